This is an optimization exercise on Yosys and OpenROAD, whose aim is small area, not a production implementation.
The RTL was checked by simulation tests, not by an equivalence proof against the original design.
The runs stand in the order in which they began. Some may have run side by side, so a run need not build on the results above it, and the first need not be the original design.
The series may have gaps, and a smaller design here may also do less where the tests do not look.
Power and IR drop assume default switching activity. No driver is modelled on the clock port, so clocking that relies on it looks cheaper here than on a real chip.

**config.mk**
```make
export PLATFORM = sky130hd
export DESIGN_NAME = i2c_slave_regfile
export DESIGN_NICKNAME = i2c_slave_regfile
export VERILOG_FILES = /design/flow/design.v
export SDC_FILE = /design/flow/constraint.sdc
export NUM_CORES = 4
export LEC_CHECK = 0
export CAP_MARGIN = 20
export CORE_MARGIN = 2
export CORE_UTILIZATION = 40
export SLEW_MARGIN = 20
```
**design.v**
```verilog
module i2c_slave_regfile #(
  parameter logic [6:0]  DEV_ADDR = 7'h5D,
  parameter int unsigned FILT_LEN = 4,
  parameter logic [7:0]  RST_VAL  = 8'h00
) (
  input  logic       iCLK,
  input  logic       iRST,
  input  logic       iSCL,
  input  logic       iSDA,
  output logic       oSDA_OE,
  input  logic [7:0] iHOST_ADDR,
  output logic [7:0] oHOST_DATA,
  output logic       oWR_STB,
  output logic [7:0] oWR_ADDR,
  output logic [7:0] oWR_DATA,
  output logic       oBUSY
);
  typedef enum logic [3:0] {
    S_IDLE, S_ADDR, S_ADDR_ACK, S_IGNORE,
    S_SUB, S_SUB_ACK, S_WDATA, S_WDATA_ACK,
    S_RDATA, S_RDATA_ACK
  } state_e;
  logic [1:0] scl_sync_q, scl_sync_d;
  logic [1:0] sda_sync_q, sda_sync_d;
  logic [3:0] scl_cnt_q, scl_cnt_d;
  logic [3:0] sda_cnt_q, sda_cnt_d;
  logic       scl_f_q, scl_f_d, sda_f_q, sda_f_d;
  logic       scl_p_q, scl_p_d, sda_p_q, sda_p_d;
  state_e     state_q, state_d;
  logic [2:0] bit_cnt_q, bit_cnt_d;
  logic       byte_rdy_q, byte_rdy_d;
  logic [7:0] shift_q, shift_d;
  logic [7:0] ptr_q, ptr_d;
  logic       oe_q, oe_d;
  logic       stb_q, stb_d;
  logic       busy_q, busy_d;
  logic [7:0] wa_q, wa_d, wd_q, wd_d;
  logic [7:0] hd_q, hd_d;
  logic [7:0] mem_q [256];
  logic       mem_we;
  logic       rw_q, rw_d;
  logic       scl_rise, scl_fall, start_c, stop_c;
  logic       rx, done, addr_ok;
  logic [7:0] nxt_ptr;
  localparam logic [3:0] FILT_MAX = FILT_LEN - 1;
  function automatic logic [4:0] filt_step(
    input logic       s,
    input logic       f,
    input logic [3:0] c
  );
    if (s == f)
      filt_step = {f, 4'd0};
    else if (c == FILT_MAX)
      filt_step = {s, 4'd0};
    else
      filt_step = {f, c + 4'd1};
  endfunction
  assign scl_rise = scl_f_q & ~scl_p_q;
  assign scl_fall = ~scl_f_q & scl_p_q;
  assign start_c  = scl_f_q & scl_p_q & sda_p_q & ~sda_f_q;
  assign stop_c   = scl_f_q & scl_p_q & ~sda_p_q & sda_f_q;
  assign rx       = (state_q == S_ADDR) || (state_q == S_SUB) || (state_q == S_WDATA);
  assign done     = scl_fall & byte_rdy_q;
  assign nxt_ptr  = ptr_q + 8'd1;
  assign addr_ok  = (shift_q[7:1] == DEV_ADDR);
  always_comb begin
    scl_sync_d = {scl_sync_q[0], iSCL};
    sda_sync_d = {sda_sync_q[0], iSDA};
    {scl_f_d, scl_cnt_d} = filt_step(scl_sync_q[1], scl_f_q, scl_cnt_q);
    {sda_f_d, sda_cnt_d} = filt_step(sda_sync_q[1], sda_f_q, sda_cnt_q);
    scl_p_d    = scl_f_q;
    sda_p_d    = sda_f_q;
    state_d    = state_q;
    bit_cnt_d  = bit_cnt_q;
    byte_rdy_d = byte_rdy_q;
    shift_d    = shift_q;
    ptr_d      = ptr_q;
    oe_d       = oe_q;
    stb_d      = 1'b0;
    busy_d     = busy_q;
    wa_d       = wa_q;
    wd_d       = wd_q;
    hd_d       = mem_q[iHOST_ADDR];
    mem_we     = 1'b0;
    rw_d       = rw_q;
    if (stop_c) begin
      state_d = S_IDLE;
      oe_d    = 1'b0;
      busy_d  = 1'b0;
    end else if (start_c) begin
      state_d    = S_ADDR;
      oe_d       = 1'b0;
      busy_d     = 1'b1;
      bit_cnt_d  = 3'd0;
      byte_rdy_d = 1'b0;
    end else begin
      if (scl_rise && (rx || state_q == S_RDATA)) begin
        bit_cnt_d = bit_cnt_q + 3'd1;
        if (bit_cnt_q == 3'd7) byte_rdy_d = 1'b1;
        if (rx) shift_d = {shift_q[6:0], sda_f_q};
      end
      unique case (state_q)
        S_ADDR: if (done) begin
          byte_rdy_d = 1'b0;
          if (addr_ok) begin
            oe_d    = 1'b1;
            state_d = S_ADDR_ACK;
            rw_d    = shift_q[0];
          end else begin
            state_d = S_IGNORE;
          end
        end
        S_ADDR_ACK: if (scl_fall) begin
          oe_d    = 1'b0;
          state_d = S_SUB;
          if (rw_q) begin
            state_d = S_RDATA;
            shift_d = mem_q[ptr_q];
            oe_d    = ~mem_q[ptr_q][7];
          end
        end
        S_SUB: if (done) begin
          byte_rdy_d = 1'b0;
          ptr_d      = shift_q;
          oe_d       = 1'b1;
          state_d    = S_SUB_ACK;
        end
        S_SUB_ACK: if (scl_fall) begin
          oe_d    = 1'b0;
          state_d = S_WDATA;
        end
        S_WDATA: if (done) begin
          byte_rdy_d = 1'b0;
          oe_d       = 1'b1;
          mem_we     = 1'b1;
          stb_d      = 1'b1;
          wa_d       = ptr_q;
          wd_d       = shift_q;
          ptr_d      = nxt_ptr;
          state_d    = S_WDATA_ACK;
        end
        S_WDATA_ACK: if (scl_fall) begin
          oe_d    = 1'b0;
          state_d = S_WDATA;
        end
        S_RDATA: if (scl_fall) begin
          if (byte_rdy_q) begin
            byte_rdy_d = 1'b0;
            oe_d       = 1'b0;
            state_d    = S_RDATA_ACK;
          end else begin
            shift_d = {shift_q[6:0], 1'b0};
            oe_d    = ~shift_q[6];
          end
        end
        S_RDATA_ACK: if (scl_rise) begin
          if (sda_f_q) state_d = S_IGNORE;
          else         byte_rdy_d = 1'b1;
        end else if (done) begin
          byte_rdy_d = 1'b0;
          ptr_d      = nxt_ptr;
          shift_d    = mem_q[nxt_ptr];
          oe_d       = ~mem_q[nxt_ptr][7];
          state_d    = S_RDATA;
        end
        default: ;
      endcase
    end
  end
  always_ff @(posedge iCLK) begin
    if (iRST) begin
      scl_sync_q <= 2'b11;
      sda_sync_q <= 2'b11;
      scl_cnt_q  <= 4'd0;
      sda_cnt_q  <= 4'd0;
      scl_f_q    <= 1'b1;
      sda_f_q    <= 1'b1;
      scl_p_q    <= 1'b1;
      sda_p_q    <= 1'b1;
      state_q    <= S_IDLE;
      bit_cnt_q  <= 3'd0;
      byte_rdy_q <= 1'b0;
      shift_q    <= 8'd0;
      ptr_q      <= 8'd0;
      oe_q       <= 1'b0;
      stb_q      <= 1'b0;
      busy_q     <= 1'b0;
      wa_q       <= 8'd0;
      wd_q       <= 8'd0;
      hd_q       <= 8'd0;
      rw_q       <= 1'b0;
      for (int i = 0; i < 256; i++) mem_q[i] <= RST_VAL;
    end else begin
      scl_sync_q <= scl_sync_d;
      sda_sync_q <= sda_sync_d;
      scl_cnt_q  <= scl_cnt_d;
      sda_cnt_q  <= sda_cnt_d;
      scl_f_q    <= scl_f_d;
      sda_f_q    <= sda_f_d;
      scl_p_q    <= scl_p_d;
      sda_p_q    <= sda_p_d;
      state_q    <= state_d;
      bit_cnt_q  <= bit_cnt_d;
      byte_rdy_q <= byte_rdy_d;
      shift_q    <= shift_d;
      ptr_q      <= ptr_d;
      oe_q       <= oe_d;
      stb_q      <= stb_d;
      busy_q     <= busy_d;
      wa_q       <= wa_d;
      wd_q       <= wd_d;
      hd_q       <= hd_d;
      rw_q       <= rw_d;
      if (mem_we) mem_q[ptr_q] <= shift_q;
    end
  end
  assign oSDA_OE    = oe_q;
  assign oHOST_DATA = hd_q;
  assign oWR_STB    = stb_q;
  assign oWR_ADDR   = wa_q;
  assign oWR_DATA   = wd_q;
  assign oBUSY      = busy_q;
endmodule
```
**constraint.sdc**
```tcl
create_clock -name core_clock -period 10.0 [get_ports {iCLK}]
set_input_delay 2.0000 -clock core_clock [delete_from_list [all_inputs] [get_ports {iCLK}]]
set_output_delay 2.0000 -clock core_clock [all_outputs]
set_load 0.01 [all_outputs]
```
**run.sh**
```bash
#!/bin/bash
# synth_recipe.tcl (not shown) runs the flow's synth.tcl, then flattens the netlist and writes it again
# the make line also repeats each setting of config.mk as NAME=value (left out here)
make -C /OpenROAD-flow-scripts/flow DESIGN_CONFIG=/design/flow/config.mk WORK_HOME=/design/flow/orfs CLKGATE_MAP_FILE= SYNTH_SCRIPT=/design/flow/synth_recipe.tcl finish
```
==> results of run 1 <==
[cells in the mapped netlist (76+ instances only)]
cell      count  area share, %
nand2_1     189           0.54
clkbuf_1    578            1.7
nor2_1      286           0.82
or2_2       214            1.0
edfxtp_1   2048             47
mux2i_1     127           0.97
and2_1     1565            7.5
buf_2       202           0.77
dfxtp_1      76            1.2
mux4_2     1860             32
buf_4        78           0.45
and3_1      526            2.5
[metrics by stage]
stage               power, uW  instances  utilization (%)  worst slack (ps)  area (um2)
finish                  20800      12600             43.7              4030      143000
global route            21200      12600             43.7              4180      143000
detailed placement      12000      12200             41.4              3200      135000
global placement        12000      12200             41.4              3220      135000
floorplan               11300       8478                -              5310      131000
CTS                     20800      12600             43.7              4210      143000
[how the worst max path moves through the flow]
stage,startpoint,end,slack [ps]
after floorplan,iHOST_ADDR[0],hd_q[0],5310
after global placement,iHOST_ADDR[1],hd_q[2],3220
after detailed placement,iHOST_ADDR[1],hd_q[5],3200
after CTS,iHOST_ADDR[1],hd_q[5],4210
after global routing,iHOST_ADDR[1],hd_q[6],4180
final,ptr_q[0],oe_q,4030
[kinds of logic (layout without fill, tap and decap cells)]
kind of cell               after synthesis  count (layout)  share of synthesized area, %
muxes                                 2010            2010                          33.1
DFF                                   2124            2124                          48.0
other                                    0              23                             0
AOI/OAI and AO/OA                      417             417                          2.19
and+or+nand+nor                       2962            2962                          13.2
adders and majority gates                8               8                        0.0763
buffers and inverters                  941             742                          3.26
xor gates and xnor gates                16              16                         0.113
[critical path, cell delays in order (launching register included)]
cell       delay [ps]
dfxtp_4           930
inv_2             130
ha_4              760
buf_4             910
mux4_2            420
and2_1            180
a2111oi_0         770
a41oi_1           230
and4_1            310
nor4_1            690
o21a_1            390
o21a_1            170
[metal layers]
metal	GRT usage [%]	share of wire, %
met4	17.1	6.8
met2	44.8	44
met3	11.3	14
met1	39.3	35
met5	0.201	0.11
[state kept, by name, summed over array words and instances (netlist names), named ones only]
signal,count
ptr_q,8
oe_q,1
sda_p_q,1
wa_q,8
rw_q,1
busy_q,1
state_q,4
shift_q,8
sda_sync_q,2
scl_sync_q,2
sda_f_q,1
hd_q,8
mem_q,2048
stb_q,1
sda_cnt_q,4
wd_q,8
scl_cnt_q,4
scl_f_q,1
scl_p_q,1
byte_rdy_q,1
bit_cnt_q,3
[power groups by stage]
stage                     clock, uW  combinational, uW  sequential [uW]
after floorplan                   0                981            10300
after global placement            0               1520            10400
after detailed placement          0               1520            10500
after CTS                      8950               1530            10300
after global routing           9260               1590            10300
final                          8950               1580            10300
[cell type report]
cell class	count	area [um2]
Antenna cell	23	57.6
Clock inverter	151	1480
Inverter	17	71.3
Timing Repair Buffer	294	2640
Tap cell	4346	5440
Sequential cell	2124	63100
Clock buffer	280	6150
Fill cell	28600	184000
Multi-Input combinational cell	5413	64100
==> results.json, run 1 <==
{
  "pwr-share-clk_pct": 43.0,
  "wirelength_um": 514000,
  "vias": 88400,
  "vdd_ir_drop_max_v": 0.000132,
  "drt-vias-per-instance": 6.99,
  "synth-seq-cells": 2124,
  "net-switching-power_uw": 4990,
  "drive_gt1_share_pct": 33.4,
  "grt_pass1_vias": 84600,
  "antenna_found_initial": 55,
  "syn2layout_area_growth_pct": 9.00,
  "clockRootBuffer": "clkbuf_16",
  "design.final.nets": 8105,
  "synth-main-ff-cell": "edfxtp_1",
  "postCtsSetupBuffers": 0,
  "min_period_over_period_pct": 59.7,
  "worst_setup_path_end_kind": "flip-flop",
  "status": "no timing/DRC/antenna violations",
  "drc": 0,
  "dp_hpwl_um": 345000,
  "grt.overflow.total": 0,
  "tightestPinTransition_ps": 1360,
  "cp.required_ps": 10900,
  "slew_violations": 0,
  "power_frac_seq_pct": 49.4,
  "path_clk_slew_ps": 60,
  "cts_resized": 0,
  "finClkSkew_ps": 65.6,
  "design.core.area_um2": 327000,
  "hold_path.class": "flip-flop to flip-flop",
  "fmax_ghz": 0.167,
  "drtIter0Drc": 15100,
  "ant_nets": 0,
  "start_util_pct": 40.1,
  "fp.dieArea_um2": 333000,
  "combPwrFrac_pct": 7.6,
  "yosysSeqAreaShare_pct": 48.0,
  "h-tree-depth": 4,
  "critPathLaunchType": "flip-flop",
  "clock_latency_ps": 960,
  "die_h_um": 577,
  "hold_viol": 0,
  "async_flop_share_pct": 0,
  "rsz0062_at_grt": "false",
  "critPathKind": "flip-flop to flip-flop",
  "tritoncts": "built",
  "slew_headroom_pct": 8.80,
  "place.gp.congestion": 1.01,
  "arrival_ps": 6870,
  "netlist_area_um2": 131000,
  "cts_inserted_buffers": 235,
  "hold_start": "scl_sync_q[0]",
  "ff2ff_setup_slack_ps": 4030,
  "ctsLongestPathBuffers": 4,
  "clkSinkCount": 2124,
  "pwr_density_cell_nw_per_um2": 145,
  "leakage_uw": 0.0487,
  "hold_end": "scl_sync_q[1]",
  "cp_max_fo": 58,
  "final_common_cell": "edfxtp_1",
  "layout_common_cells": "edfxtp_1 (2048), mux4_2 (1860), and2_1 (1559), and3_1 (524), nor2_1 (282)",
  "die_w_um": 577,
  "yosys_warnings": 1,
  "synth_edf_count": 2048,
  "setup_viol": 0,
  "intPower_uw": 15800,
  "sw_frac_of_total_pct": 24.0,
  "rr_worst_depth": 11,
  "hold-path-cell-count": 1,
  "synth_cells": 8478,
  "reg2reg_from": "ptr_q[0]",
  "grt_pass1_wl_um": 708000,
  "reg2reg_to": "oe_q",
  "synth_cell_types": 79,
  "setup_tns_ps": 0,
  "rows": 210,
  "period_needed_ps": 5970,
  "hold_ws_ps": 420,
  "track_usage_pct": 30.6,
  "avgSynthCellArea_um2": 15.5,
  "synth.net_count": 8498,
  "maxCapViolations": 0,
  "dr.pass1.iters": 8,
  "wl_per_cell_um": 40.6,
  "grt_max_degree": 124,
  "holdBufCountCts": 0,
  "io_buffers": 38,
  "pin_count": 39
}
==> run 2: changes to the inputs <==
--- a/design.v
+++ b/design.v
@@ -21,4 +21,8 @@
     S_RDATA, S_RDATA_ACK
   } state_e;
+  localparam int NHEAD = 4;
+  localparam int SPAN  = 256 / NHEAD;        
+  localparam int SB    = 6;                  
+  localparam int HB    = 8 - SB;             
   logic [1:0] scl_sync_q, scl_sync_d;
   logic [1:0] sda_sync_q, sda_sync_d;
@@ -37,7 +41,11 @@
   logic [7:0] wa_q, wa_d, wd_q, wd_d;
   logic [7:0] hd_q, hd_d;
-  logic [7:0] mem_q [256];
   logic       mem_we;
   logic       rw_q, rw_d;
+  logic [2047:0] ring_q, ring_d;
+  logic [7:0]    rot_q;
+  logic [SB:0]   clr_q;                      
+  logic          pend_q;
+  logic [7:0]    pf_q, pf_d;
   logic       scl_rise, scl_fall, start_c, stop_c;
   logic       rx, done, addr_ok;
@@ -64,4 +72,27 @@
   assign nxt_ptr  = ptr_q + 8'd1;
   assign addr_ok  = (shift_q[7:1] == DEV_ADDR);
+  logic          clearing;
+  logic [7:0]    cslot;                      
+  logic [7:0]    hslot;                      
+  logic [7:0]    fslot;                      
+  logic [7:0]    faddr;
+  logic [7:0]    ring_rd;
+  logic [7:0]    tap;
+  assign clearing = iRST | ~clr_q[SB];
+  assign cslot    = wa_q + rot_q + 8'd1;
+  assign hslot    = iHOST_ADDR + rot_q;
+  assign faddr    = (state_q == S_RDATA || state_q == S_RDATA_ACK) ? nxt_ptr : ptr_q;
+  assign fslot    = faddr + rot_q;
+  always_comb begin
+    ring_d = {ring_q[2039:0], ring_q[2047:2040]};
+    for (int h = 0; h < NHEAD; h++) begin
+      if (clearing)
+        ring_d[h*SPAN*8 +: 8] = RST_VAL;
+      else if (pend_q && cslot[SB-1:0] == '0 && cslot[7:SB] == HB'(h))
+        ring_d[h*SPAN*8 +: 8] = wd_q;
+    end
+  end
+  assign ring_rd = ring_q[hslot*8 +: 8];
+  assign tap     = ring_q[{fslot[7:SB], {SB{1'b0}}}*8 +: 8];
   always_comb begin
     scl_sync_d = {scl_sync_q[0], iSCL};
@@ -81,6 +112,15 @@
     wa_d       = wa_q;
     wd_d       = wd_q;
-    hd_d       = mem_q[iHOST_ADDR];
     mem_we     = 1'b0;
+    if (pend_q && iHOST_ADDR == wa_q)
+      hd_d = wd_q;
+    else if ({1'b0, hslot[SB-1:0]} < clr_q)
+      hd_d = ring_rd;
+    else
+      hd_d = RST_VAL;
+    if (fslot[SB-1:0] == '0)
+      pf_d = (pend_q && faddr == wa_q) ? wd_q : tap;
+    else
+      pf_d = pf_q;
     rw_d       = rw_q;
     if (stop_c) begin
@@ -116,6 +156,6 @@
           if (rw_q) begin
             state_d = S_RDATA;
-            shift_d = mem_q[ptr_q];
-            oe_d    = ~mem_q[ptr_q][7];
+            shift_d = pf_q;
+            oe_d    = ~pf_q[7];
           end
         end
@@ -160,6 +200,6 @@
           byte_rdy_d = 1'b0;
           ptr_d      = nxt_ptr;
-          shift_d    = mem_q[nxt_ptr];
-          oe_d       = ~mem_q[nxt_ptr][7];
+          shift_d    = pf_q;
+          oe_d       = ~pf_q[7];
           state_d    = S_RDATA;
         end
@@ -169,4 +209,7 @@
   end
   always_ff @(posedge iCLK) begin
+    ring_q <= ring_d;
+    rot_q  <= rot_q + 8'd1;
+    pf_q   <= pf_d;
     if (iRST) begin
       scl_sync_q <= 2'b11;
@@ -190,5 +233,6 @@
       hd_q       <= 8'd0;
       rw_q       <= 1'b0;
-      for (int i = 0; i < 256; i++) mem_q[i] <= RST_VAL;
+      clr_q      <= (SB+1)'(1);
+      pend_q     <= 1'b0;
     end else begin
       scl_sync_q <= scl_sync_d;
@@ -212,5 +256,9 @@
       hd_q       <= hd_d;
       rw_q       <= rw_d;
-      if (mem_we) mem_q[ptr_q] <= shift_q;
+      if (!clr_q[SB]) clr_q <= clr_q + 1'b1;
+      if (mem_we)
+        pend_q <= 1'b1;
+      else if (pend_q && cslot[SB-1:0] == '0)
+        pend_q <= 1'b0;
     end
   end
==> run 2 against run 1 <==
Compared with the run above: die area fell by 51%; clock power is 13% lower; clock skew down 28 ps; synthesized area shrank 52%; non-clock buffer count down 217; setup slack got worse by 300 ps; sequential power fell by 17%; clock-buffer cell count rose by 13; utilization up 2.5 points; critical path depth rose by 7; via count fell by 65%; sequential cell count is 16 higher; largest power group unchanged.
==> results.json, run 2 <==
{
  "status": "no timing/DRC/antenna violations",
  "reg2reg_to": "hd_q[6]",
  "dp_hpwl_um": 74400,
  "tritoncts": "built",
  "drtIter0Drc": 2008,
  "crit_path_top_delay_cell": "nand4_1",
  "synth_cell_types": 74,
  "critPathKind": "primary input to flip-flop",
  "startpoint": "iHOST_ADDR[0]",
  "track_usage_pct": 15.4,
  "synth_area_leader_cell": "dfxtp_1",
  "maxCapViolations": 0,
  "synth_edf_count": 8,
  "yosys_warnings": 1,
  "slew_violations": 0,
  "critPathMaxStageDelay_ps": 820,
  "arrival_ps": 7010,
  "setup_viol": 0,
  "synth-seq-cells": 2140,
  "async_flop_share_pct": 0,
  "path_clk_slew_ps": 60,
  "yosysTopAreaCellShare_pct": 67.2,
  "synth_common_cells": "dfxtp_1 (2132), mux4_2 (615), nand2_1 (273)",
  "drt-vias-per-instance": 5.05,
  "vdd_ir_drop_max_v": 0.000190,
  "synth_cells": 3910,
  "syn2layout_area_growth_pct": 14.9,
  "pin_count": 39,
  "drc": 0,
  "grt.overflow.total": 0,
  "place.gp.congestion": 0.769,
  "ant_nets": 0,
  "holdBufCountCts": 0,
  "critical_path_cell_count": 18,
  "reg2reg_from": "rot_q[0]",
  "netlist_area_um2": 63600,
  "yosysSeqAreaShare_pct": 67.5,
  "hold_viol": 0,
  "cp_max_fo": 26,
  "final_common_cell": "dfxtp_1",
  "postLayoutCoreUtil_pct": 46.2,
  "largest_register_ffs": 2048,
  "postCtsSetupBuffers": 0,
  "ff2ff_setup_slack_ps": 4920,
  "path_buf_inv": 4,
  "clkSinkCount": 2140,
  "drive_gt1_share_pct": 24.8,
  "grt_pass1_wl_um": 193000,
  "rsz0062_at_grt": "false",
  "hold_path.class": "flip-flop to flip-flop",
  "pwr_density_cell_nw_per_um2": 229,
  "dr.pass1.iters": 5,
  "die_w_um": 403,
  "cts_inserted_buffers": 196,
  "layout_setup_ws_ps": 3730,
  "slew_headroom_pct": 26.9,
  "synth.net_count": 3959,
  "vias": 31400,
  "n_fill_cell": 13500,
  "synth-main-ff-cell": "dfxtp_1",
  "finClkSkew_ps": 37.3,
  "io_buffers": 38,
  "fmax_ghz": 0.159,
  "leakage_uw": 0.0272,
  "grt_max_degree": 125,
  "clock_latency_ps": 820,
  "period_needed_ps": 6270,
  "cp.required_ps": 10740,
  "design.final.nets": 4029,
  "h-tree-depth": 4,
  "p_total_uw": 16700,
  "wirelength_um": 123000,
  "fp.dieArea_um2": 162000,
  "start_util_pct": 40.2,
  "rr_worst_depth": 17,
  "top_register": "ring_q",
  "cts_resized": 0,
  "yosysMostFrequentCell": "dfxtp_1",
  "avgSynthCellArea_um2": 16.3,
  "worstPathCellList": "clkdlybuf4s50_1 > ha_4 > inv_1 > fa_4 > nor2b_1 > o31a_1 > a21o_1 > buf_4 > inv_2 > ha_1 > a21oi_1 > nor2_1 > nor2_1 > o311a_1 > nand4_1 > a21oi_1 > a221oi_1 > nand3_1",
  "clockRootBuffer": "clkbuf_16",
  "layout_common_cells": "dfxtp_1 (2132), mux4_2 (615), nand2_1 (273), clkbuf_16 (200), a21oi_1 (83)",
  "setup_tns_ps": 0,
  "ctsLongestPathBuffers": 3,
  "worst_setup_path_end_kind": "flip-flop",
  "min_period_over_period_pct": 62.7,
  "die_h_um": 403,
  "antenna_found_initial": 11,
  "synth_area_leaders": "dfxtp_1 (67%), mux4_2 (22%), nand2_1 (1.6%)",
  "tightestPinTransition_ps": 1100,
  "grt_pass1_vias": 32400,
  "post-place-ws_ps": 2900,
  "hold_ws_ps": 317,
  "rows": 146,
  "setup.worst_path.end": "hd_q[6]",
  "wl_per_cell_um": 19.8,
  "crit_family": "buffers and inverters",
  "design.core.area_um2": 158000,
  "critPathLaunchType": "primary input"
}
==> run 2: cell types whose count changed after synthesis, sizes merged, moves of 503 or more <==
cell | before | now
and2 | 1566 | 2
dfxtp | 76 | 2132
and3 | 526 | 23
clkbuf | 579 | 74
mux4 | 1861 | 620
edfxtp | 2048 | 8
==> run 2: power by group <==
part	internal (uW)	total, uW	leakage, uW	switching, uW
logic	147	398	0.00649	250
clock network	4630	7790	0.00343	3170
registers	8530	8540	0.0173	4.92
==> run 2: cells by family (layout without fill, tap and decap cells) <==
family,after synthesis,in the layout,share of synthesized area [%]
xor gates and xnor gates,57,57,0.809
AOI/OAI and AO/OA,224,224,2.26
adders and majority gates,37,37,0.752
and+or+nand+nor,541,541,3.85
buffers and inverters,229,461,1.74
DFF,2140,2140,67.5
other,0,1,0
muxes,682,682,23.0
==> run 2: routing by layer <==
layer,wire (um),track usage [%]
met1,59400,22.3
met2,53600,22.6
met3,6620,3.50
met4,3200,5.28
met5,32,0
==> run 2: area by class of cell <==
type	instances	area (um2)	area share, %
Antenna cell	1	2.50	0.00343
Clock buffer	293	5920	8.12
Clock inverter	67	1000	1.37
Inverter	24	97.6	0.134
Multi-Input combinational cell	1541	19600	26.9
Sequential cell	2140	42900	58.8
Tap cell	2072	2590	3.55
Timing Repair Buffer	77	813	1.11
==> run 2: worst min-delay path by stage <==
| stage | start | end | slack [ps] | cells past startpoint |
|---|---|---|---|---|
| floorplan | ring_q[999] | ring_q[1007] | 330 | 0 |
| global placement | ring_q[1225] | ring_q[1233] | 330 | 0 |
| detailed placement | ring_q[1926] | ring_q[1934] | 330 | 0 |
| CTS | ring_q[1271] | ring_q[1279] | 320 | 0 |
| global route | ring_q[1271] | ring_q[1279] | 320 | 0 |
| finish | ring_q[1271] | ring_q[1279] | 320 | 0 |
==> run 2: metrics by stage <==
stage	area, um2	instances
after floorplan	63600	3910
after global placement	66000	5853
after detailed placement	66100	5854
after CTS	73000	6214
after global routing	73000	6215
final	73000	6215
==> run 3: changes to the inputs <==
--- a/design.v
+++ b/design.v
@@ -27,6 +27,7 @@
   logic [1:0] scl_sync_q, scl_sync_d;
   logic [1:0] sda_sync_q, sda_sync_d;
-  logic [3:0] scl_cnt_q, scl_cnt_d;
-  logic [3:0] sda_cnt_q, sda_cnt_d;
+  localparam int CW = (FILT_LEN <= 2) ? 1 : (FILT_LEN <= 4) ? 2 : (FILT_LEN <= 8) ? 3 : 4;
+  logic [CW-1:0] scl_cnt_q, scl_cnt_d;
+  logic [CW-1:0] sda_cnt_q, sda_cnt_d;
   logic       scl_f_q, scl_f_d, sda_f_q, sda_f_d;
   logic       scl_p_q, scl_p_d, sda_p_q, sda_p_d;
@@ -51,16 +52,16 @@
   logic       rx, done, addr_ok;
   logic [7:0] nxt_ptr;
-  localparam logic [3:0] FILT_MAX = FILT_LEN - 1;
-  function automatic logic [4:0] filt_step(
-    input logic       s,
-    input logic       f,
-    input logic [3:0] c
+  localparam logic [CW-1:0] FILT_MAX = CW'(FILT_LEN - 1);
+  function automatic logic [CW:0] filt_step(
+    input logic          s,
+    input logic          f,
+    input logic [CW-1:0] c
   );
     if (s == f)
-      filt_step = {f, 4'd0};
+      filt_step = {f, CW'(0)};
     else if (c == FILT_MAX)
-      filt_step = {s, 4'd0};
+      filt_step = {s, CW'(0)};
     else
-      filt_step = {f, c + 4'd1};
+      filt_step = {f, c + CW'(1)};
   endfunction
   assign scl_rise = scl_f_q & ~scl_p_q;
@@ -72,27 +73,34 @@
   assign nxt_ptr  = ptr_q + 8'd1;
   assign addr_ok  = (shift_q[7:1] == DEV_ADDR);
-  logic          clearing;
-  logic [7:0]    cslot;                      
-  logic [7:0]    hslot;                      
-  logic [7:0]    fslot;                      
-  logic [7:0]    faddr;
-  logic [7:0]    ring_rd;
-  logic [7:0]    tap;
+  logic            clearing;
+  logic            cmatch, fmatch;         
+  logic [HB-1:0]   chead, fhead;           
+  logic [7:0]      hslot;                  
+  logic [7:0]      faddr;
+  logic [7:0]      ring_rd;
+  logic [NHEAD-1:0][7:0] head_in;
+  logic [255:0]    hsel;
   assign clearing = iRST | ~clr_q[SB];
-  assign cslot    = wa_q + rot_q + 8'd1;
+  assign cmatch   = (rot_q[SB-1:0] == ~wa_q[SB-1:0]);
+  assign chead    = wa_q[7:SB] + rot_q[7:SB] + HB'(1);
+  assign faddr    = (state_q == S_RDATA || state_q == S_RDATA_ACK) ? nxt_ptr : ptr_q;
+  assign fmatch   = (rot_q[SB-1:0] == ~faddr[SB-1:0]);
+  assign fhead    = faddr[7:SB] + rot_q[7:SB] + HB'(1);
   assign hslot    = iHOST_ADDR + rot_q;
-  assign faddr    = (state_q == S_RDATA || state_q == S_RDATA_ACK) ? nxt_ptr : ptr_q;
-  assign fslot    = faddr + rot_q;
   always_comb begin
-    ring_d = {ring_q[2039:0], ring_q[2047:2040]};
     for (int h = 0; h < NHEAD; h++) begin
       if (clearing)
-        ring_d[h*SPAN*8 +: 8] = RST_VAL;
-      else if (pend_q && cslot[SB-1:0] == '0 && cslot[7:SB] == HB'(h))
-        ring_d[h*SPAN*8 +: 8] = wd_q;
+        head_in[h] = RST_VAL;
+      else if (pend_q && cmatch && chead == HB'(h))
+        head_in[h] = wd_q;
+      else
+        head_in[h] = ring_q[((h*SPAN + 255) % 256)*8 +: 8];
     end
+    ring_d = {ring_q[2039:0], ring_q[2047:2040]};
+    for (int h = 0; h < NHEAD; h++)
+      ring_d[h*SPAN*8 +: 8] = head_in[h];
   end
-  assign ring_rd = ring_q[hslot*8 +: 8];
-  assign tap     = ring_q[{fslot[7:SB], {SB{1'b0}}}*8 +: 8];
+  i2cs_rf_dec   u_hdec (.a(hslot), .sel(hsel));
+  i2cs_rf_rdmux u_hmux (.d(ring_q), .sel(hsel), .q(ring_rd));
   always_comb begin
     scl_sync_d = {scl_sync_q[0], iSCL};
@@ -119,8 +127,5 @@
     else
       hd_d = RST_VAL;
-    if (fslot[SB-1:0] == '0)
-      pf_d = (pend_q && faddr == wa_q) ? wd_q : tap;
-    else
-      pf_d = pf_q;
+    pf_d = fmatch ? head_in[fhead] : pf_q;
     rw_d       = rw_q;
     if (stop_c) begin
@@ -215,6 +220,6 @@
       scl_sync_q <= 2'b11;
       sda_sync_q <= 2'b11;
-      scl_cnt_q  <= 4'd0;
-      sda_cnt_q  <= 4'd0;
+      scl_cnt_q  <= '0;
+      sda_cnt_q  <= '0;
       scl_f_q    <= 1'b1;
       sda_f_q    <= 1'b1;
@@ -259,5 +264,5 @@
       if (mem_we)
         pend_q <= 1'b1;
-      else if (pend_q && cslot[SB-1:0] == '0)
+      else if (cmatch)
         pend_q <= 1'b0;
     end
@@ -270,2 +275,33 @@
   assign oBUSY      = busy_q;
 endmodule
+module i2cs_rf_dec (
+  input  logic [7:0]   a,
+  output logic [255:0] sel
+);
+  always_comb
+    for (int w = 0; w < 256; w++) sel[w] = (a == 8'(w));
+endmodule
+module i2cs_rf_aoi222 (
+  input  logic a0, s0, a1, s1, a2, s2,
+  output logic y
+);
+  assign y = ~((a0 & s0) | (a1 & s1) | (a2 & s2));
+endmodule
+module i2cs_rf_rdmux (
+  input  logic [2047:0] d,
+  input  logic [255:0]  sel,
+  output logic [7:0]    q
+);
+  for (genvar b = 0; b < 8; b++) begin : g_bit
+    logic [85:0] t;
+    for (genvar g = 0; g < 85; g++) begin : g_grp
+      i2cs_rf_aoi222 u_aoi (
+        .a0(d[(3*g)*8+b]),   .s0(sel[3*g]),
+        .a1(d[(3*g+1)*8+b]), .s1(sel[3*g+1]),
+        .a2(d[(3*g+2)*8+b]), .s2(sel[3*g+2]),
+        .y(t[g]));
+    end
+    assign t[85] = ~(d[255*8+b] & sel[255]);
+    assign q[b]  = ~&t;
+  end
+endmodule
--- a/config.mk
+++ b/config.mk
@@ -10,2 +10,4 @@
 export CORE_UTILIZATION = 40
 export SLEW_MARGIN = 20
+export SYNTH_HIERARCHICAL = 1
+export SYNTH_MINIMUM_KEEP_SIZE = 0
==> run 3 against run 2 <==
Compared with the run above: non-clock buffer count stayed put; critical endpoint is now hd_q[1]; largest power group unchanged; sequential share of layout area up 6.5 points; register-to-register slack worse by 1900 ps; highest routed layer unchanged.
==> results.json, run 3 <==
{
  "postCtsSetupBuffers": 0,
  "clockRootBuffer": "clkbuf_16",
  "synth-main-ff-cell": "dfxtp_1",
  "drtIter0Drc": 6550,
  "worstPathCellList": "clkdlybuf4s50_1 > ha_1 > inv_1 > fa_1 > nor2b_1 > o21ai_0 > a21boi_0 > o21a_1 > nor2_1 > xnor2_1 > buf_4 > or4b_1 > nor2_1 > a222oi_1 > nand4_1 > or4_1 > nor4_1 > nand4_1 > o211ai_1 > a21oi_1",
  "drive_gt1_share_pct": 9.34,
  "critPathMaxStageDelay_ps": 980,
  "synth-seq-cells": 2136,
  "synth_area_leader_cell": "dfxtp_1",
  "hold_ws_ps": 323,
  "grt.overflow.total": 0,
  "highest_layer": "met5",
  "io_buffers": 38,
  "async_flop_share_pct": 0,
  "synth_common_cells": "dfxtp_1 (2128), a222oi_1 (684), nor2_1 (303)",
  "drt-vias-per-instance": 5.90,
  "crit_path_top_delay_cell": "nor4_1",
  "drc": 0,
  "pwr_density_cell_nw_per_um2": 247,
  "hold_viol": 0,
  "vdd_ir_drop_max_v": 0.000167,
  "net-switching-power_uw": 3280,
  "critPathKind": "primary input to flip-flop",
  "synth_cell_types": 73,
  "grt_max_degree": 66,
  "top_register": "ring_q",
  "intPower_uw": 12900,
  "fp.dieArea_um2": 144000,
  "period_needed_ps": 8060,
  "syn2layout_area_growth_pct": 16.5,
  "die_h_um": 379,
  "power_frac_seq_pct": 52.5,
  "critPathLaunchType": "primary input",
  "multiInputGateArea_um2": 13000,
  "cts_inserted_buffers": 194,
  "path_clk_slew_ps": 70,
  "vias": 36100,
  "synth_area_leaders": "dfxtp_1 (76%), a222oi_1 (12%), nor2_1 (2.0%)",
  "antenna_found_initial": 4,
  "dp_hpwl_um": 116000,
  "slew_violations": 0,
  "yosys_warnings": 8,
  "design.final.nets": 4121,
  "fmax_ghz": 0.124,
  "maxCapViolations": 0,
  "status": "no timing/DRC/antenna violations",
  "rsz0062_at_grt": "false",
  "combPwrFrac_pct": 0.7,
  "min_period_over_period_pct": 80.6,
  "layout_common_cells": "dfxtp_1 (2128), a222oi_1 (684), nor2_1 (303), clkbuf_16 (196), nand4_1 (163)",
  "startpoint": "iHOST_ADDR[0]",
  "placed_cells": 5767,
  "tightestPinTransition_ps": 1140,
  "ctsLongestPathBuffers": 3,
  "dr.pass1.iters": 15,
  "final_common_cell": "dfxtp_1",
  "wirelength_um": 164000,
  "hold_path.class": "flip-flop to flip-flop",
  "worst_setup_path_end_kind": "flip-flop",
  "place.gp.congestion": 0.931,
  "final-seq-area_um2": 42800,
  "die_w_um": 379,
  "synth_edf_count": 8,
  "yosysTopAreaCellShare_pct": 75.7,
  "n_fill_cell": 12300,
  "synth_cells": 3909,
  "setup_viol": 0,
  "holdBufCountCts": 0,
  "netlist_area_um2": 56300,
  "final_cells": 6116,
  "avgSynthCellArea_um2": 14.4,
  "cp_max_fo": 16,
  "route.met3.wl_um": 15000,
  "clkSinkCount": 2136,
  "hold_start": "ring_q[943]",
  "yosysMostFrequentCell": "dfxtp_1",
  "slew_headroom_pct": 23.3,
  "yosysSeqAreaShare_pct": 76.1,
  "clock_latency_ps": 820,
  "design.core.area_um2": 140000,
  "synth.net_count": 3943,
  "finClkSkew_ps": 37.7,
  "largest_register_ffs": 2048,
  "reg2reg_from": "rot_q[0]",
  "wl_met1_um": 72000,
  "cp.required_ps": 10680,
  "place_area_um2": 58900,
  "grt_pass1_vias": 34300,
  "start_util_pct": 40.3,
  "postLayoutCoreUtil_pct": 47.0,
  "setup_tns_ps": 0,
  "arrival_ps": 8740,
  "ant_nets": 0,
  "sw_frac_of_total_pct": 20.3,
  "wl_per_cell_um": 26.9,
  "tritoncts": "built",
  "leakage_uw": 0.0238,
  "grt_pass1_wl_um": 236000,
  "track_usage_pct": 22.3,
  "ff2ff_setup_slack_ps": 3030,
  "pin_count": 39,
  "pwr-share-clk_pct": 46.8,
  "design_area_um2": 65600,
  "cts_resized": 0,
  "h-tree-depth": 4,
  "dr_wl_met2_um": 71400,
  "rows": 137
}
[run 3: cell types whose count changed in the layout (fill, tap and decap cells not counted), moves of 21 or more]
cell	delta
nand3_1	-58
nor2_1	+230
nor4_1	+21
a222oi_1	+681
a21oi_1	-52
nand4_1	+145
nand2_1	-193
o21ai_0	-26
mux4_2	-608
[run 3: power by group through the flow]
| stage | Sequential [uW] | Combinational (uW) | Clock (uW) |
|---|---|---|---|
| floorplan | 8710 | 61.2 | 0 |
| global placement | 8710 | 113 | 0 |
| detailed placement | 8710 | 114 | 0 |
| CTS | 8520 | 114 | 7670 |
| global route | 8510 | 120 | 8030 |
| finish | 8520 | 116 | 7580 |
[run 3: logic make-up (layout without fill, tap and decap cells)]
group | count (synthesis) | in the layout | synth area share [%]
AOI/OAI and AO/OA | 797 | 797 | 13.5
buffers and inverters | 116 | 445 | 1.01
adders and majority gates | 22 | 22 | 0.502
xor gates and xnor gates | 50 | 50 | 0.791
DFF | 2136 | 2136 | 76.1
muxes | 62 | 62 | 1.29
other | 0 | 2 | 0
and+or+nand+nor | 726 | 726 | 6.78
[run 3: path summary, 6_finish.rpt]
check,end,cells after the start
worst max register to register,hd_q[1],19
worst min-delay path,ring_q[951],0
worst max-delay path,hd_q[1],20
worst min register to register,ring_q[951],0
[run 3: Yosys stat by module, one instance, submodules excluded]
| module | cell area (um2) | flops+latches | copies in the design | cells inside |
|---|---|---|---|---|
| i2cs_rf_rdmux | 1540 | 0 | 1 | 232 |
| i2cs_rf_dec | 1660 | 0 | 1 | 350 |
| i2c_slave_regfile | 46300 | 2136 | 1 | 2647 |
| i2cs_rf_aoi222 | 10.0 | 0 | 680 | 1 |
[run 3: worst max-delay path, delay by kind of cell]
kind,cells,cell delay (ps)
AO/OA/AOI/OAI,6,1340
XOR/XNOR,1,700
adder cells (fa/ha/maj),2,570
buffers and inverters,3,840
AND/OR/NAND/NOR,8,3230
[run 3: per-layer routing]
metal	GRT usage, %	up-vias
met5	0	-
met4	8.73	6
met3	5.13	320
met2	33.2	1747
met1	31.4	18000
li1	-	16000
[run 3: area by class of cell]
cell class	instances	area share, %
clock inverter	57	1.49
timing repair buffer	77	1.02
clock buffer	290	8.66
multi-input combinational	1657	19.8
sequential	2136	65.3
tap	1876	3.58
antenna	2	0.00763
inverter	21	0.120
[run 3: per-stage QoR]
stage / total power (uW) / worst slack, ps
finish: 16200 / 1940
global route: 16700 / 1850
CTS: 16300 / 2150
detailed placement: 8820 / 1310
global placement: 8820 / 938
floorplan: 8770 / 3980
==> run 4: changes to the inputs <==
--- a/design.v
+++ b/design.v
@@ -39,5 +39,4 @@
   logic       oe_q, oe_d;
   logic       stb_q, stb_d;
-  logic       busy_q, busy_d;
   logic [7:0] wa_q, wa_d, wd_q, wd_d;
   logic [7:0] hd_q, hd_d;
@@ -46,5 +45,5 @@
   logic [2047:0] ring_q, ring_d;
   logic [7:0]    rot_q;
-  logic [SB:0]   clr_q;                      
+  logic          cdone_q;                    
   logic          pend_q;
   logic [7:0]    pf_q, pf_d;
@@ -80,6 +79,7 @@
   logic [7:0]      ring_rd;
   logic [NHEAD-1:0][7:0] head_in;
+  logic [NHEAD-1:0] commit;
   logic [255:0]    hsel;
-  assign clearing = iRST | ~clr_q[SB];
+  assign clearing = iRST | ~cdone_q;
   assign cmatch   = (rot_q[SB-1:0] == ~wa_q[SB-1:0]);
   assign chead    = wa_q[7:SB] + rot_q[7:SB] + HB'(1);
@@ -90,10 +90,8 @@
   always_comb begin
     for (int h = 0; h < NHEAD; h++) begin
-      if (clearing)
-        head_in[h] = RST_VAL;
-      else if (pend_q && cmatch && chead == HB'(h))
-        head_in[h] = wd_q;
-      else
-        head_in[h] = ring_q[((h*SPAN + 255) % 256)*8 +: 8];
+      commit[h]  = pend_q & cmatch & (chead == HB'(h)) & ~clearing;
+      head_in[h] = (ring_q[((h*SPAN + 255) % 256)*8 +: 8] & {8{~commit[h] & ~clearing}})
+                 | (wd_q & {8{commit[h]}})
+                 | (RST_VAL & {8{clearing}});
     end
     ring_d = {ring_q[2039:0], ring_q[2047:2040]};
@@ -117,5 +115,4 @@
     oe_d       = oe_q;
     stb_d      = 1'b0;
-    busy_d     = busy_q;
     wa_d       = wa_q;
     wd_d       = wd_q;
@@ -123,7 +120,7 @@
     if (pend_q && iHOST_ADDR == wa_q)
       hd_d = wd_q;
-    else if ({1'b0, hslot[SB-1:0]} < clr_q)
+    else if (cdone_q)
       hd_d = ring_rd;
-    else
+    else   
       hd_d = RST_VAL;
     pf_d = fmatch ? head_in[fhead] : pf_q;
@@ -132,9 +129,7 @@
       state_d = S_IDLE;
       oe_d    = 1'b0;
-      busy_d  = 1'b0;
     end else if (start_c) begin
       state_d    = S_ADDR;
       oe_d       = 1'b0;
-      busy_d     = 1'b1;
       bit_cnt_d  = 3'd0;
       byte_rdy_d = 1'b0;
@@ -215,5 +210,5 @@
   always_ff @(posedge iCLK) begin
     ring_q <= ring_d;
-    rot_q  <= rot_q + 8'd1;
+    rot_q  <= iRST ? 8'd0 : rot_q + 8'd1;
     pf_q   <= pf_d;
     if (iRST) begin
@@ -233,10 +228,9 @@
       oe_q       <= 1'b0;
       stb_q      <= 1'b0;
-      busy_q     <= 1'b0;
       wa_q       <= 8'd0;
       wd_q       <= 8'd0;
       hd_q       <= 8'd0;
       rw_q       <= 1'b0;
-      clr_q      <= (SB+1)'(1);
+      cdone_q    <= 1'b0;
       pend_q     <= 1'b0;
     end else begin
@@ -256,10 +250,9 @@
       oe_q       <= oe_d;
       stb_q      <= stb_d;
-      busy_q     <= busy_d;
       wa_q       <= wa_d;
       wd_q       <= wd_d;
       hd_q       <= hd_d;
       rw_q       <= rw_d;
-      if (!clr_q[SB]) clr_q <= clr_q + 1'b1;
+      if (rot_q[SB-1:0] == SB'(SPAN - 2)) cdone_q <= 1'b1;
       if (mem_we)
         pend_q <= 1'b1;
@@ -273,5 +266,5 @@
   assign oWR_ADDR   = wa_q;
   assign oWR_DATA   = wd_q;
-  assign oBUSY      = busy_q;
+  assign oBUSY      = (state_q != S_IDLE);
 endmodule
 module i2cs_rf_dec (
--- a/config.mk
+++ b/config.mk
@@ -9,4 +9,6 @@
 export CORE_MARGIN = 2
 export CORE_UTILIZATION = 40
+export CTS_CLUSTER_DIAMETER = 80
+export CTS_CLUSTER_SIZE = 24
 export SLEW_MARGIN = 20
 export SYNTH_HIERARCHICAL = 1
==> run 4 against run 3 <==
Compared with the run above: wire length shrank 4.9%; largest cell class unchanged; final area shrank 6.3%; register-to-register slack gained 530 ps; utilization shrank 2.9 points; sequential cell count shrank 7; sequential power shrank 0.5%; via count shrank 2.6%; critical path type unchanged; still clean; total power shrank 19%; non-clock buffer count is the same.
==> results.json, run 4 <==
{
  "finClkSkew_ps": 41.1,
  "avgSynthCellArea_um2": 14.4,
  "grt_pass1_vias": 33500,
  "largest_register_ffs": 2048,
  "synth_cells": 3888,
  "layout_common_cells": "dfxtp_1 (2121), a222oi_1 (681), nor2_1 (330), nand4_1 (165), clkbuf_16 (103)",
  "design_area_um2": 61400,
  "place_area_um2": 58600,
  "synth-main-ff-cell": "dfxtp_1",
  "syn2layout_area_growth_pct": 9.57,
  "crit_path_top_delay_cell": "a2111oi_0",
  "status": "no timing/DRC/antenna violations",
  "synthAdderAreaFrac_pct": 0.393,
  "setup_viol": 0,
  "fp.dieArea_um2": 143000,
  "leakage_uw": 0.0217,
  "n_fill_cell": 12500,
  "wirelength_um": 156000,
  "grt_max_degree": 55,
  "clockRootBuffer": "clkbuf_16",
  "slew_violations": 0,
  "drc": 0,
  "hold_viol": 0,
  "critPathMaxStageDelay_ps": 980,
  "synth_compound_area_share_pct": 13.5,
  "ctsLongestPathBuffers": 3,
  "synth-seq-cells": 2129,
  "crit_family": "compound AO/OA/AOI/OAI gates",
  "min_period_over_period_pct": 75.6,
  "tightestPinTransition_ps": 1090,
  "holdBufCountCts": 0,
  "maxCapViolations": 0,
  "synth_edf_count": 8,
  "vias": 35100,
  "diodes": 0,
  "drtIter0Drc": 6159,
  "post-place-ws_ps": 1720,
  "synth_area_leader_cell": "dfxtp_1",
  "synthSimpleGateAreaFrac_pct": 6.92,
  "critPathKind": "primary input to flip-flop",
  "clkSinkCount": 2129,
  "worstPathCellList": "clkdlybuf4s50_1 > ha_1 > a21o_1 > a21oi_1 > nor2b_1 > o21a_1 > o41ai_1 > xnor2_2 > buf_4 > nand4bb_1 > nor2_1 > a222oi_1 > nand4_1 > or4_1 > a2111oi_0 > nand4_1 > nand3b_1 > a21oi_1",
  "final_common_cell": "dfxtp_1",
  "path_buf_inv": 2,
  "dp_hpwl_um": 113000,
  "die_h_um": 378,
  "netlist_area_um2": 56000,
  "synthMuxAreaShare_pct": 1.23,
  "track_usage_pct": 21.2,
  "grt_pass1_wl_um": 226000,
  "rsz0062_at_grt": "false",
  "synth.net_count": 3917,
  "period_needed_ps": 7560,
  "synth_comb_area_leader": "compound AO/OA/AOI/OAI gates",
  "postCtsSetupBuffers": 0,
  "async_flop_share_pct": 0,
  "synth_area_leaders": "dfxtp_1 (76%), a222oi_1 (12%), nor2_1 (2.2%)",
  "cp.required_ps": 10590,
  "drive_gt1_share_pct": 5.45,
  "slew_headroom_pct": 25.2,
  "yosysTopAreaCellShare_pct": 75.8,
  "die_w_um": 378,
  "dr.pass1.iters": 14,
  "antenna_found_initial": 2,
  "yosysSeqAreaShare_pct": 76.2,
  "worst_setup_path_end_kind": "flip-flop",
  "place.gp.congestion": 0.914,
  "setup_tns_ps": 0,
  "synth-xor-area-share_pct": 0.802,
  "io_buffers": 38,
  "h-tree-depth": 3,
  "cts_inserted_buffers": 100,
  "clock_latency_ps": 730,
  "yosys_warnings": 8,
  "rows": 137,
  "path_clk_slew_ps": 90,
  "critPathLaunchType": "primary input",
  "p_total_uw": 13100,
  "start_util_pct": 40.2,
  "hold_path.class": "flip-flop to flip-flop",
  "top_register": "ring_q",
  "layout_setup_ws_ps": 2440,
  "tritoncts": "built",
  "ant_nets": 0,
  "design.final.nets": 3996,
  "design.core.area_um2": 139000,
  "cp_max_fo": 16,
  "fmax_ghz": 0.132,
  "arrival_ps": 8150,
  "pwr_density_cell_nw_per_um2": 214,
  "cts_resized": 0,
  "vdd_ir_drop_max_v": 0.000155,
  "synth_cell_types": 71,
  "synth_common_cells": "dfxtp_1 (2121), a222oi_1 (681), nor2_1 (330)",
  "yosysMostFrequentCell": "dfxtp_1",
  "pin_count": 39,
  "drt-vias-per-instance": 5.99,
  "wl_per_cell_um": 26.7,
  "grt.overflow.total": 0
}
run 4: worst paths after layout:
path	slack, ps	start	cells after the start	to
max	2440	iHOST_ADDR[1]	18	hd_q[5]
min	320	ring_q[37]	0	ring_q[45]
max reg2reg	3560	rot_q[1]	17	hd_q[5]
min reg2reg	320	ring_q[37]	0	ring_q[45]
run 4: routing by layer:
layer  wire (um)  share of wire, %  track usage, %
met1       68700                44            30.3
met2       69800                45            33.1
met3       13100               8.4            3.39
met4        4570               2.9            6.07
met5          12            0.0077               0
run 4: layout make-up:
cell class | instances | area (um2) | area share (%)
sequential | 2129 | 42700 | 69.5
multi-input combinational | 1646 | 12900 | 21.0
clock buffer | 110 | 2610 | 4.26
tap | 1876 | 2350 | 3.82
timing repair buffer | 77 | 668 | 1.09
clock inverter | 9 | 133 | 0.216
inverter | 13 | 48.8 | 0.0795
run 4: metrics by stage:
stage / hold slack (ps) / cells / util, %
6_report: 319 / 5860 / 44.1
5_1_grt: 327 / 5860 / 44.1
4_1_cts: 321 / 5860 / 44.1
3_5_place_dp: 335 / 5741 / 42.1
3_3_place_gp: 332 / 5741 / 42.1
2_1_floorplan: 330 / 3888 / -
run 4: cell families after synthesis:
logic type / after synthesis
flops: 2129
compound gates: 793
simple gates: 729
buf+inv: 113
mux: 59
xor+xnor: 48
fa+ha+maj: 17
run 4: Yosys stat by module (local to each module, per instance):
module	times used	cell area (um2)	flip-flops and latches	cells
i2cs_rf_rdmux	1	1540	0	232
i2cs_rf_aoi222	680	10.0	0	1
i2c_slave_regfile	1	46000	2129	2626
i2cs_rf_dec	1	1660	0	350
run 4: power by group:
part	switching, uW	internal (uW)	leakage, uW	total (uW)
sequential	4.08	8480	0.0171	8480
combinational	168	42.3	0.00326	210
clock	2530	1900	0.00135	4430
run 4: worst register-to-register path, delay by kind of cell (launching register included):
kind / cells / cell delay, ps
buf+inv: 1 / 250
xor+xnor: 1 / 180
flops: 1 / 640
fa+ha+maj: 1 / 330
simple gates: 7 / 2260
compound gates: 7 / 2670
==> run 5: changes to the inputs <==
--- a/config.mk
+++ b/config.mk
@@ -9,6 +9,6 @@
 export CORE_MARGIN = 2
 export CORE_UTILIZATION = 40
-export CTS_CLUSTER_DIAMETER = 80
-export CTS_CLUSTER_SIZE = 24
+export CTS_CLUSTER_DIAMETER = 100
+export CTS_CLUSTER_SIZE = 30
 export SLEW_MARGIN = 20
 export SYNTH_HIERARCHICAL = 1
==> run 5 against run 4 <==
Compared with the run above: still clean; final cell count decreased by 0.48%; die area unchanged; highest routed layer is now met4; wire length decreased by 0.11%; setup slack got worse by 3.9 ps; final area decreased by 0.96%; fmax about the same; utilization decreased by 0.42 points.
==> results.json, run 5 <==
{
  "status": "no timing/DRC/antenna violations",
  "diodes": 0,
  "hold_path.class": "flip-flop to flip-flop",
  "cp.required_ps": 10580,
  "n_fill_cell": 12500,
  "clockRootBuffer": "clkbuf_16",
  "vias": 34900,
  "yosysSeqAreaShare_pct": 76.2,
  "async_flop_share_pct": 0,
  "layout_common_cells": "dfxtp_1 (2121), a222oi_1 (681), nor2_1 (330), nand4_1 (165), clkbuf_16 (82)",
  "largest_register_ffs": 2048,
  "cts_resized": 0,
  "synth-main-ff-cell": "dfxtp_1",
  "hold_viol": 0,
  "synth_edf_count": 8,
  "yosysTopAreaCellShare_pct": 75.8,
  "io_buffers": 38,
  "yosys_warnings": 8,
  "slew_headroom_pct": 24.1,
  "ctsLongestPathBuffers": 3,
  "synth.net_count": 3917,
  "synth_common_cells": "dfxtp_1 (2121), a222oi_1 (681), nor2_1 (330)",
  "period_needed_ps": 7560,
  "rows": 137,
  "layout_setup_ws_ps": 2440,
  "synth_area_leaders": "dfxtp_1 (76%), a222oi_1 (12%), nor2_1 (2.2%)",
  "syn2layout_area_growth_pct": 8.52,
  "hold-path-cell-count": 0,
  "holdBufCountCts": 0,
  "reg2reg_to": "hd_q[6]",
  "top_register": "ring_q",
  "ant_nets": 0,
  "avgSynthCellArea_um2": 14.4,
  "reg2reg_from": "rot_q[1]",
  "hold_end": "ring_q[856]",
  "pin_count": 39,
  "drtIter0Drc": 6383,
  "dr.pass1.iters": 13,
  "fp.dieArea_um2": 143000,
  "design.core.area_um2": 139000,
  "grt_pass1_wl_um": 225000,
  "dp_hpwl_um": 113000,
  "setup_tns_ps": 0,
  "arrival_ps": 8150,
  "antenna_found_initial": 3,
  "drive_gt1_share_pct": 4.88,
  "wirelength_um": 156000,
  "synth-seq-cells": 2129,
  "die_w_um": 378,
  "path_clk_slew_ps": 110,
  "leakage_uw": 0.0215,
  "ff2ff_setup_slack_ps": 3560,
  "hold_start": "ring_q[848]",
  "maxCapViolations": 0,
  "clkSinkCount": 2129,
  "netlist_area_um2": 56000,
  "rr_worst_depth": 17,
  "setup_viol": 0,
  "start_util_pct": 40.2,
  "synth_cell_types": 71,
  "grt_max_degree": 55,
  "drc": 0,
  "slew_violations": 0,
  "track_usage_pct": 21.1,
  "post-place-ws_ps": 1720,
  "postCtsSetupBuffers": 0,
  "pwr_density_cell_nw_per_um2": 208,
  "clock_latency_ps": 710,
  "rsz0062_at_grt": "false",
  "grt_pass1_vias": 33300,
  "die_h_um": 378,
  "synth_cells": 3888,
  "fmax_ghz": 0.132,
  "worst_setup_path_end_kind": "flip-flop",
  "p_total_uw": 12700,
  "cts_inserted_buffers": 81,
  "yosysMostFrequentCell": "dfxtp_1",
  "wl_per_cell_um": 26.8,
  "vdd_ir_drop_max_v": 0.000149,
  "place.gp.congestion": 0.914,
  "drt-vias-per-instance": 5.98,
  "min_period_over_period_pct": 75.6,
  "final_common_cell": "dfxtp_1",
  "critPathLaunchType": "primary input",
  "design.final.nets": 3977,
  "tritoncts": "built",
  "critPathKind": "primary input to flip-flop",
  "tightestPinTransition_ps": 1110,
  "grt.overflow.total": 0,
  "h-tree-depth": 3,
  "synth_area_leader_cell": "dfxtp_1",
  "finClkSkew_ps": 40.8,
  "cp_max_fo": 16
}
## run 5: cell counts after synthesis
Identical to the previous run, type by type.
## run 5: critical path, stage by stage
cell	delay [ps]
clkdlybuf4s50_1	470
ha_1	320
a21o_1	180
a21oi_1	250
nor2b_1	80
o21a_1	200
o41ai_1	420
xnor2_2	180
buf_4	250
or4_1	560
nor2_1	300
a222oi_1	680
nand4_1	320
or4_1	580
nor4_1	970
nand4_1	160
nand3b_1	140
a21oi_1	70
## run 5: where the power goes
part | switching, uW | internal, uW | total [uW] | leakage (uW)
clock | 2450 | 1530 | 3970 | 0.00106
sequential | 4.06 | 8480 | 8480 | 0.0171
combinational | 167 | 42.3 | 209 | 0.00326
## run 5: modules after synthesis (local to each module, per instance)
module             times used  cells
i2cs_rf_rdmux               1    232
i2cs_rf_aoi222            680      1
i2cs_rf_dec                 1    350
i2c_slave_regfile           1   2626
## run 5: cell families (layout without fill, tap and decap cells)
logic type	Yosys count	count (layout)	share of synthesized area [%]
xor gates and xnor gates	48	48	0.802
muxes	59	59	1.23
and+or+nand+nor	729	729	6.92
adders and majority gates	17	17	0.393
AOI/OAI and AO/OA	793	793	13.5
buffers and inverters	113	181	0.982
DFF	2129	2129	76.2
## run 5: stage by stage
| step | util [%] | instances | instance area, um2 | hold WS [ps] |
|---|---|---|---|---|
| 4_1_cts | 43.6 | 5832 | 60800 | 329 |
| 3_5_place_dp | 42.1 | 5741 | 58600 | 335 |
| 2_1_floorplan | - | 3888 | 56000 | 330 |
| 5_1_grt | 43.6 | 5832 | 60800 | 344 |
| 3_3_place_gp | 42.1 | 5741 | 58600 | 332 |
| 6_report | 43.6 | 5832 | 60800 | 334 |
## run 5: area by class of cell
cell class                 count  area, um2  area share (%)
multi-input combinational   1646      12900            21.2
tap                         1876       2350            3.86
clock buffer                  84       2060            3.39
timing repair buffer          77        668            1.10
inverter                      13       48.8          0.0802
sequential                  2129      42700            70.2
clock inverter                 7       97.6           0.160
## run 5: how the worst max path moves through the flow
stage,cells past startpoint,slack [ps],endpoint,startpoint
4_1_cts,18,2430,hd_q[4],iHOST_ADDR[1]
3_5_place_dp,18,1720,hd_q[4],iHOST_ADDR[1]
6_report,18,2440,hd_q[6],iHOST_ADDR[1]
3_3_place_gp,18,1390,hd_q[1],iHOST_ADDR[1]
2_1_floorplan,19,4090,hd_q[0],iHOST_ADDR[1]
5_1_grt,18,2250,hd_q[6],iHOST_ADDR[1]
## run 5: routing by layer
layer  track usage, %  vias up  share of wire (%)
met3             3.48      242                8.4
met1             30.3    17600                 44
li1                 -    15500                  -
met5                0        -                  0
met2             32.8     1591                 44
met4             6.28        0                3.1
==> run 6: changes to the inputs <==
--- a/config.mk
+++ b/config.mk
@@ -8,5 +8,5 @@
 export CAP_MARGIN = 20
 export CORE_MARGIN = 2
-export CORE_UTILIZATION = 40
+export CORE_UTILIZATION = 60
 export CTS_CLUSTER_DIAMETER = 100
 export CTS_CLUSTER_SIZE = 30
==> run 6 against run 5 <==
Compared with the run above: combinational power shrank 3%; total power barely moved; synthesized area unchanged; sequential cell count did not move; first-iteration DRC count increased by 16%; wire length grew 4.4%; critical path depth stayed put; sequential share of layout area grew 0.92 points; fmax is 2.5% lower; sequential power about the same; clock-buffer cell count shrank 1; register-to-register slack worse by 130 ps; critical path type unchanged; largest power group unchanged.
==> results.json, run 6 <==
{
  "status": "no timing/DRC/antenna violations",
  "design.core.area_um2": 92900,
  "synth_area_leaders": "dfxtp_1 (76%), a222oi_1 (12%), nor2_1 (2.2%)",
  "vdd_ir_drop_max_v": 0.000179,
  "wl_per_cell_um": 31.3,
  "hold_viol": 0,
  "finClkSkew_ps": 33.3,
  "grt_pass1_vias": 34000,
  "ctsLongestPathBuffers": 3,
  "clkSinkCount": 2129,
  "layout_common_cells": "dfxtp_1 (2121), a222oi_1 (681), nor2_1 (330), nand4_1 (165), clkbuf_16 (81)",
  "min_period_over_period_pct": 77.6,
  "period_needed_ps": 7760,
  "drc": 0,
  "rsz0062_at_grt": "false",
  "syn2layout_area_growth_pct": 7.12,
  "wirelength_um": 163000,
  "vias": 35900,
  "grt.overflow.total": 0,
  "die_w_um": 310,
  "critPathLaunchType": "primary input",
  "async_flop_share_pct": 0,
  "start_util_pct": 60.3,
  "dr.pass1.iters": 15,
  "setup_tns_ps": 0,
  "holdBufCountCts": 0,
  "synth_cell_types": 71,
  "maxCapViolations": 0,
  "antenna_found_initial": 4,
  "grt_max_degree": 64,
  "postLayoutCoreUtil_pct": 64.6,
  "synth-seq-cells": 2129,
  "drt-vias-per-instance": 6.90,
  "tightestPinTransition_ps": 1180,
  "dp_hpwl_um": 117000,
  "h-tree-depth": 3,
  "postCtsSetupBuffers": 0,
  "slew_violations": 0,
  "pin_count": 39,
  "drtIter0Drc": 7379,
  "yosysTopAreaCellShare_pct": 75.8,
  "critPathKind": "primary input to flip-flop",
  "clockRootBuffer": "clkbuf_16",
  "die_h_um": 310,
  "clock_latency_ps": 720,
  "synth_edf_count": 8,
  "top_register": "ring_q",
  "tritoncts": "built",
  "rows": 112,
  "leakage_uw": 0.0214,
  "drive_gt1_share_pct": 4.68,
  "worst_setup_path_end_kind": "flip-flop",
  "fmax_ghz": 0.129,
  "path_clk_slew_ps": 110,
  "io_buffers": 38,
  "final_common_cell": "dfxtp_1",
  "synth_common_cells": "dfxtp_1 (2121), a222oi_1 (681), nor2_1 (330)",
  "cts_inserted_buffers": 81,
  "n_fill_cell": 6821,
  "design.final.nets": 3971,
  "largest_register_ffs": 2048,
  "cp.required_ps": 10560,
  "setup_viol": 0,
  "synth_area_leader_cell": "dfxtp_1",
  "fp.dieArea_um2": 95900,
  "arrival_ps": 8320,
  "track_usage_pct": 33.3,
  "yosysSeqAreaShare_pct": 76.2,
  "ant_nets": 0,
  "synth_cells": 3888,
  "yosys_warnings": 8,
  "slew_headroom_pct": 20.9,
  "yosysMostFrequentCell": "dfxtp_1",
  "p_total_uw": 12700,
  "pwr_density_cell_nw_per_um2": 211,
  "cts_resized": 0,
  "synth.net_count": 3917,
  "hold_path.class": "flip-flop to flip-flop",
  "grt_pass1_wl_um": 233000,
  "place.gp.congestion": 0.973,
  "hold_ws_ps": 336,
  "cp_max_fo": 16,
  "netlist_area_um2": 56000,
  "avgSynthCellArea_um2": 14.4,
  "synth-main-ff-cell": "dfxtp_1"
}
## run 6: cell type report
class                           instances  area, um2  area share, %
Sequential cell                      2129      42700           71.1
Multi-Input combinational cell       1646      12900           21.4
Clock buffer                           83       2040           3.41
Tap cell                             1254       1570           2.61
Timing Repair Buffer                   71        623           1.04
Clock inverter                          9        165          0.275
Inverter                               13       48.8         0.0813
Antenna cell                            1       2.50        0.00417
## run 6: through the flow
| step | area (um2) | std cells | worst slack [ps] |
|---|---|---|---|
| detailed placement | 57800 | 5113 | 1260 |
| global placement | 57800 | 5111 | 1330 |
| global route | 60000 | 5205 | 2180 |
| finish | 60000 | 5206 | 2240 |
| CTS | 60000 | 5205 | 1960 |
| floorplan | 56000 | 3888 | 4090 |
## run 6: routing by layer
layer / up-vias / track usage [%] / part of all wire, %
met1: 18000 / 46.4 / 42
met3: 336 / 5.43 / 8.9
met5: - / 0 / 0
met2: 2117 / 51.4 / 45
met4: 0 / 14.5 / 4.9
li1: 15500 / - / -
## run 6: cells by family after synthesis
family	after synthesis	share of synthesized area (%)
XOR/XNOR	48	0.802
multiplexers	59	1.23
AO/OA/AOI/OAI	793	13.5
buffers and inverters	113	0.982
flip-flops	2129	76.2
AND/OR/NAND/NOR	729	6.92
adder cells (fa/ha/maj)	17	0.393
## run 6: report_power, final
group          switching (uW)  leakage (uW)  internal [uW]
registers                3.72        0.0171           8480
logic                     164       0.00323           38.9
clock network            2480       0.00108           1510
## run 6: modules after synthesis (local to each module, per instance)
module | times used | flip-flops and latches | area [um2] | cells
i2cs_rf_dec | 1 | 0 | 1660 | 350
i2c_slave_regfile | 1 | 2129 | 46000 | 2626
i2cs_rf_aoi222 | 680 | 0 | 10.0 | 1
i2cs_rf_rdmux | 1 | 0 | 1540 | 232
## run 6: critical path, cell delays in order
cell             delay (ps)
clkdlybuf4s50_1         490
ha_1                    330
a21o_1                  190
a21oi_1                 270
nor2b_1                  80
o21a_1                  190
o41ai_1                 330
xnor2_1                 180
buf_4                   260
or4_1                   730
nor2_1                  390
a222oi_1                470
nand4_1                 240
or4_1                   680
a2111oi_1              1000
nand4_1                 210
nand3b_1                150
a21oi_1                  90
## run 6: final timing paths
kind,start,endpoint,slack (ps),depth (start not counted)
min reg2reg,ring_q[1170],ring_q[1178],340,0
max reg2reg,rot_q[1],hd_q[1],3430,17
min,ring_q[1170],ring_q[1178],340,0
max,iHOST_ADDR[1],hd_q[1],2240,18
==> run 7: changes to the inputs <==
==> flow/run.sh (new file) <==
#!/bin/bash
# Layout flow: the standard ORFS flow (standard.sh, unchanged synthesis,
# floorplan, power grid, placement, routing), with two layout choices changed:
#  - clock tree: sinks clustered 30 per leaf buffer within 100 um, and no
#    dummy balancing loads;
#  - port buffers: the smallest buffer (buf_1) instead of clkdlybuf4s50_1.
# All tool output goes to flow_make.log here and ORFS's own logs under orfs/logs.
set -euo pipefail
export CTS_ARGS="-sink_clustering_enable -repair_clock_nets -sink_clustering_size 30 -sink_clustering_max_diameter 100 -dont_use_dummy_load"
export BUFFER_PORTS_ARGS="-buffer_cell sky130_fd_sc_hd__buf_1"
bash standard.sh > flow_make.log 2>&1
==> standard.sh (new file) <==
#!/bin/bash
# synth_recipe.tcl (not shown) runs the flow's synth.tcl, then flattens the netlist and writes it again
# the make line also repeats each setting of config.mk as NAME=value (left out here)
make -C /OpenROAD-flow-scripts/flow DESIGN_CONFIG=/design/flow/config.mk WORK_HOME=/design/flow/orfs CLKGATE_MAP_FILE= SYNTH_SCRIPT=/design/flow/synth_recipe.tcl "${@:-finish}"
--- a/config.mk
+++ b/config.mk
@@ -8,7 +8,5 @@
 export CAP_MARGIN = 20
 export CORE_MARGIN = 2
-export CORE_UTILIZATION = 60
-export CTS_CLUSTER_DIAMETER = 100
-export CTS_CLUSTER_SIZE = 30
+export CORE_UTILIZATION = 40
 export SLEW_MARGIN = 20
 export SYNTH_HIERARCHICAL = 1
removed: run.sh
==> run 7 against run 6 <==
Compared with the run above: sequential cell count did not move; critical path type unchanged; non-clock buffer count grew 9; total power fell by 0.68%; first-iteration DRC count shrank 4.8%; die area increased by 49%; combinational power is 6% higher; utilization fell by 21 points; synthesized area did not move; wire length is 2.0% lower; still clean on timing, DRC and antenna.
==> results.json, run 7 <==
{
  "status": "no timing/DRC/antenna violations",
  "vias": 35300,
  "synth_area_leaders": "dfxtp_1 (76%), a222oi_1 (12%), nor2_1 (2.2%)",
  "yosys_warnings": 8,
  "holdBufCountCts": 0,
  "die_h_um": 378,
  "fmax_ghz": 0.134,
  "async_flop_share_pct": 0,
  "track_usage_pct": 21.7,
  "slew_violations": 0,
  "cts_resized": 0,
  "met2_usage_pct": 32.8,
  "combPwrFrac_pct": 1.7,
  "leakage_uw": 0.0213,
  "wirelength_um": 160000,
  "grt_max_degree": 43,
  "min_period_over_period_pct": 74.5,
  "met1_usage_pct": 31.5,
  "place.gp.congestion": 0.957,
  "intPower_uw": 10000,
  "io_buffers": 38,
  "avgSynthCellArea_um2": 14.4,
  "start_util_pct": 40.2,
  "drt-vias-per-instance": 6.06,
  "path_clk_slew_ps": 110,
  "synthSimpleGateAreaFrac_pct": 6.92,
  "cp_max_fo": 16,
  "hold_viol": 0,
  "drtIter0Drc": 7023,
  "slew_headroom_pct": 13.2,
  "design.final.nets": 3981,
  "synthAdderAreaFrac_pct": 0.393,
  "setup_tns_ps": 0,
  "tritoncts": "built",
  "clock_latency_ps": 730,
  "grt_pass1_vias": 33100,
  "clockRootBuffer": "clkbuf_16",
  "final_common_cell": "dfxtp_1",
  "grt.overflow.total": 0,
  "sw_frac_of_total_pct": 20.5,
  "crit_path_top_delay_cell": "nor4_1",
  "ant_nets": 0,
  "pin_count": 39,
  "fp.dieArea_um2": 143000,
  "period_needed_ps": 7450,
  "antenna_found_initial": 10,
  "dp_hpwl_um": 116000,
  "pwr-share-clk_pct": 30.9,
  "yosysMostFrequentCell": "dfxtp_1",
  "hold_path.class": "flip-flop to flip-flop",
  "yosysTopAreaCellShare_pct": 75.8,
  "synth_edf_count": 8,
  "netlist_area_um2": 56000,
  "h-tree-depth": 3,
  "critPathMaxStageDelay_ps": 1080,
  "synth.net_count": 3917,
  "synth_area_leader_cell": "dfxtp_1",
  "maxCapViolations": 0,
  "ctsLongestPathBuffers": 3,
  "synth_compound_area_share_pct": 13.5,
  "grt_pass1_wl_um": 230000,
  "critPathLaunchType": "primary input",
  "pwr_density_cell_nw_per_um2": 208,
  "n_fill_cell": 12500,
  "layout_common_cells": "dfxtp_1 (2121), a222oi_1 (681), nor2_1 (330), nand4_1 (165), clkbuf_16 (82)",
  "worst_setup_path_end_kind": "flip-flop",
  "arrival_ps": 8020,
  "clkSinkCount": 2129,
  "die_w_um": 378,
  "finClkSkew_ps": 68.4,
  "cts_inserted_buffers": 82,
  "power_frac_seq_pct": 67.4,
  "rows": 137,
  "synth_cell_types": 71,
  "top_register": "ring_q",
  "drc": 0,
  "largest_register_ffs": 2048,
  "worstPathCellList": "buf_1 > ha_1 > a21o_1 > a21oi_1 > nor2b_1 > o21a_1 > o41ai_1 > xnor2_2 > buf_4 > or4b_1 > nor2_1 > a222oi_1 > nand4_1 > or4_1 > nor4_1 > nand4_1 > nand3b_1 > a21oi_1",
  "synth-main-ff-cell": "dfxtp_1",
  "synth_cells": 3888,
  "net-switching-power_uw": 2580,
  "hold_ws_ps": 306,
  "critPathKind": "primary input to flip-flop",
  "yosysSeqAreaShare_pct": 76.2,
  "rr_worst_depth": 17,
  "synth_comb_area_leader": "compound AO/OA/AOI/OAI gates",
  "drive_gt1_share_pct": 4.73,
  "met3_usage_pct": 3.63,
  "rsz0062_at_grt": "false",
  "synthMuxAreaShare_pct": 1.23,
  "tightestPinTransition_ps": 1270,
  "synth-xor-area-share_pct": 0.802,
  "wl_per_cell_um": 27.4,
  "setup_viol": 0,
  "synth-seq-cells": 2129,
  "dr.pass1.iters": 15,
  "vdd_ir_drop_max_v": 0.000127,
  "design.core.area_um2": 139000,
  "syn2layout_area_growth_pct": 7.94,
  "hold-path-cell-count": 0,
  "grt.busiest_layer": "met2",
  "cp.required_ps": 10570,
  "synth_common_cells": "dfxtp_1 (2121), a222oi_1 (681), nor2_1 (330)",
  "postCtsSetupBuffers": 0
}
run 7: cell counts after synthesis:
No cell type changed its count.
run 7: kinds of logic after synthesis:
logic type	count (synthesis)
DFF	2129
adders and majority gates	17
xor gates and xnor gates	48
buffers and inverters	113
AOI/OAI and AO/OA	793
and+or+nand+nor	729
muxes	59
run 7: per-layer routing:
metal	vias up	part of all wire [%]	wire length, um
met2	1822	43	69300
met3	276	8.7	13900
met4	0	3.5	5650
met5	-	0	0
met1	17700	44	70900
li1	15500	-	-
run 7: area by class of cell:
type / count / area [um2] / area share, %
flip-flops and latches: 2129 / 42700 / 70.6
multi-input cells: 1646 / 12900 / 21.3
well taps: 1876 / 2350 / 3.88
clock buffers: 82 / 2050 / 3.39
repair buffers: 80 / 459 / 0.759
inverters: 13 / 48.8 / 0.0807
diodes: 1 / 2.50 / 0.00414
run 7: path summary, 6_finish.rpt:
check | slack (ps) | start | to
max | 2550 | iHOST_ADDR[1] | hd_q[3]
min | 310 | ring_q[1809] | ring_q[1817]
max reg2reg | 3270 | rot_q[1] | hd_q[3]
min reg2reg | 310 | ring_q[1809] | ring_q[1817]
run 7: per-stage QoR:
| stage | cells | power [uW] | instance area (um2) | worst slack (ps) | utilization, % |
|---|---|---|---|---|---|
| after floorplan | 3888 | 8780 | 56000 | 4090 | - |
| after global placement | 5744 | 8890 | 58400 | 2060 | 41.9 |
| after detailed placement | 5744 | 8890 | 58400 | 2090 | 41.9 |
| after CTS | 5826 | 12700 | 60500 | 2860 | 43.4 |
| after global routing | 5826 | 13000 | 60500 | 2390 | 43.4 |
| final | 5827 | 12600 | 60500 | 2550 | 43.4 |
run 7: power by group through the flow:
stage | logic [uW] | registers, uW | clock network (uW)
6_report | 215 | 8480 | 3890
5_1_grt | 217 | 8490 | 4270
4_1_cts | 207 | 8480 | 3970
3_5_place_dp | 206 | 8680 | 0
3_3_place_gp | 207 | 8680 | 0
2_1_floorplan | 102 | 8680 | 0
run 7: worst max-delay path, delay by kind of cell:
kind,cells,cell delay (ps)
buffers and inverters,2,370
xor gates and xnor gates,1,290
adders and majority gates,1,300
AOI/OAI and AO/OA,6,1710
and+or+nand+nor,8,3320
run 7: Yosys stat by module (local to each module, per instance):
module	copies in the design	cell area [um2]
i2c_slave_regfile	1	46000
i2cs_rf_aoi222	680	10.0
i2cs_rf_rdmux	1	1540
i2cs_rf_dec	1	1660
==> run 8: changes to the inputs <==
==> flow/run.sh (replaced) <==
#!/bin/bash
# Layout flow: the standard ORFS flow (standard.sh: unchanged synthesis,
# floorplan, power grid, placement, routing), with three layout choices changed:
#  - after the floorplan, OpenROAD's restructure re-maps the combinational
#    logic for area (flow/restructure.tcl; registers are not touched);
#  - clock tree: sinks clustered 30 per leaf buffer within 100 um, and no
#    dummy balancing loads;
#  - port buffers: the smallest buffer (buf_1) instead of clkdlybuf4s50_1.
# Each step's full output goes to its own log here (flow_*.log), besides
# ORFS's own logs under orfs/logs.
set -euo pipefail
export CTS_ARGS="-sink_clustering_enable -repair_clock_nets -sink_clustering_size 30 -sink_clustering_max_diameter 100 -dont_use_dummy_load"
export BUFFER_PORTS_ARGS="-buffer_cell sky130_fd_sc_hd__buf_1"

bash standard.sh floorplan > flow_floorplan.log 2>&1

R=orfs/results/$FLOW_PLATFORM/i2c_slave_regfile/base
LIB=$FLOW_HOME/platforms/$FLOW_PLATFORM/lib/sky130_fd_sc_hd__tt_025C_1v80.lib
mkdir -p rs_work
awk -f flow/strip_lib.awk "$LIB" > rs_work/map.lib
RS_LIB=$LIB RS_MAPLIB=rs_work/map.lib \
RS_ODB=$R/2_floorplan.odb RS_SDC=$R/2_floorplan.sdc RS_WORK=rs_work \
  openroad -no_init -exit flow/restructure.tcl > flow_restructure.log 2>&1

bash standard.sh > flow_finish.log 2>&1
==> flow/restructure.tcl (new file) <==
# Area recovery on the floorplanned netlist: ABC re-maps the combinational
# logic for area (registers, ports, power grid and tap cells are untouched).
set lib $::env(RS_LIB)
read_liberty $lib
read_db $::env(RS_ODB)
read_sdc $::env(RS_SDC)
set_dont_use [get_lib_cells {sky130_fd_sc_hd__probe* sky130_fd_sc_hd__lpflow_*}]
# RS_MAPLIB: the same library without the don't-use cells, for ABC to map to
remove_buffers
report_design_area
restructure -liberty_file $::env(RS_MAPLIB) -target area \
  -tielo_port sky130_fd_sc_hd__conb_1/LO -tiehi_port sky130_fd_sc_hd__conb_1/HI \
  -work_dir $::env(RS_WORK)
report_design_area
write_db $::env(RS_ODB)
==> flow/strip_lib.awk (new file) <==
# Copy a liberty file, leaving out the cells the platform marks don't-use
# (sky130 lpflow_* and probe* cells), so ABC (restructure) cannot pick them.
BEGIN { skip = 0; depth = 0 }
{
  line = $0
  if (!skip && line ~ /^[ \t]*cell[ \t]*\([ \t]*"?sky130_fd_sc_hd__(lpflow_|probe)/) {
    skip = 1; depth = 0
  }
  if (skip) {
    n = split(line, ch, "")
    for (i = 1; i <= n; i++) {
      if (ch[i] == "{") depth++
      else if (ch[i] == "}") { depth--; if (depth == 0) { skip = 0; break } }
    }
    next
  }
  print line
}
==> run 8 against run 7 <==
Compared with the run above: sequential share of layout area rose by 0.55 points; setup slack got worse by 1400 ps; final cell count rose by 0.58%; worst hold slack got worse by 7.8 ps; sequential cell count did not move; clock power barely moved; final area fell by 0.78%; largest cell class unchanged; largest power group unchanged.
==> results.json, run 8 <==
{
  "setup_tns_ps": 0,
  "drive_gt1_share_pct": 3.69,
  "arrival_ps": 9470,
  "synth_cells": 3888,
  "finClkSkew_ps": 98.8,
  "syn2layout_area_growth_pct": 7.10,
  "drc": 0,
  "track_usage_pct": 21.9,
  "met3_usage_pct": 4.36,
  "drt-vias-per-instance": 6.02,
  "crit_path_top_delay_cell": "nand4_1",
  "yosys_warnings": 8,
  "ant_nets": 0,
  "met1_usage_pct": 31.8,
  "worstPathCellList": "buf_1 > clkinv_1 > o22ai_1 > clkinv_1 > o22ai_1 > clkinv_1 > o22ai_1 > clkinv_1 > o22ai_1 > clkinv_1 > o22ai_1 > o221ai_1 > a2bb2oi_1 > clkinv_1 > nand4_1 > nor2_1 > a222oi_1 > nand4_1 > or4_1 > or4_1 > o41a_1 > o21a_1",
  "synth_edf_count": 8,
  "critPathMaxStageDelay_ps": 830,
  "hold-path-cell-count": 0,
  "place.gp.congestion": 0.925,
  "die_h_um": 378,
  "holdBufCountCts": 0,
  "post-place-ws_ps": 597,
  "grt_max_degree": 38,
  "slew_violations": 0,
  "synth-main-ff-cell": "dfxtp_1",
  "path_buf_inv": 7,
  "rsz0062_at_grt": "false",
  "sw_frac_of_total_pct": 20.4,
  "clkSinkCount": 2129,
  "leakage_uw": 0.0209,
  "tritoncts": "built",
  "synth_cell_types": 71,
  "cts_resized": 0,
  "layout_common_cells": "dfxtp_1 (2121), a222oi_1 (683), nor2_1 (306), nand4_1 (186), clkinv_1 (103)",
  "yosysMostFrequentCell": "dfxtp_1",
  "h-tree-depth": 3,
  "critPathKind": "primary input to flip-flop",
  "pwr-share-clk_pct": 31.2,
  "design.core.area_um2": 139000,
  "largest_register_ffs": 2048,
  "final_common_cell": "dfxtp_1",
  "top_register": "ring_q",
  "fmax_ghz": 0.113,
  "path_clk_slew_ps": 110,
  "vias": 35300,
  "yosysTopAreaCellShare_pct": 75.8,
  "postCtsSetupBuffers": 0,
  "wirelength_um": 162000,
  "vdd_ir_drop_max_v": 0.000113,
  "clock_latency_ps": 740,
  "avgSynthCellArea_um2": 14.4,
  "design.final.nets": 3997,
  "hold_viol": 0,
  "drtIter0Drc": 7677,
  "pwr_density_cell_nw_per_um2": 209,
  "wl_per_cell_um": 27.6,
  "critical_path_cell_count": 22,
  "pin_count": 39,
  "synth_common_cells": "dfxtp_1 (2121), a222oi_1 (681), nor2_1 (330)",
  "die_w_um": 378,
  "fp.dieArea_um2": 143000,
  "combPwrFrac_pct": 1.2,
  "cp_max_fo": 16,
  "period_needed_ps": 8820,
  "critPathLaunchType": "primary input",
  "ff2ff_setup_slack_ps": 1940,
  "grt.overflow.total": 0,
  "cpMostUsedCell": "clkinv_1",
  "netlist_area_um2": 56000,
  "crit_family": "compound AO/OA/AOI/OAI gates",
  "start_util_pct": 40.2,
  "grt_pass1_wl_um": 230000,
  "cts_inserted_buffers": 82,
  "clockRootBuffer": "clkbuf_16",
  "async_flop_share_pct": 0,
  "slew_headroom_pct": 21.3,
  "grt.busiest_layer": "met2",
  "status": "no timing/DRC/antenna violations",
  "rr_worst_depth": 21,
  "grt_pass1_vias": 33100,
  "net-switching-power_uw": 2560,
  "synth_area_leader_cell": "dfxtp_1",
  "synth_area_leaders": "dfxtp_1 (76%), a222oi_1 (12%), nor2_1 (2.2%)",
  "synth-seq-cells": 2129,
  "cp.required_ps": 10650,
  "io_buffers": 38,
  "ctsLongestPathBuffers": 3,
  "tightestPinTransition_ps": 1180,
  "setup_viol": 0,
  "intPower_uw": 9990,
  "worst_setup_path_end_kind": "flip-flop",
  "synth.net_count": 3917,
  "antenna_found_initial": 10,
  "maxCapViolations": 0,
  "dr.pass1.iters": 12,
  "yosysSeqAreaShare_pct": 76.2,
  "met2_usage_pct": 33.2,
  "rows": 137,
  "power_frac_seq_pct": 67.6,
  "min_period_over_period_pct": 88.2,
  "dp_hpwl_um": 119000,
  "layout_setup_ws_ps": 1180,
  "hold_path.class": "flip-flop to flip-flop"
}
-- run 8: cell counts after synthesis --
No cell type changed its count.
-- run 8: logic make-up after synthesis --
logic type,synth area share [%]
buffers and inverters,0.982
XOR/XNOR,0.802
multiplexers,1.23
adder cells (fa/ha/maj),0.393
AO/OA/AOI/OAI,13.5
AND/OR/NAND/NOR,6.92
flip-flops,76.2
-- run 8: per-module statistics from Yosys, one instance, submodules excluded --
module / flops+latches / area (um2) / times used
i2cs_rf_aoi222: 0 / 10.0 / 680
i2cs_rf_dec: 0 / 1660 / 1
i2c_slave_regfile: 2129 / 46000 / 1
i2cs_rf_rdmux: 0 / 1540 / 1
-- run 8: final cells by class --
| class | instances | area (um2) |
|---|---|---|
| inverters | 103 | 387 |
| well taps | 1876 | 2350 |
| repair buffers | 101 | 627 |
| flip-flops and latches | 2129 | 42700 |
| clock buffers | 82 | 2050 |
| fillers | 12700 | 79300 |
| multi-input cells | 1568 | 11900 |
| diodes | 2 | 5.00 |
-- run 8: power groups by stage --
stage	clock network [uW]	registers (uW)	logic (uW)
detailed placement	0	8680	148
CTS	3970	8480	148
global placement	0	8680	146
finish	3910	8480	154
floorplan	0	8680	102
global route	4270	8490	156
-- run 8: metrics by stage --
| step | power (uW) | util (%) | instance area [um2] | hold WS [ps] | cells |
|---|---|---|---|---|---|
| floorplan | 8780 | - | 56000 | 330 | 3888 |
| global placement | 8820 | 41.6 | 57900 | 331 | 5774 |
| detailed placement | 8820 | 41.6 | 58000 | 335 | 5777 |
| CTS | 12600 | 43.1 | 60000 | 308 | 5859 |
| global route | 12900 | 43.1 | 60000 | 308 | 5859 |
| finish | 12600 | 43.1 | 60000 | 299 | 5861 |
-- run 8: layer usage --
metal | vias up | wire length (um)
li1 | 15700 | -
met1 | 17700 | 72500
met2 | 1721 | 70700
met3 | 204 | 14500
met4 | 4 | 3970
met5 | - | 27
-- run 8: worst paths after layout --
kind | startpoint | endpoint
setup reg to reg | rot_q[1] | hd_q[0]
hold / removal | ring_q[876] | ring_q[884]
hold reg to reg | ring_q[876] | ring_q[884]
setup / recovery | iHOST_ADDR[1] | hd_q[0]
-- run 8: worst register-to-register path, cell delays in order, from the launching register on --
cell       delay (ps)
dfxtp_1           500
clkinv_1          350
o22ai_1           490
clkinv_1          290
o22ai_1           290
clkinv_1          110
o22ai_1           250
clkinv_1          100
o22ai_1           290
clkinv_1          110
o22ai_1           210
o221ai_1          180
a2bb2oi_1         670
clkinv_1          440
nand4_1           830
nor2_1            360
a222oi_1          660
nand4_1           280
or4_1             470
or4_1             560
o41a_1            390
o21a_1            170

## port drivers added, routing unchanged
How much do the figures lean on ideal ports? The routed layouts below were timed once more, with nothing changed but the port constraints.
Step 1 assumes that a clkbuf_16 drives the clock port and a buf_2 every other input.
Step 2, shift: input delay + t, output delay - t, t = (earliest + latest rising clock arrival at the registers) / 2. This alone moves slack from input paths to output paths.
Slacks: no drivers / after step 1 / after step 2; pairs: no drivers / after step 1.
run	shift t [ns]	setup WS [ns]	worst hold slack (ns)	latest minus earliest clock arrival (ns)	slew at the worst register clock pin (ns)
run 1	1.038	4.026 / 4.026 / 3.200	0.420 / 0.420 / 0.420	0.067 / 0.067	0.07 / 0.07
run 2	0.873	3.729 / 3.778 / 2.905	0.317 / 0.317 / 0.317	0.052 / 0.052	0.07 / 0.07
run 3	0.879	1.939 / 1.985 / 1.106	0.323 / 0.323 / 0.323	0.048 / 0.048	0.07 / 0.07
run 4	0.786	2.442 / 2.496 / 1.709	0.319 / 0.319 / 0.319	0.043 / 0.043	0.10 / 0.10
run 5	0.766	2.438 / 2.485 / 1.718	0.334 / 0.334 / 0.334	0.047 / 0.047	0.12 / 0.12
run 6	0.774	2.242 / 2.282 / 1.508	0.336 / 0.336 / 0.336	0.043 / 0.043	0.12 / 0.12
run 7	0.776	2.553 / 2.612 / 1.835	0.306 / 0.306 / 0.306	0.075 / 0.075	0.11 / 0.11
run 8	0.777	1.180 / 1.234 / 0.457	0.299 / 0.299 / 0.299	0.106 / 0.105	0.12 / 0.12
After both steps every run listed still meets setup and hold. For run 3, which loses most, drivers alone change the setup slack by +0.046 ns; drivers and shift together by -0.833 ns.
